This is an optimization exercise on Yosys and OpenROAD, whose aim is a short achievable clock period and few clock cycles, not a production implementation.
Only simulation tests tie the RTL to the original design; equivalence was not proved.
Runs are listed by start time; runs that overlapped did not see each other's results, and the first one shown may already differ from the original design.
Not every run is shown, and edits may drop behaviour that the tests do not exercise.
Power figures rest on the tool's default switching activity, not on a simulated workload.

File: run.sh
#!/bin/bash
# synth_recipe.tcl (not shown) runs the flow's synth.tcl, then flattens the netlist and writes it again
# the make line also repeats each setting of config.mk as NAME=value (left out here)
make -C /OpenROAD-flow-scripts/flow DESIGN_CONFIG=/design/flow/config.mk WORK_HOME=/design/flow/orfs CLKGATE_MAP_FILE= SYNTH_SCRIPT=/design/flow/synth_recipe.tcl finish
File: config.mk
export PLATFORM = sky130hd
export DESIGN_NAME = rv_core
export DESIGN_NICKNAME = rv_core
export VERILOG_FILES = /design/flow/design.v
export SDC_FILE = /design/flow/constraint.sdc
export NUM_CORES = 4
export LEC_CHECK = 0
export CAP_MARGIN = 20
export CORE_MARGIN = 2
export CORE_UTILIZATION = 40
export SLEW_MARGIN = 20
File: constraint.sdc
create_clock -name core_clock -period 6.5 [get_ports {clk_i}]
set_input_delay 1.3000 -clock core_clock [delete_from_list [all_inputs] [get_ports {clk_i}]]
set_output_delay 1.3000 -clock core_clock [all_outputs]
set_load 0.01 [all_outputs]
File: design.v
package rv_pkg;
    localparam int unsigned XLEN = 64;
    typedef logic [XLEN-1:0] xlen_t;
    typedef logic [31:0]     inst_t;
    typedef logic [4:0]      reg_addr_t;
    localparam xlen_t RESET_PC = '0;
    typedef enum logic [6:0] {
        OP     = 7'b0110011,
        OP_IMM = 7'b0010011,
        LUI    = 7'b0110111,
        LOAD   = 7'b0000011,
        STORE  = 7'b0100011,
        BRANCH = 7'b1100011,
        JAL    = 7'b1101111
    } opcode_e;
    typedef enum logic [2:0] {
        ADD,
        SUB,
        AND,
        OR,
        XOR,
        PASS_B
    } alu_op_e;
    typedef struct packed {
        logic  valid;
        xlen_t pc;
        inst_t inst;
    } if_id_t;
    typedef struct packed {
        logic      valid;
        xlen_t     pc;
        xlen_t     op1;
        xlen_t     op2;
        xlen_t     store_data;
        xlen_t     imm;
        reg_addr_t rd;
        logic      reg_wen;
        alu_op_e   alu_op;
        logic      is_load;
        logic      is_store;
        logic      is_branch_eq;
        logic      is_branch_ne;
        logic      is_jal;
    } id_ex_t;
    typedef struct packed {
        logic      valid;
        xlen_t     pc;
        xlen_t     result;
        xlen_t     store_data;
        reg_addr_t rd;
        logic      reg_wen;
        logic      is_load;
        logic      is_store;
    } ex_mem_t;
    typedef struct packed {
        logic      valid;
        xlen_t     pc;
        reg_addr_t rd;
        xlen_t     wdata;
        logic      reg_wen;
    } mem_wb_t;
endpackage
module stage_reg #(
    parameter int unsigned width = 1
) (
    input  logic             clk_i,
    input  logic             reset_i,
    input  logic             stall_i,
    input  logic             flush_i,
    input  logic [width-1:0] d_i,
    output logic [width-1:0] q_o
);
    always_ff @(posedge clk_i) begin
        if (reset_i || flush_i) begin
            q_o <= '0;
        end else if (!stall_i) begin
            q_o <= d_i;
        end
    end
endmodule
module pc_fetch #(
    parameter int unsigned xlen = rv_pkg::XLEN
) (
    input  logic           clk_i,
    input  logic           reset_i,
    input  logic           stall_i,
    input  logic           redirect_en_i,
    input  rv_pkg::xlen_t  redirect_pc_i,
    output rv_pkg::xlen_t  imem_addr_o,
    input  rv_pkg::inst_t  imem_rdata_i,
    output rv_pkg::if_id_t if_id_o
);
    logic [xlen-1:0] pc_q;
    always_ff @(posedge clk_i) begin
        if (reset_i) begin
            pc_q <= rv_pkg::RESET_PC;
        end else if (redirect_en_i) begin
            pc_q <= redirect_pc_i;
        end else if (!stall_i) begin
            pc_q <= pc_q + xlen'(4);
        end
    end
    assign imem_addr_o   = pc_q;
    assign if_id_o.valid = 1'b1;
    assign if_id_o.pc    = pc_q;
    assign if_id_o.inst  = imem_rdata_i;
endmodule
module decode #(
    parameter int unsigned xlen = rv_pkg::XLEN
) (
    input  rv_pkg::if_id_t    if_id_i,
    output rv_pkg::reg_addr_t rs1_o,
    output rv_pkg::reg_addr_t rs2_o,
    input  rv_pkg::xlen_t     rs1_data_i,
    input  rv_pkg::xlen_t     rs2_data_i,
    output rv_pkg::id_ex_t    id_ex_o
);
    rv_pkg::inst_t     inst;
    rv_pkg::opcode_e   opcode;
    rv_pkg::reg_addr_t rd;
    logic [2:0]        funct3;
    logic [xlen-1:0]   imm_i;
    logic [xlen-1:0]   imm_s;
    logic [xlen-1:0]   imm_b;
    logic [xlen-1:0]   imm_j;
    logic [xlen-1:0]   imm_u;
    assign inst   = if_id_i.inst;
    assign opcode = rv_pkg::opcode_e'(inst[6:0]);
    assign rd     = inst[11:7];
    assign funct3 = inst[14:12];
    assign rs1_o  = inst[19:15];
    assign rs2_o  = inst[24:20];
    assign imm_i = {{(xlen-12){inst[31]}}, inst[31:20]};
    assign imm_s = {{(xlen-12){inst[31]}}, inst[31:25], inst[11:7]};
    assign imm_b = {{(xlen-13){inst[31]}}, inst[31], inst[7], inst[30:25], inst[11:8], 1'b0};
    assign imm_j = {{(xlen-21){inst[31]}}, inst[31], inst[19:12], inst[20], inst[30:21], 1'b0};
    assign imm_u = {{(xlen-32){inst[31]}}, inst[31:12], 12'b0};
    always_comb begin
        id_ex_o            = '0;
        id_ex_o.valid      = if_id_i.valid;
        id_ex_o.pc         = if_id_i.pc;
        id_ex_o.op1        = rs1_data_i;
        id_ex_o.op2        = rs2_data_i;
        id_ex_o.store_data = rs2_data_i;
        id_ex_o.rd         = rd;
        case (opcode)
            rv_pkg::OP: begin
                id_ex_o.reg_wen = 1'b1;
                case (funct3)
                    3'b000: id_ex_o.alu_op = inst[30] ? rv_pkg::SUB : rv_pkg::ADD;
                    3'b100: id_ex_o.alu_op = rv_pkg::XOR;
                    3'b110: id_ex_o.alu_op = rv_pkg::OR;
                    3'b111: id_ex_o.alu_op = rv_pkg::AND;
                    default: id_ex_o.reg_wen = 1'b0;
                endcase
            end
            rv_pkg::OP_IMM: begin
                id_ex_o.op2     = imm_i;
                id_ex_o.imm     = imm_i;
                id_ex_o.reg_wen = (funct3 == 3'b000);
            end
            rv_pkg::LUI: begin
                id_ex_o.op2     = imm_u;
                id_ex_o.imm     = imm_u;
                id_ex_o.alu_op  = rv_pkg::PASS_B;
                id_ex_o.reg_wen = 1'b1;
            end
            rv_pkg::LOAD: begin
                id_ex_o.op2     = imm_i;
                id_ex_o.imm     = imm_i;
                id_ex_o.is_load = (funct3 == 3'b011);
                id_ex_o.reg_wen = (funct3 == 3'b011);
            end
            rv_pkg::STORE: begin
                id_ex_o.op2      = imm_s;
                id_ex_o.imm      = imm_s;
                id_ex_o.is_store = (funct3 == 3'b011);
            end
            rv_pkg::BRANCH: begin
                id_ex_o.imm          = imm_b;
                id_ex_o.is_branch_eq = (funct3 == 3'b000);
                id_ex_o.is_branch_ne = (funct3 == 3'b001);
            end
            rv_pkg::JAL: begin
                id_ex_o.imm     = imm_j;
                id_ex_o.reg_wen = 1'b1;
                id_ex_o.is_jal  = 1'b1;
            end
            default: begin
                id_ex_o.reg_wen = 1'b0;
            end
        endcase
        if (rd == '0) begin
            id_ex_o.reg_wen = 1'b0;
        end
    end
endmodule
module reg_file #(
    parameter int unsigned xlen = rv_pkg::XLEN
) (
    input  logic              clk_i,
    input  logic              reset_i,
    input  rv_pkg::reg_addr_t rs1_i,
    input  rv_pkg::reg_addr_t rs2_i,
    output rv_pkg::xlen_t     rs1_data_o,
    output rv_pkg::xlen_t     rs2_data_o,
    input  logic              ex_wen_i,
    input  rv_pkg::reg_addr_t ex_rd_addr_i,
    input  rv_pkg::xlen_t     ex_rd_data_i,
    input  logic              mem_wen_i,
    input  rv_pkg::reg_addr_t mem_rd_addr_i,
    input  rv_pkg::xlen_t     mem_rd_data_i,
    input  logic              wb_wen_i,
    input  rv_pkg::reg_addr_t wb_rd_addr_i,
    input  rv_pkg::xlen_t     wb_rd_data_i
);
    logic [xlen-1:0]   regs_q [32];
    rv_pkg::reg_addr_t rs     [2];
    logic [xlen-1:0]   rdata  [2];
    always_ff @(posedge clk_i) begin
        if (reset_i) begin
            for (int i = 0; i < 32; i++) begin
                regs_q[i] <= '0;
            end
        end else if (wb_wen_i) begin
            regs_q[wb_rd_addr_i] <= wb_rd_data_i;
        end
    end
    assign rs[0] = rs1_i;
    assign rs[1] = rs2_i;
    for (genvar p = 0; p < 2; p++) begin : g_read
        always_comb begin
            if (rs[p] == '0) begin
                rdata[p] = '0;
            end else if (ex_wen_i && ex_rd_addr_i == rs[p]) begin
                rdata[p] = ex_rd_data_i;
            end else if (mem_wen_i && mem_rd_addr_i == rs[p]) begin
                rdata[p] = mem_rd_data_i;
            end else if (wb_wen_i && wb_rd_addr_i == rs[p]) begin
                rdata[p] = wb_rd_data_i;
            end else begin
                rdata[p] = regs_q[rs[p]];
            end
        end
    end
    assign rs1_data_o = rdata[0];
    assign rs2_data_o = rdata[1];
endmodule
module execute #(
    parameter int unsigned xlen = rv_pkg::XLEN
) (
    input  rv_pkg::id_ex_t  id_ex_i,
    output rv_pkg::ex_mem_t ex_mem_o,
    output logic            redirect_en_o,
    output rv_pkg::xlen_t   redirect_pc_o,
    output logic            ex_wen_o,
    output rv_pkg::reg_addr_t ex_rd_addr_o,
    output rv_pkg::xlen_t   ex_rd_data_o
);
    logic [xlen-1:0] alu_res;
    logic [xlen-1:0] link_pc;
    logic [xlen-1:0] result;
    logic            operands_eq;
    logic            taken;
    always_comb begin
        case (id_ex_i.alu_op)
            rv_pkg::SUB:    alu_res = id_ex_i.op1 - id_ex_i.op2;
            rv_pkg::AND:    alu_res = id_ex_i.op1 & id_ex_i.op2;
            rv_pkg::OR:     alu_res = id_ex_i.op1 | id_ex_i.op2;
            rv_pkg::XOR:    alu_res = id_ex_i.op1 ^ id_ex_i.op2;
            rv_pkg::PASS_B: alu_res = id_ex_i.op2;
            default:        alu_res = id_ex_i.op1 + id_ex_i.op2;
        endcase
    end
    assign operands_eq = (id_ex_i.op1 == id_ex_i.store_data);
    assign taken = (id_ex_i.is_branch_eq && operands_eq)
                 || (id_ex_i.is_branch_ne && !operands_eq)
                 || id_ex_i.is_jal;
    assign redirect_en_o = id_ex_i.valid && taken;
    assign redirect_pc_o = id_ex_i.pc + id_ex_i.imm;
    assign link_pc = id_ex_i.pc + xlen'(4);
    assign result  = id_ex_i.is_jal ? link_pc : alu_res;
    assign ex_mem_o.valid      = id_ex_i.valid;
    assign ex_mem_o.pc         = id_ex_i.pc;
    assign ex_mem_o.result     = result;
    assign ex_mem_o.store_data = id_ex_i.store_data;
    assign ex_mem_o.rd         = id_ex_i.rd;
    assign ex_mem_o.reg_wen    = id_ex_i.reg_wen;
    assign ex_mem_o.is_load    = id_ex_i.is_load;
    assign ex_mem_o.is_store   = id_ex_i.is_store;
    assign ex_wen_o     = id_ex_i.valid && id_ex_i.reg_wen && !id_ex_i.is_load;
    assign ex_rd_addr_o = id_ex_i.rd;
    assign ex_rd_data_o = result;
endmodule
module mem_access #(
    parameter int unsigned xlen = rv_pkg::XLEN
) (
    input  rv_pkg::ex_mem_t ex_mem_i,
    output logic            dmem_ren_o,
    output logic            dmem_wen_o,
    output rv_pkg::xlen_t   dmem_addr_o,
    output rv_pkg::xlen_t   dmem_wdata_o,
    input  rv_pkg::xlen_t   dmem_rdata_i,
    output rv_pkg::mem_wb_t mem_wb_o,
    output logic            mem_wen_o,
    output rv_pkg::reg_addr_t mem_rd_addr_o,
    output rv_pkg::xlen_t   mem_rd_data_o
);
    logic [xlen-1:0] wdata;
    assign dmem_ren_o   = ex_mem_i.valid && ex_mem_i.is_load;
    assign dmem_wen_o   = ex_mem_i.valid && ex_mem_i.is_store;
    assign dmem_addr_o  = ex_mem_i.result;
    assign dmem_wdata_o = ex_mem_i.store_data;
    assign wdata = ex_mem_i.is_load ? dmem_rdata_i : ex_mem_i.result;
    assign mem_wb_o.valid   = ex_mem_i.valid;
    assign mem_wb_o.pc      = ex_mem_i.pc;
    assign mem_wb_o.rd      = ex_mem_i.rd;
    assign mem_wb_o.wdata   = wdata;
    assign mem_wb_o.reg_wen = ex_mem_i.reg_wen;
    assign mem_wen_o     = ex_mem_i.valid && ex_mem_i.reg_wen;
    assign mem_rd_addr_o = ex_mem_i.rd;
    assign mem_rd_data_o = wdata;
endmodule
module hazard_ctrl (
    input  logic              clk_i,
    input  logic              reset_i,
    input  rv_pkg::reg_addr_t rs1_i,
    input  rv_pkg::reg_addr_t rs2_i,
    input  logic              ex_is_load_i,
    input  rv_pkg::reg_addr_t ex_rd_i,
    input  logic              redirect_en_i,
    output logic              pc_stall_o,
    output logic              if_id_stall_o,
    output logic              if_id_flush_o,
    output logic              id_ex_flush_o
);
    logic load_use;
    assign load_use = ex_is_load_i && (ex_rd_i != '0)
                    && ((ex_rd_i == rs1_i) || (ex_rd_i == rs2_i));
    assign pc_stall_o    = load_use;
    assign if_id_stall_o = load_use;
    assign if_id_flush_o = redirect_en_i;
    assign id_ex_flush_o = redirect_en_i || load_use;
endmodule
module rv_core #(
    parameter int unsigned xlen = rv_pkg::XLEN
) (
    input  logic              clk_i,
    input  logic              reset_i,
    output rv_pkg::xlen_t     imem_addr_o,
    input  rv_pkg::inst_t     imem_rdata_i,
    output logic              dmem_ren_o,
    output logic              dmem_wen_o,
    output rv_pkg::xlen_t     dmem_addr_o,
    output rv_pkg::xlen_t     dmem_wdata_o,
    input  rv_pkg::xlen_t     dmem_rdata_i,
    output logic              commit_valid_o,
    output rv_pkg::xlen_t     commit_pc_o,
    output rv_pkg::reg_addr_t commit_rd_o,
    output rv_pkg::xlen_t     commit_data_o
);
    rv_pkg::if_id_t    if_id_d;
    rv_pkg::if_id_t    if_id_q;
    rv_pkg::id_ex_t    id_ex_d;
    rv_pkg::id_ex_t    id_ex_q;
    rv_pkg::ex_mem_t   ex_mem_d;
    rv_pkg::ex_mem_t   ex_mem_q;
    rv_pkg::mem_wb_t   mem_wb_d;
    rv_pkg::mem_wb_t   mem_wb_q;
    rv_pkg::reg_addr_t rs1;
    rv_pkg::reg_addr_t rs2;
    rv_pkg::xlen_t     rs1_data;
    rv_pkg::xlen_t     rs2_data;
    rv_pkg::xlen_t     redirect_pc;
    logic              redirect_en;
    logic              pc_stall;
    logic              if_id_stall;
    logic              if_id_flush;
    logic              id_ex_flush;
    logic              ex_wen;
    rv_pkg::reg_addr_t ex_rd_addr;
    rv_pkg::xlen_t     ex_rd_data;
    logic              mem_wen;
    rv_pkg::reg_addr_t mem_rd_addr;
    rv_pkg::xlen_t     mem_rd_data;
    logic              wb_wen;
    pc_fetch #(.xlen(xlen)) pc_fetch_inst (
        .clk_i         ( clk_i        ),
        .reset_i       ( reset_i      ),
        .stall_i       ( pc_stall     ),
        .redirect_en_i ( redirect_en  ),
        .redirect_pc_i ( redirect_pc  ),
        .imem_addr_o   ( imem_addr_o  ),
        .imem_rdata_i  ( imem_rdata_i ),
        .if_id_o       ( if_id_d      )
    );
    stage_reg #(.width($bits(if_id_d))) if_id_inst (
        .clk_i   ( clk_i       ),
        .reset_i ( reset_i     ),
        .stall_i ( if_id_stall ),
        .flush_i ( if_id_flush ),
        .d_i     ( if_id_d     ),
        .q_o     ( if_id_q     )
    );
    decode #(.xlen(xlen)) decode_inst (
        .if_id_i    ( if_id_q  ),
        .rs1_o      ( rs1      ),
        .rs2_o      ( rs2      ),
        .rs1_data_i ( rs1_data ),
        .rs2_data_i ( rs2_data ),
        .id_ex_o    ( id_ex_d  )
    );
    reg_file #(.xlen(xlen)) reg_file_inst (
        .clk_i      ( clk_i    ),
        .reset_i    ( reset_i  ),
        .rs1_i      ( rs1      ),
        .rs2_i      ( rs2      ),
        .rs1_data_o ( rs1_data ),
        .rs2_data_o ( rs2_data ),
        .ex_wen_i      ( ex_wen         ),
        .ex_rd_addr_i  ( ex_rd_addr     ),
        .ex_rd_data_i  ( ex_rd_data     ),
        .mem_wen_i     ( mem_wen        ),
        .mem_rd_addr_i ( mem_rd_addr    ),
        .mem_rd_data_i ( mem_rd_data    ),
        .wb_wen_i      ( wb_wen         ),
        .wb_rd_addr_i  ( mem_wb_q.rd    ),
        .wb_rd_data_i  ( mem_wb_q.wdata )
    );
    stage_reg #(.width($bits(id_ex_d))) id_ex_inst (
        .clk_i   ( clk_i       ),
        .reset_i ( reset_i     ),
        .stall_i ( 1'b0        ),
        .flush_i ( id_ex_flush ),
        .d_i     ( id_ex_d     ),
        .q_o     ( id_ex_q     )
    );
    execute #(.xlen(xlen)) execute_inst (
        .id_ex_i       ( id_ex_q     ),
        .ex_mem_o      ( ex_mem_d    ),
        .redirect_en_o ( redirect_en ),
        .redirect_pc_o ( redirect_pc ),
        .ex_wen_o      ( ex_wen      ),
        .ex_rd_addr_o  ( ex_rd_addr  ),
        .ex_rd_data_o  ( ex_rd_data  )
    );
    hazard_ctrl hazard_ctrl_inst (
        .clk_i         ( clk_i           ),
        .reset_i       ( reset_i         ),
        .rs1_i         ( rs1             ),
        .rs2_i         ( rs2             ),
        .ex_is_load_i  ( id_ex_q.is_load ),
        .ex_rd_i       ( id_ex_q.rd      ),
        .redirect_en_i ( redirect_en     ),
        .pc_stall_o    ( pc_stall        ),
        .if_id_stall_o ( if_id_stall     ),
        .if_id_flush_o ( if_id_flush     ),
        .id_ex_flush_o ( id_ex_flush     )
    );
    stage_reg #(.width($bits(ex_mem_d))) ex_mem_inst (
        .clk_i   ( clk_i    ),
        .reset_i ( reset_i  ),
        .stall_i ( 1'b0     ),
        .flush_i ( 1'b0     ),
        .d_i     ( ex_mem_d ),
        .q_o     ( ex_mem_q )
    );
    mem_access #(.xlen(xlen)) mem_access_inst (
        .ex_mem_i     ( ex_mem_q     ),
        .dmem_ren_o   ( dmem_ren_o   ),
        .dmem_wen_o   ( dmem_wen_o   ),
        .dmem_addr_o  ( dmem_addr_o  ),
        .dmem_wdata_o ( dmem_wdata_o ),
        .dmem_rdata_i ( dmem_rdata_i ),
        .mem_wb_o     ( mem_wb_d     ),
        .mem_wen_o     ( mem_wen      ),
        .mem_rd_addr_o ( mem_rd_addr  ),
        .mem_rd_data_o ( mem_rd_data  )
    );
    stage_reg #(.width($bits(mem_wb_d))) mem_wb_inst (
        .clk_i   ( clk_i    ),
        .reset_i ( reset_i  ),
        .stall_i ( 1'b0     ),
        .flush_i ( 1'b0     ),
        .d_i     ( mem_wb_d ),
        .q_o     ( mem_wb_q )
    );
    assign wb_wen = mem_wb_q.valid && mem_wb_q.reg_wen;
    assign commit_valid_o = wb_wen;
    assign commit_pc_o    = mem_wb_q.pc;
    assign commit_rd_o    = mem_wb_q.rd;
    assign commit_data_o  = mem_wb_q.wdata;
endmodule
==> run notes, run 1 <==
top cell type's share of synthesized area 0.3980; max cap viols 0; Filler Cell Count ~34,000; reg2reg setup slack 0.48 ns; fin util 0.4526; share of layout cells above drive strength 1 0.1902; # IOs approximately 430; Reg power frac 0.441; first-pass GRT wire length 868,000 um; top cells by count, synth and2_1 (2,122), edfxtp_1 (2,048), mux4_2 (1,225); global-route usage over all layers 0.3159; routed wire length 631,000 um; shortest period the worst path allows 6.025 ns; worst-path fanout max 10; Synth area leader edfxtp_1; GPL Wtd Cong 0.9463; Final ANT Viol Nets 0; total core area 0.3851 mm^2; drc violations 0; CTS tree built; post-synth cell types roughly 100; data required time of the critical path 7.35 ns; Post-Synthesis Cell Area 0.1545 mm^2; HPWL after DPL 417,200 um; CTS sink count 2,858; Area Growth Syn to Fin 12.80%; met3 wire length 66,600 um; Pleak 62.14 nW; Root Driver clkbuf_16; asr flop ratio synth 0; Vias per Instance 6.278; # Post-CTS Setup Buffers 0; Num CTS Buffers 313; Die W 625.5 um; slew margin rel. 0.1135; final net count 12,498; Int Pwr 34.06 mW; #FFs+latches synth 2,858; DIE AREA approximately 0.39 mm^2; ys flop type edfxtp_1; Max Root-Sink Buffers 4; most instantiated library cell after synthesis and2_1; FP Rows 228; syn avg cell area 12.60 um^2; Seq/Total Area, Yosys 0.5029; DIE HEIGHT 625.5 um; NetSw 14.44 mW; crit path capture type flop; vias in the first global route 109,067; Initial Util 0.4012; setup violators final 0; Worst EP arrival 6.88 ns; M1 WL 230,500 um; top post-synthesis cells by area edfxtp_1 (40%), mux4_2 (18%), dfxtp_1 (10%), and2_1 (8.6%), ha_1 (2.1%); Max IR drop VDD 228.3 uV; Iter 0 DRT Violations 14,774; clk slew on worst S/H paths 0.07 ns; Worst Hold Class reg -> reg; Gate Count Post-Synth approximately 12,000; H-tree depth 5; Gate power share 0.182; Pre-antenna DRT Iters 8; Overflow after GRT 0; Power Density 278.2 mW/mm^2; period utilization 0.9269; largest net degree at the start of global routing approximately 140; port buffer count 425; Fin. Hold Viols 0; uppermost layer routed met5; Setup Crit Path Kind reg -> reg; initial antenna violation count 53; TNS Setup 0 ns; Final Slew Violations 0; Synth warnings 10; Worst Tran Pin Value about 1.3 ns; CTS Hold Bufs 0; Clock power frac 0.378; via count 109,807; worst clock skew around 0.035 ns; DR WL met2 291,000 um; f_max 166.0 MHz; # resized after CTS 0; Post-synth EDFFs 2,048; RSZ-0062 raised after global routing no; Skew-Pair Late Insertion Delay 0.94 ns; sw frac 0.2977; WL/cell between 30 and 40 um; status complete, no violations; CP Launch Type flop
==> power groups by stage <==
| stage | Sequential, mW | Combinational, mW | Clock (mW) |
|---|---|---|---|
| global placement | 21.7 | 8.55 | 0 |
| CTS | 21.3 | 8.62 | 18.5 |
| finish | 21.4 | 8.81 | 18.3 |
| global route | 21.4 | 9.14 | 19.1 |
| detailed placement | 21.7 | 8.58 | 0 |
| floorplan | 21.1 | 5.14 | 0 |
==> through the flow <==
| stage | setup WS, ns | cells | instance area (um^2) | power (mW) | hold WS [ns] |
|---|---|---|---|---|---|
| after global routing | 0.1162 | 17458 | 174200 | 49.72 | 0.4472 |
| after floorplan | 1.906 | 12261 | 154500 | 26.26 | 0.4138 |
| after CTS | 0.4917 | 17454 | 174200 | 48.42 | 0.4316 |
| final | 0.4750 | 17490 | 174300 | 48.50 | 0.4271 |
| after detailed placement | 0.4808 | 16886 | 163900 | 30.29 | 0.4212 |
| after global placement | 0.1361 | 16886 | 163900 | 30.22 | 0.4188 |
==> metal layers <==
metal  global-route usage  vias to the layer above
met5                    0                        -
met4               0.1772                        8
met3              0.06896                     1693
met2               0.5065                     7222
met1               0.3966                    55992
li1                     -                    44892
==> layout make-up <==
cell class,count,area [um^2],area share
Timing Repair Buffer,896,8721,0.05003
Tap cell,5060,6331,0.03632
Clock buffer,404,8631,0.04951
Inverter,192,720.7,0.004135
Antenna cell,36,90.09,0.0005168
Clock inverter,164,1692,0.009705
Sequential cell,2858,77770,0.4462
Multi-Input combinational cell,7880,70350,0.4036
==> sequential cells by signal, indices dropped and copies added (netlist names), named ones only <==
register and count:
ex_mem_inst.q_o 201, id_ex_inst.q_o 303, if_id_inst.q_o 97, mem_wb_inst.q_o 135, pc_fetch_inst.pc_q 64, reg_file_inst.regs_q 2048
==> placed cells by master (no fill, tap or decap), types with 111 or more instances in the layout <==
cell,n
a211oi_1,166
a21oi_1,499
and2_1,2123
buf_4,397
clkbuf_16,325
clkdlybuf4s50_1,424
dfxtp_1,788
edfxtp_1,2048
ha_1,257
inv_1,189
mux2i_1,298
mux4_2,1225
nand2_1,594
nand3_1,111
nor2_1,620
nor2b_1,230
nor3_1,127
o21ai_0,302
xnor2_1,167
xor2_1,184
==> critical path, stage by stage (launching register included) <==
cell,delay (ns)
dfxtp_1,0.36
nor4_2,0.46
nand2_1,0.13
nor4_1,0.37
and4_1,0.59
nand3_1,0.19
o21ai_0,0.33
xnor2_1,0.11
ha_1,0.45
a21o_1,0.22
a21oi_1,0.15
o311ai_0,0.17
buf_4,0.19
a21boi_0,0.61
nand2_1,0.16
buf_4,0.22
mux2i_1,0.12
o41ai_1,0.62
buf_4,0.23
nor2_1,0.05
nor3_1,0.20
==> final timing paths <==
| kind | startpoint | to | depth (start not counted) |
|---|---|---|---|
| hold / removal | ex_mem_inst.q_o[193] | mem_wb_inst.q_o[127] | 1 |
| setup / recovery | id_ex_inst.q_o[154] | id_ex_inst.q_o[256] | 20 |
| hold reg to reg | ex_mem_inst.q_o[193] | mem_wb_inst.q_o[127] | 1 |
| setup reg to reg | id_ex_inst.q_o[154] | id_ex_inst.q_o[256] | 20 |
==> logic make-up after synthesis <==
group / Yosys count / share of synthesized area
buffers and inverters: 1523 / 0.04523
flip-flops: 2858 / 0.5029
multiplexers: 1542 / 0.1992
AND/OR/NAND/NOR: 4191 / 0.1488
AO/OA/AOI/OAI: 1534 / 0.06266
XOR/XNOR: 354 / 0.02006
adder cells (fa/ha/maj): 259 / 0.02107
Testbench counts, summed over its fixed seeds: cycles 58,791.
==> run 2, diff against run 1 <==
==> design.v (replaced) <==
package rv_pkg;
    localparam int unsigned XLEN = 64;
    typedef logic [XLEN-1:0] xlen_t;
    typedef logic [31:0]     inst_t;
    typedef logic [4:0]      reg_addr_t;
endpackage
module fetch_next (
    input  logic        reset_i,
    input  logic        redirect_i,
    input  logic        fix_i,
    input  logic        fix_up_i,
    input  logic        stall_i,
    input  logic        jal_i,
    input  logic        bt_i,
    input  logic [20:0] tj_i,
    input  logic        tj_up_i,
    input  logic        tj_dn_i,
    input  logic [20:0] tb_i,
    input  logic        tb_up_i,
    input  logic        tb_dn_i,
    input  logic [20:0] inc_i,
    input  logic        inc_up_i,
    input  logic [20:0] lo_i,
    input  logic [42:0] hi_i,
    input  logic [42:0] hi_p1_i,
    input  logic [42:0] hi_m1_i,
    input  logic [63:0] redirect_pc_i,
    output logic [20:0] lo_o,
    output logic [42:0] hi_o,
    output logic        fix_o,
    output logic        fix_up_o
);
    logic go;
    logic s_r;
    logic s_h;
    logic s_j;
    logic s_b;
    logic s_i;
    logic h_r;
    logic h_p;
    logic h_m;
    logic h_h;
    assign go  = !reset_i && !redirect_i && !fix_i && !stall_i;
    assign s_r = !reset_i && redirect_i;
    assign s_h = !reset_i && !redirect_i && (fix_i || stall_i);
    assign s_j = go && jal_i;
    assign s_b = go && !jal_i && bt_i;
    assign s_i = go && !jal_i && !bt_i;
    assign lo_o = ({21{s_r}} & redirect_pc_i[20:0])
                | ({21{s_h}} & lo_i)
                | ({21{s_j}} & tj_i)
                | ({21{s_b}} & tb_i)
                | ({21{s_i}} & inc_i);
    assign h_r = !reset_i && redirect_i;
    assign h_p = !reset_i && !redirect_i && fix_i && fix_up_i;
    assign h_m = !reset_i && !redirect_i && fix_i && !fix_up_i;
    assign h_h = !reset_i && !redirect_i && !fix_i;
    assign hi_o = ({43{h_r}} & redirect_pc_i[63:21])
                | ({43{h_p}} & hi_p1_i)
                | ({43{h_m}} & hi_m1_i)
                | ({43{h_h}} & hi_i);
    assign fix_o    = (s_j && (tj_up_i || tj_dn_i)) || (s_b && (tb_up_i || tb_dn_i))
                   || (s_i && inc_up_i);
    assign fix_up_o = jal_i ? tj_up_i : (bt_i ? tb_up_i : inc_up_i);
endmodule
module pg_gen (
    input  logic a_i,
    input  logic b_i,
    output logic g_o
);
    assign g_o = a_i & b_i;
endmodule
module pp_gen (
    input  logic a_i,
    input  logic b_i,
    output logic p_o
);
    assign p_o = a_i ^ b_i;
endmodule
module dot_tn (
    input  logic gh_i,
    input  logic ph_i,
    input  logic gl_i,
    input  logic pl_i,
    output logic g_o,
    output logic p_o
);
    assign g_o = ~(gh_i | (ph_i & gl_i));
    assign p_o = ~(ph_i & pl_i);
endmodule
module dot_nt (
    input  logic gh_i,
    input  logic ph_i,
    input  logic gl_i,
    input  logic pl_i,
    output logic g_o,
    output logic p_o
);
    assign g_o = ~(gh_i & (ph_i | gl_i));
    assign p_o = ~(ph_i | pl_i);
endmodule
module inv_m (
    input  logic a_i,
    output logic y_o
);
    assign y_o = ~a_i;
endmodule
module pf_add #(
    parameter int unsigned W = 64
) (
    input  logic [W-1:0] a_i,
    input  logic [W-1:0] b_i,
    input  logic         cin_i,
    output logic [W-1:0] s_o,
    output logic         cout_o
);
    function automatic integer lg2(input integer v);
        integer r;
        begin
            lg2 = 0;
            for (r = 0; r < 31; r = r + 1) begin
                if ((1 << r) < v) begin
                    lg2 = r + 1;
                end
            end
        end
    endfunction
    localparam int unsigned L  = lg2(W + 1);
    localparam int unsigned LS = lg2(W);
    logic [W:0]   g [L+1];
    logic [W:0]   p [L+1];
    logic [W-1:0] x;
    assign g[0][0] = cin_i;
    assign p[0][0] = 1'b0;
    for (genvar i = 0; i < W; i++) begin : g_leaf
        pg_gen u_g (.a_i(a_i[i]), .b_i(b_i[i]), .g_o(g[0][i+1]));
        pp_gen u_p (.a_i(a_i[i]), .b_i(b_i[i]), .p_o(x[i]));
        assign p[0][i+1] = x[i];
    end
    for (genvar l = 0; l < L; l++) begin : g_lvl
        localparam int unsigned D = 1 << l;
        for (genvar i = 0; i <= W; i++) begin : g_bit
            if (i >= D) begin : g_op
                if (l % 2 == 0) begin : g_tn
                    dot_tn u_d (
                        .gh_i(g[l][i]), .ph_i(p[l][i]), .gl_i(g[l][i-D]), .pl_i(p[l][i-D]),
                        .g_o(g[l+1][i]), .p_o(p[l+1][i])
                    );
                end else begin : g_nt
                    dot_nt u_d (
                        .gh_i(g[l][i]), .ph_i(p[l][i]), .gl_i(g[l][i-D]), .pl_i(p[l][i-D]),
                        .g_o(g[l+1][i]), .p_o(p[l+1][i])
                    );
                end
            end else begin : g_pass
                inv_m u_ig (.a_i(g[l][i]), .y_o(g[l+1][i]));
                inv_m u_ip (.a_i(p[l][i]), .y_o(p[l+1][i]));
            end
        end
    end
    if (LS % 2 == 1) begin : g_sum_n
        assign s_o = ~(x ^ g[LS][W-1:0]);
    end else begin : g_sum_t
        assign s_o = x ^ g[LS][W-1:0];
    end
    if (L % 2 == 1) begin : g_cout_n
        assign cout_o = ~g[L][W];
    end else begin : g_cout_t
        assign cout_o = g[L][W];
    end
endmodule
module fwd3 (
    input  logic        s0_i,
    input  logic        s1_i,
    input  logic        s2_i,
    input  logic [63:0] d0_i,
    input  logic [63:0] d1_i,
    input  logic [63:0] d2_i,
    output logic [63:0] q_o
);
    assign q_o = ({64{s0_i}} & d0_i) | ({64{s1_i}} & d1_i) | ({64{s2_i}} & d2_i);
endmodule
module alu_res (
    input  logic        addsub_i,
    input  logic        and_i,
    input  logic        or_i,
    input  logic        xor_i,
    input  logic [63:0] a_i,
    input  logic [63:0] b_i,
    input  logic [63:0] sum_i,
    output logic [63:0] res_o
);
    assign res_o = ({64{addsub_i}} & sum_i)
                 | ({64{and_i}} & (a_i & b_i))
                 | ({64{or_i}}  & (a_i | b_i))
                 | ({64{xor_i}} & (a_i ^ b_i));
endmodule
module eq64 (
    input  logic [63:0] a_i,
    input  logic [63:0] b_i,
    output logic        eq_o
);
    assign eq_o = ~|(a_i ^ b_i);
endmodule
module sum_sel (
    input  logic [8:0]  s_i,
    input  logic [63:0] d0_i,
    input  logic [63:0] d1_i,
    input  logic [63:0] d2_i,
    input  logic [63:0] d3_i,
    input  logic [63:0] d4_i,
    input  logic [63:0] d5_i,
    input  logic [63:0] d6_i,
    input  logic [63:0] d7_i,
    input  logic [63:0] d8_i,
    input  logic [63:0] lres_i,
    output logic [63:0] res_o
);
    assign res_o = ({64{s_i[0]}} & d0_i) | ({64{s_i[1]}} & d1_i) | ({64{s_i[2]}} & d2_i)
                 | ({64{s_i[3]}} & d3_i) | ({64{s_i[4]}} & d4_i) | ({64{s_i[5]}} & d5_i)
                 | ({64{s_i[6]}} & d6_i) | ({64{s_i[7]}} & d7_i) | ({64{s_i[8]}} & d8_i)
                 | lres_i;
endmodule
module alu_logic (
    input  logic        and_i,
    input  logic        or_i,
    input  logic        xor_i,
    input  logic [63:0] a_i,
    input  logic [63:0] b_i,
    output logic [63:0] res_o
);
    assign res_o = ({64{and_i}} & (a_i & b_i))
                 | ({64{or_i}}  & (a_i | b_i))
                 | ({64{xor_i}} & (a_i ^ b_i));
endmodule
module rv_core #(
    parameter int unsigned xlen = rv_pkg::XLEN
) (
    input  logic              clk_i,
    input  logic              reset_i,
    output rv_pkg::xlen_t     imem_addr_o,
    input  rv_pkg::inst_t     imem_rdata_i,
    output logic              dmem_ren_o,
    output logic              dmem_wen_o,
    output rv_pkg::xlen_t     dmem_addr_o,
    output rv_pkg::xlen_t     dmem_wdata_o,
    input  rv_pkg::xlen_t     dmem_rdata_i,
    output logic              commit_valid_o,
    output rv_pkg::xlen_t     commit_pc_o,
    output rv_pkg::reg_addr_t commit_rd_o,
    output rv_pkg::xlen_t     commit_data_o
);
    localparam logic [6:0] OPC_OP     = 7'b0110011;
    localparam logic [6:0] OPC_OP_IMM = 7'b0010011;
    localparam logic [6:0] OPC_LUI    = 7'b0110111;
    localparam logic [6:0] OPC_LOAD   = 7'b0000011;
    localparam logic [6:0] OPC_STORE  = 7'b0100011;
    localparam logic [6:0] OPC_BRANCH = 7'b1100011;
    localparam logic [6:0] OPC_JAL    = 7'b1101111;
    logic        d_valid;
    logic [63:0] d_pc;
    logic [31:0] d_inst;
    logic        d_pred;
    logic [31:0] d_rs1_oh;
    logic [31:0] d_rs2_oh;
    logic        x_rwen;
    logic        x_ld;
    logic        x_st;
    logic        x_br;
    logic        x_inv;
    logic        x_sub;
    logic [8:0]  x_ssel;       
    logic        x_and;
    logic        x_or;
    logic        x_xor;
    logic        x_fa_m;
    logic        x_fa_w;
    logic        x_fa_n;
    logic        x_fb_m;
    logic        x_fb_w;
    logic        x_fb_n;
    logic        x_fs_m;
    logic        x_fs_w;
    logic        x_fs_n;
    logic [63:0] x_a;
    logic [63:0] x_b;
    logic [63:0] x_sd;
    logic [63:0] x_pc;
    logic [63:0] x_alt;
    logic [4:0]  x_rd;
    logic        m_rwen;
    logic        m_ld;         
    logic        m_ld_wb;      
    logic        m_st;
    logic [63:0] m_res;
    logic [63:0] m_resx;       
    logic [63:0] m_addr;
    logic [63:0] m_sd;
    logic [63:0] m_pc;
    logic [4:0]  m_rd;
    logic [31:0] m_rd_oh;
    logic        w_rwen;
    logic [63:0] w_pc;
    logic [4:0]  w_rd;
    logic [63:0] w_data;       
    logic [63:0] w_datax;      
    logic [63:0] w_cdata;      
    logic        rf_rst_q;
    logic [63:0] regs_q [32];
    logic        stall;
    logic        redirect;
    logic [63:0] redirect_pc;
    logic [20:0] pc_lo_q;
    logic [42:0] pc_hi_q;
    logic [20:0] pc_lo_o_q;    
    logic [42:0] pc_hi_o_q;
    logic        fix_q;        
    logic        fix_up_q;
    logic        redir_q;      
    logic [63:0] redir_pc_q;
    logic [31:0] fi;
    logic        f_jal;
    logic        f_br;
    logic        f_bt;
    logic        f_sign;
    logic [20:0] f_imm_b;
    logic [20:0] f_imm_j;
    logic [20:0] f_tb;
    logic        f_tb_c;
    logic [20:0] f_tj;
    logic        f_tj_c;
    logic [20:0] f_inc;
    logic        f_inc_c;
    logic [42:0] pc_hi_p1;
    logic [42:0] pc_hi_m1;
    logic [20:0] lo_n;
    logic [42:0] hi_n;
    logic        fix_n;
    logic        fix_up_n;
    logic [20:0] lo_o_n;
    logic [42:0] hi_o_n;
    assign fi     = imem_rdata_i;
    assign f_jal  = (fi[6:0] == OPC_JAL);
    assign f_br   = (fi[6:0] == OPC_BRANCH) && (fi[14:13] == 2'b00);
    assign f_bt   = f_br && (fi[12] ^ (fi[19:15] == fi[24:20]));
    assign f_sign = fi[31];
    assign f_imm_b = {{8{fi[31]}}, fi[31], fi[7], fi[30:25], fi[11:8], 1'b0};
    assign f_imm_j = {fi[31], fi[19:12], fi[20], fi[30:21], 1'b0};
    pf_add #(.W(21)) f_tb_add (
        .a_i(pc_lo_q), .b_i(f_imm_b), .cin_i(1'b0), .s_o(f_tb), .cout_o(f_tb_c)
    );
    pf_add #(.W(21)) f_tj_add (
        .a_i(pc_lo_q), .b_i(f_imm_j), .cin_i(1'b0), .s_o(f_tj), .cout_o(f_tj_c)
    );
    pf_add #(.W(19)) f_inc_add (
        .a_i(pc_lo_q[20:2]), .b_i(19'd0), .cin_i(1'b1), .s_o(f_inc[20:2]), .cout_o(f_inc_c)
    );
    assign f_inc[1:0] = pc_lo_q[1:0];
    pf_add #(.W(43)) pc_hi_inc (
        .a_i(pc_hi_q), .b_i(43'd0), .cin_i(1'b1), .s_o(pc_hi_p1), .cout_o()
    );
    pf_add #(.W(43)) pc_hi_dec (
        .a_i(pc_hi_q), .b_i({43{1'b1}}), .cin_i(1'b0), .s_o(pc_hi_m1), .cout_o()
    );
    fetch_next next_core (
        .reset_i       ( reset_i             ),
        .redirect_i    ( redir_q             ),
        .fix_i         ( fix_q               ),
        .fix_up_i      ( fix_up_q            ),
        .stall_i       ( stall               ),
        .jal_i         ( f_jal               ),
        .bt_i          ( f_bt                ),
        .tj_i          ( f_tj                ),
        .tj_up_i       ( f_tj_c && !f_sign   ),
        .tj_dn_i       ( !f_tj_c && f_sign   ),
        .tb_i          ( f_tb                ),
        .tb_up_i       ( f_tb_c && !f_sign   ),
        .tb_dn_i       ( !f_tb_c && f_sign   ),
        .inc_i         ( f_inc               ),
        .inc_up_i      ( f_inc_c             ),
        .lo_i          ( pc_lo_q             ),
        .hi_i          ( pc_hi_q             ),
        .hi_p1_i       ( pc_hi_p1            ),
        .hi_m1_i       ( pc_hi_m1            ),
        .redirect_pc_i ( redir_pc_q          ),
        .lo_o          ( lo_n                ),
        .hi_o          ( hi_n                ),
        .fix_o         ( fix_n               ),
        .fix_up_o      ( fix_up_n            )
    );
    fetch_next next_port (
        .reset_i       ( reset_i             ),
        .redirect_i    ( redir_q             ),
        .fix_i         ( fix_q               ),
        .fix_up_i      ( fix_up_q            ),
        .stall_i       ( 1'b0                ),
        .jal_i         ( f_jal               ),
        .bt_i          ( f_bt                ),
        .tj_i          ( f_tj                ),
        .tj_up_i       ( f_tj_c && !f_sign   ),
        .tj_dn_i       ( !f_tj_c && f_sign   ),
        .tb_i          ( f_tb                ),
        .tb_up_i       ( f_tb_c && !f_sign   ),
        .tb_dn_i       ( !f_tb_c && f_sign   ),
        .inc_i         ( f_inc               ),
        .inc_up_i      ( f_inc_c             ),
        .lo_i          ( pc_lo_q             ),
        .hi_i          ( pc_hi_q             ),
        .hi_p1_i       ( pc_hi_p1            ),
        .hi_m1_i       ( pc_hi_m1            ),
        .redirect_pc_i ( redir_pc_q          ),
        .lo_o          ( lo_o_n              ),
        .hi_o          ( hi_o_n              ),
        .fix_o         (                     ),
        .fix_up_o      (                     )
    );
    always_ff @(posedge clk_i) begin
        pc_lo_q  <= lo_n;
        pc_hi_q  <= hi_n;
        fix_q    <= fix_n;
        fix_up_q <= fix_up_n;
    end
    always_ff @(posedge clk_i) begin
        if (reset_i || redir_q || fix_q || !stall) begin
            pc_lo_o_q <= lo_o_n;
        end
        if (reset_i || redir_q || fix_q) begin
            pc_hi_o_q <= hi_o_n;
        end
    end
    assign imem_addr_o = {pc_hi_o_q, pc_lo_o_q};
    always_ff @(posedge clk_i) begin
        if (reset_i) begin
            redir_q <= 1'b0;
        end else begin
            redir_q <= redirect;
        end
        redir_pc_q <= redirect_pc;
    end
    always_ff @(posedge clk_i) begin
        if (reset_i || redirect || redir_q) begin
            d_valid <= 1'b0;
        end else if (!stall) begin
            d_valid <= !fix_q;
        end
    end
    always_ff @(posedge clk_i) begin
        if (!stall) begin
            d_pc     <= {pc_hi_q, pc_lo_q};
            d_inst   <= fi;
            d_pred   <= f_jal || f_bt;
            d_rs1_oh <= 32'd1 << fi[19:15];
            d_rs2_oh <= 32'd1 << fi[24:20];
        end
    end
    logic [12:0] a_lo;
    logic        a_c;
    logic        a_sign;
    logic [50:0] d_hi_p1;
    logic [50:0] d_hi_m1;
    logic [63:0] d_alt;
    assign a_sign = !d_pred && d_inst[31];
    pf_add #(.W(13)) alt_add (
        .a_i(d_pc[12:0]),
        .b_i(d_pred ? 13'd4 : {d_inst[31], d_inst[7], d_inst[30:25], d_inst[11:8], 1'b0}),
        .cin_i(1'b0), .s_o(a_lo), .cout_o(a_c)
    );
    pf_add #(.W(51)) alt_inc (
        .a_i(d_pc[63:13]), .b_i(51'd0), .cin_i(1'b1), .s_o(d_hi_p1), .cout_o()
    );
    pf_add #(.W(51)) alt_dec (
        .a_i(d_pc[63:13]), .b_i({51{1'b1}}), .cin_i(1'b0), .s_o(d_hi_m1), .cout_o()
    );
    always_comb begin
        case ({a_c, a_sign})
            2'b10:   d_alt = {d_hi_p1, a_lo};
            2'b01:   d_alt = {d_hi_m1, a_lo};
            default: d_alt = {d_pc[63:13], a_lo};
        endcase
    end
    logic [6:0]  opc;
    logic [2:0]  f3;
    logic [4:0]  rd;
    logic [4:0]  rs1;
    logic [4:0]  rs2;
    logic        is_op;
    logic        is_opimm;
    logic        is_lui;
    logic        is_load;
    logic        is_store;
    logic        is_br;
    logic        is_jal;
    logic        op_ok;
    logic        reg_wen;
    logic        id_rwen;
    logic        id_ld;
    logic        id_st;
    logic        id_br;
    logic        use_a;
    logic        use_b;
    logic        use_s;
    logic        id_sub;
    logic        id_and;
    logic        id_or;
    logic        id_xor;
    logic [63:0] imm_i;
    logic [63:0] imm_s;
    logic [63:0] imm_u;
    logic [63:0] rf_a;
    logic [63:0] rf_b;
    logic [63:0] id_a;
    logic [63:0] id_b;
    logic        fa_m;
    logic        fa_w;
    logic        fb_m;
    logic        fb_w;
    logic        fs_m;
    logic        fs_w;
    assign opc = d_inst[6:0];
    assign f3  = d_inst[14:12];
    assign rd  = d_inst[11:7];
    assign rs1 = d_inst[19:15];
    assign rs2 = d_inst[24:20];
    assign is_op    = (opc == OPC_OP);
    assign is_opimm = (opc == OPC_OP_IMM);
    assign is_lui   = (opc == OPC_LUI);
    assign is_load  = (opc == OPC_LOAD);
    assign is_store = (opc == OPC_STORE);
    assign is_br    = (opc == OPC_BRANCH);
    assign is_jal   = (opc == OPC_JAL);
    assign op_ok   = (f3 == 3'b000) || (f3 == 3'b100) || (f3 == 3'b110) || (f3 == 3'b111);
    assign reg_wen = (is_op && op_ok) || (is_opimm && f3 == 3'b000) || is_lui
                   || (is_load && f3 == 3'b011) || is_jal;
    assign id_rwen = d_valid && reg_wen && (rd != 5'd0);
    assign id_ld   = d_valid && is_load && (f3 == 3'b011);
    assign id_st   = d_valid && is_store && (f3 == 3'b011);
    assign id_br   = d_valid && is_br && (f3[2:1] == 2'b00);
    assign use_a = is_op || is_opimm || is_load || is_store || is_br;
    assign use_b = is_op || is_br;
    assign use_s = is_store;
    assign id_sub = is_op && (f3 == 3'b000) && d_inst[30];
    assign id_xor = is_op && (f3 == 3'b100);
    assign id_or  = is_op && (f3 == 3'b110);
    assign id_and = is_op && (f3 == 3'b111);
    assign imm_i = {{52{d_inst[31]}}, d_inst[31:20]};
    assign imm_s = {{52{d_inst[31]}}, d_inst[31:25], d_inst[11:7]};
    assign imm_u = {{32{d_inst[31]}}, d_inst[31:12], 12'b0};
    for (genvar j = 0; j < 64; j++) begin : g_rd
        logic [31:0] col;
        for (genvar i = 0; i < 32; i++) begin : g_col
            assign col[i] = regs_q[i][j];
        end
        assign rf_a[j] = |(col & d_rs1_oh & 32'hffff_fffe);
        assign rf_b[j] = |(col & d_rs2_oh & 32'hffff_fffe);
    end
    always_comb begin
        if (is_jal) begin
            id_a = d_pc;
        end else if (is_lui) begin
            id_a = '0;
        end else begin
            id_a = rf_a;
        end
        if (use_b) begin
            id_b = rf_b;
        end else if (is_jal) begin
            id_b = 64'd4;
        end else if (is_lui) begin
            id_b = imm_u;
        end else if (is_store) begin
            id_b = imm_s;
        end else begin
            id_b = imm_i;
        end
    end
    assign fa_m = use_a && x_rwen && (x_rd == rs1);
    assign fa_w = use_a && m_rwen && (m_rd == rs1) && !fa_m;
    assign fb_m = use_b && x_rwen && (x_rd == rs2);
    assign fb_w = use_b && m_rwen && (m_rd == rs2) && !fb_m;
    assign fs_m = use_s && x_rwen && (x_rd == rs2);
    assign fs_w = use_s && m_rwen && (m_rd == rs2) && !fs_m;
    logic f_use_a;
    logic f_use_b;
    logic stall_q;
    assign f_use_a = (fi[6:0] == OPC_OP) || (fi[6:0] == OPC_OP_IMM) || (fi[6:0] == OPC_LOAD)
                  || (fi[6:0] == OPC_STORE) || (fi[6:0] == OPC_BRANCH);
    assign f_use_b = (fi[6:0] == OPC_OP) || (fi[6:0] == OPC_BRANCH) || (fi[6:0] == OPC_STORE);
    always_ff @(posedge clk_i) begin
        if (reset_i || redirect || redir_q || fix_q || stall_q) begin
            stall_q <= 1'b0;
        end else begin
            stall_q <= id_rwen && id_ld
                    && ((f_use_a && fi[19:15] == rd) || (f_use_b && fi[24:20] == rd));
        end
    end
    assign stall = stall_q;
    always_ff @(posedge clk_i) begin
        if (reset_i || stall || redirect) begin
            x_rwen <= 1'b0;
            x_ld   <= 1'b0;
            x_st   <= 1'b0;
            x_br   <= 1'b0;
        end else begin
            x_rwen <= id_rwen;
            x_ld   <= id_ld;
            x_st   <= id_st;
            x_br   <= id_br;
        end
    end
    always_ff @(posedge clk_i) begin
        x_inv    <= f3[0] ^ d_pred;
        x_sub    <= id_sub;
        x_ssel   <= {9{!(id_and || id_or || id_xor)}}
                  & {fa_m && fb_m, fa_m && fb_w, fa_m && !fb_m && !fb_w,
                     fa_w && fb_m, fa_w && fb_w, fa_w && !fb_m && !fb_w,
                     !fa_m && !fa_w && fb_m, !fa_m && !fa_w && fb_w,
                     !fa_m && !fa_w && !fb_m && !fb_w};
        x_and    <= id_and;
        x_or     <= id_or;
        x_xor    <= id_xor;
        x_fa_m   <= fa_m;
        x_fa_w   <= fa_w;
        x_fa_n   <= !fa_m && !fa_w;
        x_fb_m   <= fb_m;
        x_fb_w   <= fb_w;
        x_fb_n   <= !fb_m && !fb_w;
        x_fs_m   <= fs_m;
        x_fs_w   <= fs_w;
        x_fs_n   <= !fs_m && !fs_w;
        x_a      <= id_a;
        x_b      <= id_sub ? ~id_b : id_b;
        x_sd     <= rf_b;
        x_pc     <= d_pc;
        x_alt    <= d_alt;
        x_rd     <= rd;
    end
    logic [63:0] ea;
    logic [63:0] eb;
    logic [63:0] es;
    logic [63:0] res;
    logic        eq;
    logic        eq_mw;
    logic        eq_mb;
    logic        eq_wb;
    logic        eq_ma;
    logic        eq_wa;
    logic        eq_ab;
    fwd3 fwd_a (
        .s0_i(x_fa_m), .s1_i(x_fa_w), .s2_i(x_fa_n),
        .d0_i(m_res), .d1_i(w_data), .d2_i(x_a), .q_o(ea)
    );
    fwd3 fwd_b (
        .s0_i(x_fb_m), .s1_i(x_fb_w), .s2_i(x_fb_n),
        .d0_i(m_res), .d1_i(w_data), .d2_i(x_b), .q_o(eb)
    );
    fwd3 fwd_s (
        .s0_i(x_fs_m), .s1_i(x_fs_w), .s2_i(x_fs_n),
        .d0_i(m_res), .d1_i(w_data), .d2_i(x_sd), .q_o(es)
    );
    logic [63:0] mx;
    logic [63:0] wx;
    logic [63:0] s_mm;
    logic [63:0] s_mw;
    logic [63:0] s_mn;
    logic [63:0] s_wm;
    logic [63:0] s_ww;
    logic [63:0] s_wn;
    logic [63:0] s_nm;
    logic [63:0] s_nw;
    logic [63:0] s_nn;
    logic [63:0] lres;
    assign mx = m_resx;
    assign wx = w_datax;
    pf_add #(.W(64)) add_mm (.a_i(m_res),  .b_i(mx),  .cin_i(x_sub), .s_o(s_mm), .cout_o());
    pf_add #(.W(64)) add_mw (.a_i(m_res),  .b_i(wx),  .cin_i(x_sub), .s_o(s_mw), .cout_o());
    pf_add #(.W(64)) add_mn (.a_i(m_res),  .b_i(x_b), .cin_i(x_sub), .s_o(s_mn), .cout_o());
    pf_add #(.W(64)) add_wm (.a_i(w_data), .b_i(mx),  .cin_i(x_sub), .s_o(s_wm), .cout_o());
    pf_add #(.W(64)) add_ww (.a_i(w_data), .b_i(wx),  .cin_i(x_sub), .s_o(s_ww), .cout_o());
    pf_add #(.W(64)) add_wn (.a_i(w_data), .b_i(x_b), .cin_i(x_sub), .s_o(s_wn), .cout_o());
    pf_add #(.W(64)) add_nm (.a_i(x_a),    .b_i(mx),  .cin_i(x_sub), .s_o(s_nm), .cout_o());
    pf_add #(.W(64)) add_nw (.a_i(x_a),    .b_i(wx),  .cin_i(x_sub), .s_o(s_nw), .cout_o());
    pf_add #(.W(64)) add_nn (.a_i(x_a),    .b_i(x_b), .cin_i(x_sub), .s_o(s_nn), .cout_o());
    alu_logic alu_lg (
        .and_i(x_and), .or_i(x_or), .xor_i(x_xor), .a_i(ea), .b_i(eb), .res_o(lres)
    );
    sum_sel alu_out (
        .s_i(x_ssel),
        .d0_i(s_nn), .d1_i(s_nw), .d2_i(s_nm), .d3_i(s_wn), .d4_i(s_ww), .d5_i(s_wm),
        .d6_i(s_mn), .d7_i(s_mw), .d8_i(s_mm),
        .lres_i(lres), .res_o(res)
    );
    eq64 eq_mw_cmp (.a_i(m_res),  .b_i(w_data), .eq_o(eq_mw));
    eq64 eq_mb_cmp (.a_i(m_res),  .b_i(x_b),    .eq_o(eq_mb));
    eq64 eq_wb_cmp (.a_i(w_data), .b_i(x_b),    .eq_o(eq_wb));
    eq64 eq_ma_cmp (.a_i(m_res),  .b_i(x_a),    .eq_o(eq_ma));
    eq64 eq_wa_cmp (.a_i(w_data), .b_i(x_a),    .eq_o(eq_wa));
    eq64 eq_ab_cmp (.a_i(x_a),    .b_i(x_b),    .eq_o(eq_ab));
    assign eq = (x_fa_m && x_fb_m) || (x_fa_w && x_fb_w)
             || (x_fa_m && x_fb_w && eq_mw) || (x_fa_w && x_fb_m && eq_mw)
             || (x_fa_m && x_fb_n && eq_mb) || (x_fa_w && x_fb_n && eq_wb)
             || (x_fa_n && x_fb_m && eq_ma) || (x_fa_n && x_fb_w && eq_wa)
             || (x_fa_n && x_fb_n && eq_ab);
    assign redirect    = x_br && (eq ^ x_inv);
    assign redirect_pc = x_alt;
    always_ff @(posedge clk_i) begin
        if (reset_i) begin
            m_rwen  <= 1'b0;
            m_ld    <= 1'b0;
            m_ld_wb <= 1'b0;
            m_st    <= 1'b0;
        end else begin
            m_rwen  <= x_rwen;
            m_ld    <= x_ld;
            m_ld_wb <= x_ld && x_rwen;
            m_st    <= x_st;
        end
    end
    always_ff @(posedge clk_i) begin
        m_res   <= res;
        m_resx  <= res ^ {64{id_sub && fb_m}};
        m_sd    <= es;
        m_pc    <= x_pc;
        m_rd    <= x_rd;
        m_rd_oh <= 32'd1 << x_rd;
    end
    always_ff @(posedge clk_i) begin
        if (x_ld || x_st) begin
            m_addr <= res;
        end
    end
    logic [63:0] wdata;
    assign dmem_ren_o   = m_ld;
    assign dmem_wen_o   = m_st;
    assign dmem_addr_o  = m_addr;
    assign dmem_wdata_o = m_sd;
    assign wdata = m_ld_wb ? dmem_rdata_i : m_res;
    always_ff @(posedge clk_i) begin
        rf_rst_q <= reset_i;
    end
    always_ff @(posedge clk_i) begin
        for (int i = 0; i < 32; i++) begin
            if (rf_rst_q) begin
                regs_q[i] <= '0;
            end else if (m_rwen && m_rd_oh[i]) begin
                regs_q[i] <= wdata;
            end
        end
    end
    always_ff @(posedge clk_i) begin
        if (reset_i) begin
            w_rwen <= 1'b0;
        end else begin
            w_rwen <= m_rwen;
        end
    end
    always_ff @(posedge clk_i) begin
        w_pc   <= m_pc;
        w_rd   <= m_rd;
        w_data  <= wdata;
        w_datax <= wdata ^ {64{id_sub && fb_w}};
    end
    always_ff @(posedge clk_i) begin
        if (m_rwen) begin
            w_cdata <= wdata;
        end
    end
    assign commit_valid_o = w_rwen;
    assign commit_pc_o    = w_pc;
    assign commit_rd_o    = w_rd;
    assign commit_data_o  = w_cdata;
endmodule
--- a/config.mk
+++ b/config.mk
@@ -7,5 +7,9 @@
 export LEC_CHECK = 0
 export CAP_MARGIN = 20
 export CORE_MARGIN = 2
-export CORE_UTILIZATION = 40
+export CORE_UTILIZATION = 50
+export SETUP_SLACK_MARGIN = 3.6
 export SLEW_MARGIN = 20
+export SYNTH_HIERARCHICAL = 1
+export SYNTH_MINIMUM_KEEP_SIZE = 0
+export TNS_END_PERCENT = 30
==> run 2 against run 1 <==
Compared with the run above: the run now fails in global routing; synthesized area grew 33%; synthesized cell count grew 110%.
==> run notes, run 2 <==
stop err [ERROR GRT-0232] Routing congestion too high. Check the congestion heatmap in the GUI.; Stop stage global routing; # IOs 426 (unchanged); global-route usage over all layers 0.6772; GPL Wtd Cong 1.284 (was 0.9463); Max Root-Sink Buffers 4 (unchanged); Overflow after GRT 3; port buffer count 425 (unchanged); Root Driver clkbuf_16 (unchanged); CTS Hold Bufs 0 (unchanged); status stopped before the end (was complete, no violations); Place WS 1.378 ns (was 0.4808 ns); DP Area 0.2196 mm^2 (was 0.1639 mm^2); DIE HEIGHT 644.9 um (was 625.5 um); H-tree depth 5 (unchanged); largest net degree at the start of global routing 235; Num CTS Buffers 349 (was 313); placed insts 30,753 (was 16,886); Gate Count Post-Synth 25,275 (was 12,261); syn avg cell area 8.126 um^2 (was 12.60 um^2); FP Rows 235 (was 228); Post-Synthesis Cell Area 0.2054 mm^2 (was 0.1545 mm^2); HPWL after DPL 993,800 um (was 417,200 um); Synth warnings 38 (was 10); Initial Util 0.5018 (was 0.4012); Die W 644.9 um (was 625.5 um)
-- run 2: worst max-delay path by stage --
stage,endpoint,cells past startpoint,slack (ns)
3_3_place_gp,m_resx[41],13,0.88
3_5_place_dp,m_resx[41],13,1.38
2_1_floorplan,pc_lo_o_q[10],8,3.36
4_1_cts,m_resx[62],14,3.07
-- run 2: routing by layer --
layer  track usage  overflow
met1        0.6993         0
met5        0.2638         0
met4        0.6363         3
met2        0.8525         0
met3        0.4926         0
-- run 2: stage by stage --
step	total power, mW	hold slack [ns]
after detailed placement	41.37	0.3121
after global placement	41.30	0.3103
after floorplan	33.18	0.3096
after CTS	65.15	0.3129
-- run 2: power groups by stage --
stage,Combinational [mW],Clock [mW],Sequential (mW)
after floorplan,9.86,0,23.3
after global placement,17.0,0,24.3
after detailed placement,17.1,0,24.3
after CTS,20.0,21.5,23.6
-- run 2: what timing repair did --
item                       in CTS
setup buffers                 554
pin swaps                     230
gates resized for setup      3507
setup endpoints to repair    1217
cloned                         10
Testbench counts for the RTL of run 2, summed over its fixed seeds: cycles 48,011.
==> run 3, diff against run 2 <==
==> design.v: back to that of run 1 <==
==> config.mk (replaced) <==
export PLATFORM = sky130hd
export DESIGN_NAME = rv_core
export DESIGN_NICKNAME = rv_core
export VERILOG_FILES = /design/flow/design.v
export SDC_FILE = /design/flow/constraint.sdc
export NUM_CORES = 4
export LEC_CHECK = 0
export CAP_MARGIN = 20
export CORE_MARGIN = 2
export CORE_UTILIZATION = 40
export SETUP_SLACK_MARGIN = 1.5
export SLEW_MARGIN = 20
export TNS_END_PERCENT = 10
==> run 3 against run 2 <==
Compared with the run above: now clean on timing, DRC and antenna; synthesized cell count down 51%; synthesized area down 25%.
==> run notes, run 3 <==
Max IR drop VDD 226.5 uV; status complete, no violations (was stopped before the end); worst clock skew just over 0.04 ns; Largest delay share family, worst path simple AND/OR/NAND/NOR gates; fin util 0.4548; Fin. Hold Viols 0; via count 109,731; routed wire length 631,700 um; initial antenna violation count 52; asr flop ratio synth 0; final net count 12,522; Hold Path Depth 1; Final ANT Viol Nets 0; RSZ-0062 raised after global routing yes; Skew-Pair Late Insertion Delay between 0.9 and 1 ns; placed insts 16,886 (was 30,753); Power Density 278.0 mW/mm^2; met3 GRT Util 0.06839; Die W 625.5 um (was 644.9 um); Worst R2R End id_ex_inst.q_o[262]; top cells by count, synth and2_1 (2,122), edfxtp_1 (2,048), mux4_2 (1,225); grt met1 use 0.3971; Setup Crit Path Kind reg -> reg; Int Pwr 34.15 mW; port buffer count 425 (unchanged); WP buf/inv 6; NetSw 14.53 mW; DIE HEIGHT 625.5 um (was 644.9 um); first-pass GRT wire length 868,300 um; crit-path most repeated cell buf_6; DIE AREA 0.3913 mm^2; Synth area leader edfxtp_1; largest net degree at the start of global routing 141; Final Slew Violations 0; Pleak roughly 62 nW; Gate power share 0.184; ys flop type edfxtp_1; Clock power frac 0.377; sw frac 0.2985; Vias per Instance 6.269; Iter 0 DRT Violations 15,181; most instantiated library cell after synthesis and2_1; top cell type's share of synthesized area 0.3980; Reg power frac 0.439; max cap viols 0; Synth warnings 10 (was 38); non-filler cells, final 17,504; CTS tree built; Filler Cell Count 34,287; Gate Count Post-Synth 12,261 (was 25,275); CTS Hold Bufs 0 (unchanged); Area Growth Syn to Fin 13.34%; drc violations 0; # IOs 426 (unchanged); Cell Chain, Critical Path nor4_4 -> nand2_2 -> nor4_4 -> nand2_2 -> nor3_4 -> buf_6 -> and3_4 -> a41oi_2 -> xnor2_1 -> ha_1 -> a21o_1 -> buf_6 -> o21bai_4 -> a211oi_2 -> buf_4 -> o21ai_4 -> buf_6 -> a2111oi_4 -> buf_4 -> a211oi_2 -> or3_4 -> buf_6 -> a211oi_2; GR Layer Usage met2 0.5074; shortest period the worst path allows 5.046 ns; Top reg by flops reg_file_inst.regs_q; Post-Synthesis Cell Area 0.1545 mm^2 (was 0.2054 mm^2); global-route usage over all layers 0.3161; top post-synthesis cells by area edfxtp_1 (40%), mux4_2 (18%), dfxtp_1 (10%), and2_1 (8.6%), ha_1 (2.1%); Max Root-Sink Buffers 4 (unchanged); gr busiest metal met2; Post-synth EDFFs 2,048; Seq/Total Area, Yosys 0.5029; total core area around 0.39 mm^2; Crit-path slowest cell a2111oi_4; top flop regs reg_file_inst.regs_q (2048), id_ex_inst.q_o (303), ex_mem_inst.q_o (201); Hold Startpoint ex_mem_inst.q_o[194]; post-synth cell types 101; syn avg cell area 12.60 um^2 (was 8.126 um^2); Root Driver clkbuf_16 (unchanged); share of layout cells above drive strength 1 0.2007; Worst Tran Pin Value 1.293 ns; WL/cell 36.09 um; Worst EP arrival slightly below 6 ns; CP max stage delay 0.45 ns; most common cell after layout, fill and taps aside and2_1; reg2reg setup slack about 1.5 ns; setup violators final 0; clk slew on worst S/H paths around 0.070 ns; max reg flops 2,048; slew margin rel. 0.1303; FP Rows 228 (was 235); H-tree depth 5 (unchanged); Worst Hold Endpoint mem_wb_inst.q_o[128]; data required time of the critical path 7.32 ns; most frequent cells in the layout and2_1 (2,122), edfxtp_1 (2,048), mux4_2 (1,225); Reg-to-Reg Start id_ex_inst.q_o[154]; Overflow after GRT 0; period utilization 0.7764; Worst Hold Class reg -> reg; worst-path fanout max 5; HPWL after DPL 417,200 um (was 993,800 um); f_max 198.2 MHz; r2r worst-path depth 23; CP Launch Type flop; TNS Setup 0 ns; CTS sink count around 2,900; Pre-antenna DRT Iters 6; #FFs+latches synth 2,858; GPL Wtd Cong 0.9463 (was 1.284); Num CTS Buffers 313 (was 349); vias in the first global route about 110k; Initial Util 0.4012 (was 0.5018); crit path capture type flop
run 3: what timing repair did:
action | 4_1_cts | 5_1_grt
resized for setup | 84 | 87
gates cloned | 0 | 0
setup buffers | 7 | 17
pin swaps | 22 | 48
setup endpoints to repair | 132 | 132
run 3: cells by family after synthesis:
logic type / count (synthesis) / share of synthesized area
flip-flops: 2858 / 0.5029
adder cells (fa/ha/maj): 259 / 0.02107
multiplexers: 1542 / 0.1992
buffers and inverters: 1523 / 0.04523
AO/OA/AOI/OAI: 1534 / 0.06266
AND/OR/NAND/NOR: 4191 / 0.1488
XOR/XNOR: 354 / 0.02006
run 3: worst max path at each step:
stage	start	to	slack (ns)	depth (start not counted)
2_1_floorplan	id_ex_inst.q_o[146]	id_ex_inst.q_o[202]	1.91	18
3_3_place_gp	id_ex_inst.q_o[154]	id_ex_inst.q_o[182]	0.14	17
3_5_place_dp	id_ex_inst.q_o[154]	id_ex_inst.q_o[256]	0.48	21
4_1_cts	id_ex_inst.q_o[142]	id_ex_inst.q_o[199]	1.40	24
5_1_grt	id_ex_inst.q_o[154]	id_ex_inst.q_o[199]	1.25	22
6_report	id_ex_inst.q_o[154]	id_ex_inst.q_o[262]	1.45	23
run 3: metrics by stage:
step	worst slack, ns	hold WS, ns	total power [mW]	cell area, um^2
floorplan	1.906	0.4138	26.26	154500
global placement	0.1361	0.4188	30.22	163900
detailed placement	0.4808	0.4212	30.29	163900
CTS	1.402	0.4316	48.49	174600
global route	1.249	0.4472	49.89	175100
finish	1.454	0.4219	48.68	175100
run 3: layout make-up:
cell class / count / area (um^2) / area share
sequential: 2858 / 77790 / 0.4442
multi-input combinational: 7880 / 70980 / 0.4053
timing repair buffer: 920 / 8932 / 0.05100
clock buffer: 404 / 8631 / 0.04928
tap: 5060 / 6331 / 0.03615
clock inverter: 164 / 1692 / 0.009659
inverter: 192 / 720.7 / 0.004115
antenna: 26 / 65.06 / 0.0003715
run 3: metal layers:
| metal | wire length, um | up-vias | share of wire |
|---|---|---|---|
| met5 | 85 | - | 0.00013 |
| met3 | 66620 | 1640 | 0.11 |
| met1 | 230500 | 55996 | 0.36 |
| li1 | - | 44901 | - |
| met2 | 292200 | 7184 | 0.46 |
| met4 | 42260 | 10 | 0.067 |
run 3: power by group through the flow:
stage          logic [mW]  registers (mW)  clock network [mW]
6_report             8.95            21.4                18.3
5_1_grt              9.29            21.4                19.2
4_1_cts              8.68            21.3                18.5
3_5_place_dp         8.58            21.7                   0
3_3_place_gp         8.55            21.7                   0
2_1_floorplan        5.14            21.1                   0
Testbench counts for the RTL of run 3, summed over its fixed seeds: cycles 58,791.
==> run 4, diff against run 3 <==
--- a/config.mk
+++ b/config.mk
@@ -8,6 +8,6 @@
 export CAP_MARGIN = 20
 export CORE_MARGIN = 2
 export CORE_UTILIZATION = 40
-export SETUP_SLACK_MARGIN = 1.5
+export SETUP_SLACK_MARGIN = 2.5
 export SLEW_MARGIN = 20
-export TNS_END_PERCENT = 10
+export TNS_END_PERCENT = 5
==> run 4 against run 3 <==
Compared with the run above: die area did not move; synthesized area did not move; flip-flop and latch count is the same; global-route usage rose by 0.79 points; count of clock-buffer cells in the layout shrank 3.
==> run notes, run 4 <==
NetSw 14.76 mW (was 14.53 mW); max reg flops 2,048 (unchanged); Reg power frac 0.438 (was 0.439); clk slew on worst S/H paths 0.06 ns (was 0.07 ns); RSZ-0062 raised after global routing yes (unchanged); Filler Cell Count 34,002 (was 34,287); Fin. Hold Viols 0 (unchanged); largest net degree at the start of global routing 145 (was 141); FP Rows 228 (unchanged); first-pass GRT wire length 887,000 um (was 868,300 um); GPL Wtd Cong 0.9553 (was 0.9463); slew margin rel. 0.1375 (was 0.1303); Power Density 277.5 mW/mm^2 (was 278.0 mW/mm^2); syn avg cell area 12.60 um^2 (unchanged); DIE HEIGHT 625.5 um (unchanged); f_max 204.7 MHz (was 198.2 MHz); Int Pwr 34.04 mW (was 34.15 mW); sw frac 0.3024 (was 0.2985); Iter 0 DRT Violations 15,786 (was 15,181); Root Driver clkbuf_16 (unchanged); most common cell after layout, fill and taps aside and2_1 (unchanged); H-tree depth 5 (unchanged); Gate power share 0.189 (was 0.184); Post-Synthesis Cell Area 0.1545 mm^2 (unchanged); Max IR drop VDD 255.9 uV (was 226.5 uV); Max Root-Sink Buffers 4 (unchanged); Gate Count Post-Synth 12,261 (unchanged); post-synth cell types 101 (unchanged); total core area 0.3851 mm^2 (unchanged); vias in the first global route 109,169 (was 109,211); most instantiated library cell after synthesis and2_1 (unchanged); top post-synthesis cells by area edfxtp_1 (40%), mux4_2 (18%), dfxtp_1 (10%), and2_1 (8.6%), ha_1 (2.1%) (unchanged); shortest period the worst path allows 4.885 ns (was 5.046 ns); top flop regs reg_file_inst.regs_q (2048), id_ex_inst.q_o (303), ex_mem_inst.q_o (201) (unchanged); initial antenna violation count 70 (was 52); period utilization 0.7515 (was 0.7764); global-route usage over all layers 0.3239 (was 0.3161); Die W 625.5 um (unchanged); Pwr Total 48.80 mW (was 48.68 mW); Initial Util 0.4012 (unchanged); final net count 12,522 (unchanged); Setup Crit Path Kind reg -> reg (unchanged); Skew-Pair Late Insertion Delay 1.00 ns (was 0.95 ns); HPWL after DPL 416,700 um (was 417,200 um); port buffer count 425 (unchanged); # IOs 426 (unchanged); Synth warnings 10 (unchanged); Seq/Total Area, Yosys 0.5029 (unchanged); CTS Hold Bufs 0 (unchanged); Worst Hold Class reg -> reg (unchanged); drc violations 0 (unchanged); Pleak 62.52 nW (was 62.36 nW); Synth area leader edfxtp_1 (unchanged); crit path capture type flop (unchanged); DIE AREA 0.3913 mm^2 (unchanged); Worst Tran Pin Value 1.258 ns (was 1.293 ns); Final ANT Viol Nets 0 (unchanged); worst clock skew 0.05264 ns (was 0.04072 ns); Overflow after GRT 0 (unchanged); top cell type's share of synthesized area 0.3980 (unchanged); Num CTS Buffers 316 (was 313); CTS sink count 2,858 (unchanged); data required time of the critical path 7.29 ns (was 7.32 ns); setup violators final 0 (unchanged); Area Growth Syn to Fin 13.81% (was 13.34%); top cells by count, synth and2_1 (2,122), edfxtp_1 (2,048), mux4_2 (1,225) (unchanged); WL/cell 36.97 um (was 36.09 um); routed wire length 647,200 um (was 631,700 um); share of layout cells above drive strength 1 0.2079 (was 0.2007); Clock power frac 0.373 (was 0.377); asr flop ratio synth 0 (unchanged); ys flop type edfxtp_1 (unchanged); worst-path fanout max 6 (was 5); #FFs+latches synth 2,858 (unchanged); most frequent cells in the layout and2_1 (2,122), edfxtp_1 (2,048), mux4_2 (1,225) (unchanged); CTS tree built (unchanged); Final Slew Violations 0 (unchanged); Vias per Instance 6.319 (was 6.269); via count 110,610 (was 109,731); TNS Setup 0 ns (unchanged); max cap viols 0 (unchanged); Worst EP arrival 5.67 ns (was 5.87 ns); CP Launch Type flop (unchanged); Post-synth EDFFs 2,048 (unchanged); Top reg by flops reg_file_inst.regs_q (unchanged); status complete, no violations (unchanged); Pre-antenna DRT Iters 6 (unchanged)
-- run 4: cell counts after synthesis --
No cell type changed its count.
-- run 4: power groups by stage --
stage	Combinational [mW]	Clock (mW)	Sequential, mW
2_1_floorplan	5.16	0	21.1
5_1_grt	9.54	19.0	21.4
3_5_place_dp	8.62	0	21.7
6_report	9.23	18.2	21.4
4_1_cts	8.92	18.3	21.3
3_3_place_gp	8.58	0	21.6
-- run 4: metal layers --
layer,up-vias,global-route usage,share of wire
met3,1755,0.08339,0.12
met1,56222,0.4065,0.36
li1,44933,-,-
met2,7672,0.5088,0.45
met4,28,0.1841,0.069
met5,-,0,0.00032
-- run 4: cell type report --
cell class	instances	area [um^2]	share of cell area
diodes	23	57.56	0.0003273
clock buffers	401	8631	0.04908
clock inverters	172	1574	0.008951
inverters	192	720.7	0.004098
multi-input cells	7880	71810	0.4084
flip-flops and latches	2858	77790	0.4423
well taps	5060	6331	0.03600
repair buffers	917	8945	0.05086
-- run 4: final timing paths --
check | from | end | slack [ns] | cells after the start
setup / recovery | id_ex_inst.q_o[147] | id_ex_inst.q_o[266] | 1.62 | 19
hold / removal | ex_mem_inst.q_o[147] | mem_wb_inst.q_o[81] | 0.43 | 1
setup reg to reg | id_ex_inst.q_o[147] | id_ex_inst.q_o[266] | 1.62 | 19
hold reg to reg | ex_mem_inst.q_o[147] | mem_wb_inst.q_o[81] | 0.43 | 1
-- run 4: worst max-delay path, cell delays in order, from the launching register on --
cell	delay [ns]
dfxtp_4	0.34
or3_4	0.43
nor4_4	0.31
nand2_1	0.13
nor3_2	0.19
buf_6	0.17
and3_4	0.22
a21oi_1	0.08
xnor2_1	0.27
ha_4	0.29
a21oi_4	0.24
o21bai_4	0.09
a211oi_4	0.43
o21ai_4	0.14
a2111oi_4	0.40
buf_6	0.19
nand2_4	0.05
a2111oi_4	0.31
o31a_1	0.28
a211oi_2	0.09
-- run 4: logic make-up (layout without fill, tap and decap cells) --
logic type | Yosys count | after routing | share of synthesized area
other | 0 | 23 | 0
AND/OR/NAND/NOR | 4191 | 4191 | 0.1488
buffers and inverters | 1523 | 1682 | 0.04523
XOR/XNOR | 354 | 354 | 0.02006
AO/OA/AOI/OAI | 1534 | 1534 | 0.06266
multiplexers | 1542 | 1542 | 0.1992
flip-flops | 2858 | 2858 | 0.5029
adder cells (fa/ha/maj) | 259 | 259 | 0.02107
-- run 4: repair_timing --
item                                    in CTS  in global routing
setup buffers                               51                 14
gates resized for setup                    256                 80
pin swaps                                   58                 42
endpoints found under the setup margin     582                521
-- run 4: through the flow --
stage | cells | worst slack [ns] | hold slack [ns] | cell area, um^2 | util
floorplan | 12261 | 2.176 | 0.4138 | 154600 | -
global placement | 16837 | 0.6688 | 0.4171 | 163400 | 0.4244
detailed placement | 16839 | 0.8475 | 0.4204 | 163500 | 0.4245
CTS | 17463 | 1.594 | 0.4329 | 175200 | 0.4550
global route | 17483 | 1.452 | 0.4495 | 175800 | 0.4565
finish | 17503 | 1.615 | 0.4332 | 175900 | 0.4566

==> re-timing with driven ports <==
How much do the figures lean on ideal ports? The routed layouts below were timed once more, with nothing changed but the port constraints. Step 1 assumes that a clkbuf_16 drives the clock port and a buf_2 every other input. Step 2 moves the port delays by t, midway between the first and last clock arrival at a register: inputs arrive t later, outputs are due t later. That takes back most of the time a late clock gives input paths. Slacks: no drivers / after step 1 / after step 2; pairs: no drivers / after step 1.
| run | t (ns) | setup WS [ns] | worst hold slack (ns) | pins driven straight from the clock port |
|---|---|---|---|---|
| run 1 | 1.039 | 0.475 / 0.475 / 0.475 | 0.427 / 0.427 / 0.427 | 1 |
| run 3 | 1.044 | 1.454 / 1.454 / 1.292 | 0.422 / 0.422 / 0.422 | 1 |
| run 4 | 1.077 | 1.615 / 1.615 / 1.365 | 0.433 / 0.433 / 0.433 | 1 |
After both steps setup and hold are still met in every run listed. The setup slack of run 4, which loses most, moves by 0.000 ns with the drivers and by -0.250 ns with both steps.
